This design comes from an exercise in tuning for small area, a short achievable clock period and few clock cycles per item on the open sky130 flow, not from production work.
Where RTL was checked, it was by simulation tests only, not by an equivalence proof against the original.
Order is by start time. A run may have started before the one above it ended, and the first run may already hold edits.
The series may have gaps, and a smaller design here may also do less where the tests do not look.
Function not checked in runs 1 to 3, 5 and 6: the RTL went through the layout flow alone.
No activity file was given, so power comes from the tool's default toggle rates.

### flow/config.mk
export PLATFORM = sky130hd
export DESIGN_NAME = vpu_int_pipe
export DESIGN_NICKNAME = vpu_int_pipe
export VERILOG_FILES = /design/flow/design.v
export SDC_FILE = /design/flow/constraint.sdc
export NUM_CORES = 4
export LEC_CHECK = 0
export CAP_MARGIN = 20
export CORE_MARGIN = 2
export CORE_UTILIZATION = 40
export SLEW_MARGIN = 20
### flow/constraint.sdc
create_clock -name core_clock -period 6.0 [get_ports {clk}]
set_input_delay 1.2000 -clock core_clock [delete_from_list [all_inputs] [get_ports {clk}]]
set_output_delay 1.2000 -clock core_clock [all_outputs]
set_load 0.01 [all_outputs]
### flow/design.v
module vpu_int_pipe #(
  parameter int LANES = 8,
  parameter int LW    = 16,
  parameter int RW    = 32
) (
  input  logic                clk,
  input  logic                rst,
  input  logic                flush,
  input  logic                in_valid,
  output logic                in_ready,
  input  logic [3:0]          op,
  input  logic [LANES*LW-1:0] vs1,
  input  logic [LANES*LW-1:0] vs2,
  input  logic [LANES-1:0]    mask,
  output logic                out_valid,
  input  logic                out_ready,
  output logic [LANES*LW-1:0] vd,
  output logic [RW-1:0]       rd
);
  localparam int SW   = $clog2(LW);
  localparam int SUMW = LW + $clog2(LANES);   
  localparam int NP   = LANES / 2;            
  localparam logic [3:0] OP_ADD  = 4'd0;
  localparam logic [3:0] OP_SUB  = 4'd1;
  localparam logic [3:0] OP_AND  = 4'd2;
  localparam logic [3:0] OP_OR   = 4'd3;
  localparam logic [3:0] OP_XOR  = 4'd4;
  localparam logic [3:0] OP_MAX  = 4'd5;
  localparam logic [3:0] OP_MIN  = 4'd6;
  localparam logic [3:0] OP_SLL  = 4'd7;
  localparam logic [3:0] OP_SRL  = 4'd8;
  localparam logic [3:0] OP_SRA  = 4'd9;
  localparam logic [3:0] OP_CGE  = 4'd10;
  localparam logic [3:0] OP_CLT  = 4'd11;
  localparam logic [3:0] OP_CEQ  = 4'd12;
  localparam logic [3:0] OP_CNE  = 4'd13;
  localparam logic [3:0] OP_RSUM = 4'd14;
  localparam logic [3:0] OP_RMAX = 4'd15;
  function automatic logic sge(input logic [LW-1:0] x, input logic [LW-1:0] y);
    logic [LW-1:0] gt, eq;
    gt = x & ~y;
    eq = ~(x ^ y);
    gt[LW-1] = ~x[LW-1] & y[LW-1];
    for (int k = 1; k < LW; k = k * 2)
      for (int i = 0; i < LW; i = i + 2 * k) begin
        gt[i] = gt[i + k] | (eq[i + k] & gt[i]);
        eq[i] = eq[i + k] & eq[i];
      end
    sge = gt[0] | eq[0];
  endfunction
  logic                s1_full, s2_free, s1_adv, accept;
  logic [3:0]          s1_op;
  logic                s1_sub;
  logic [LANES*LW-1:0] s1_a, s1_x, x_in;
  logic [LANES-1:0]    s1_mask;
  logic [LANES*LW-1:0] res_vd;
  logic [SUMW-1:0]     res_rd;      
  logic                res_rd_hi;   
  logic [SUMW-1:0]     s2_rd;
  logic                s2_rd_hi;
  assign s2_free  = !out_valid || out_ready;
  assign s1_adv   = s1_full && s2_free;
  assign in_ready = !s1_full || s2_free;
  assign accept   = in_valid && in_ready && !flush;
  always_ff @(posedge clk or negedge rst) begin
    if (!rst) begin
      s1_full   <= 1'b0;
      out_valid <= 1'b0;
    end else begin
      s1_full   <= !flush && (accept || (s1_full && !s1_adv));
      out_valid <= !flush && (s2_free ? s1_full : out_valid);
    end
  end
  always_ff @(posedge clk) begin
    if (in_ready) begin
      s1_op   <= op;
      s1_sub  <= (op == OP_SUB);
      s1_a    <= vs1;
      s1_x    <= x_in;
      s1_mask <= mask;
    end
  end
  always_ff @(posedge clk) begin
    if (s2_free) begin
      vd       <= res_vd;
      s2_rd    <= res_rd;
      s2_rd_hi <= res_rd_hi;
    end
  end
  assign rd = {{(RW-SUMW){s2_rd_hi}}, s2_rd};
  logic [LANES*LW-1:0] x_lane;
  logic [LANES*LW-1:0] x_red;
  for (genvar gi = 0; gi < LANES; gi++) begin : g_in
    logic [LW-1:0] a, b, mm, x, y, shr, xl;
    logic [SW-1:0] sh;
    logic          ge, eq, flag;
    assign a  = vs1[LW*gi +: LW];
    assign b  = vs2[LW*gi +: LW];
    assign sh = b[SW-1:0];
    assign ge = sge(a, b);
    assign eq = (a == b);
    assign mm = ((op == OP_MAX) ^ ge) ? b : a;
    always_comb begin
      for (int i = 0; i < LW; i++) x[i] = (op == OP_SLL) ? a[LW-1-i] : a[i];
      y = $signed({(op == OP_SRA) & a[LW-1], x}) >>> sh;
      for (int i = 0; i < LW; i++) shr[i] = (op == OP_SLL) ? y[LW-1-i] : y[i];
    end
    always_comb begin
      case (op)
        OP_CGE:  flag = ge;
        OP_CLT:  flag = !ge;
        OP_CEQ:  flag = eq;
        default: flag = !eq;
      endcase
    end
    always_comb begin
      case (op)
        OP_ADD:                xl = b;
        OP_SUB:                xl = ~b;
        OP_AND:                xl = a & b;
        OP_OR:                 xl = a | b;
        OP_XOR:                xl = a ^ b;
        OP_MAX, OP_MIN:        xl = mm;
        OP_SLL, OP_SRL, OP_SRA: xl = shr;
        default:               xl = LW'(flag);
      endcase
    end
    assign x_lane[LW*gi +: LW] = xl;
  end
  logic [SUMW-1:0] t [3*LANES];
  always_comb begin
    int n, base;
    for (int i = 0; i < LANES; i++)
      t[i] = SUMW'({!(mask[i] & vs1[LW*i+LW-1]), vs1[LW*i +: LW-1] & {(LW-1){mask[i]}}});
    for (int i = LANES; i < 3 * LANES; i++) t[i] = '0;
    n = LANES;
    base = 0;
    for (int j = 0; j < LANES - 3; j++) begin
      logic [SUMW-1:0] s3, c3;
      s3 = t[base] ^ t[base + 1] ^ t[base + 2];
      c3 = ((t[base] & t[base + 1]) | (t[base] & t[base + 2]) | (t[base + 1] & t[base + 2])) << 1;
      t[base + n]     = s3;
      t[base + n + 1] = c3;
      base = base + 3;
      n = n - 1;
    end
  end
  logic [NP-1:0] pick;
  always_comb begin
    for (int k = 0; k < NP; k++)
      pick[k] = mask[2*k+1] &
                (!mask[2*k] || !sge(vs1[LW*(2*k) +: LW], vs1[LW*(2*k+1) +: LW]));
  end
  always_comb begin
    x_red = '0;
    if (op == OP_RSUM)
      for (int i = 0; i < 3; i++) x_red[SUMW*i +: SUMW] = t[3*(LANES-3) + i];
    else
      x_red[NP-1:0] = pick;
  end
  assign x_in = (op >= OP_RSUM) ? x_red : x_lane;
  logic s1_lane, s1_arith;
  assign s1_lane  = (s1_op <= OP_SRA);
  assign s1_arith = (s1_op <= OP_SUB);
  for (genvar gi = 0; gi < LANES; gi++) begin : g_lane
    logic [LW-1:0] a, x, sum;
    logic [LW:0]   sum1;
    assign a    = s1_a[LW*gi +: LW];
    assign x    = s1_x[LW*gi +: LW];
    assign sum1 = {a, 1'b1} + {x, s1_sub};
    assign sum  = sum1[LW:1];
    assign res_vd[LW*gi +: LW] = !(s1_mask[gi] && s1_lane) ? a :
                                 s1_arith ? sum : x;
  end
  logic [SUMW-1:0] r0, r1, r2, rsum;
  assign r0   = s1_x[0 +: SUMW];
  assign r1   = s1_x[SUMW +: SUMW];
  assign r2   = s1_x[2*SUMW +: SUMW];
  assign rsum = (r0 ^ r1 ^ r2) + (((r0 & r1) | (r0 & r2) | (r1 & r2)) << 1);
  logic [LW-1:0] cand [NP];
  logic [NP-1:0] cv, win;
  logic [LW-1:0] rmax;
  always_comb begin
    logic cge [NP][NP];
    for (int k = 0; k < NP; k++) begin
      cand[k] = s1_x[k] ? s1_a[LW*(2*k+1) +: LW] : s1_a[LW*(2*k) +: LW];
      cv[k]   = s1_mask[2*k] | s1_mask[2*k+1];
    end
    for (int i = 0; i < NP; i++)
      for (int j = i + 1; j < NP; j++)
        cge[i][j] = sge(cand[i], cand[j]);
    for (int i = 0; i < NP; i++) begin
      win[i] = cv[i];
      for (int j = 0; j < i; j++)      win[i] = win[i] & (!cv[j] | !cge[j][i]);
      for (int j = i + 1; j < NP; j++) win[i] = win[i] & (!cv[j] | cge[i][j]);
    end
    rmax = '0;
    for (int i = 0; i < NP; i++) rmax = rmax | (cand[i] & {LW{win[i]}});
  end
  always_comb begin
    res_rd    = '0;
    res_rd_hi = 1'b0;
    if (s1_op == OP_RSUM) begin
      res_rd    = {~rsum[SUMW-1], rsum[SUMW-2:0]};
      res_rd_hi = ~rsum[SUMW-1];
    end else if (s1_op == OP_RMAX) begin
      res_rd    = SUMW'($signed(rmax));
      res_rd_hi = rmax[LW-1];
    end else if (s1_op >= OP_CGE) begin
      for (int i = 0; i < LANES; i++) res_rd[i] = s1_x[LW*i] & s1_mask[i];
    end
  end
endmodule
### flow/run.sh
#!/bin/bash
# synth_recipe.tcl (not shown) runs the flow's synth.tcl, then flattens the netlist and writes it again
# the make line also repeats each setting of config.mk as NAME=value (left out here)
make -C /OpenROAD-flow-scripts/flow DESIGN_CONFIG=/design/flow/config.mk WORK_HOME=/design/flow/orfs CLKGATE_MAP_FILE= SYNTH_SCRIPT=/design/flow/synth_recipe.tcl finish
==> flow_summary.json, run 1 <==
{
  "post_cts_resized": 0,
  "holdBufCountCts": 0,
  "crit_type": "in -> reg",
  "skew_ps": 42.9,
  "path_clk_slew_ps": 60,
  "timing.final.crit_period_ps": 5190,
  "synth_async_sr_flop_share": 0.00478,
  "ant_nets": 0,
  "timing.final.crit_share": 0.866,
  "fp.coreArea_um2": 126000,
  "synthAdderAreaFrac": 0.210,
  "nNetsFinal": 7409,
  "die_x_um": 360,
  "setup_viol": 0,
  "syn_nets": 6929,
  "avgSynthCellArea_um2": 8.65,
  "synth_cell_types": 93,
  "post_cts_buffers": 0,
  "yosys_warnings": 4,
  "antenna_found_initial": 23,
  "rsz0062_at_grt": "no",
  "fin_tns_setup_ps": 0,
  "die_y_um": 360,
  "p_leak_nw": 26.2,
  "netlist_area_um2": 50800,
  "synth.area.mux_share": 0.0973,
  "ys_ff_latch": 418,
  "clk-insertion-delay-late_ps": 690,
  "use_met2": 0.577,
  "worst_hold_slack_ps": 599,
  "die_area_um2": 130000,
  "yosys.area.top_type_share": 0.246,
  "seq_area_frac_synth": 0.247,
  "vias_per_cell": 6.43,
  "wl_per_cell_um": 32.0,
  "timing.critical_path.arrival_ps": 5510,
  "num_rows": 130,
  "gr-total-overflow": 0,
  "synth_compound_area_frac": 0.226,
  "busiest_layer": "met2",
  "hp-class": "reg -> reg",
  "p_total_mw": 13.3,
  "fin_util": 0.481,
  "yosysTopAreaCell": "edfxtp_1",
  "tightest_slew_ps": 1110,
  "synth_xor_xnor_area_share": 0.0229,
  "io_buffers": 434,
  "dp.cells": 7940,
  "critPathCaptureType": "register",
  "status": "no timing/DRC/antenna violations",
  "crit_fanout": 18,
  "synth-simple-area-share": 0.136,
  "syn_inst": 5867,
  "synth_comb_area_leader": "compound AO/OA/AOI/OAI gates",
  "cp-start-kind": "input port",
  "yosysMostFrequentCell": "ha_1",
  "initial_core_util": 0.404,
  "synth_common_cells": "ha_1, a21oi_1, nor2_1",
  "drive_gt1_frac": 0.0893,
  "totalWireLength_um": 257000,
  "vias": 51757,
  "place_congestion": 1.04,
  "first_global_vias": 48310,
  "grt_max_degree": 81,
  "synthToLayoutAreaGrowth_pct": 19.0,
  "cts_made_buffers": 54,
  "gr-usage-met3": 0.0990,
  "post-dp-hpwl_um": 205000,
  "hold_viol_final": 0,
  "clock_path_buffers": 3,
  "cts_sinks": 418,
  "synth-main-ff-cell": "edfxtp_1",
  "powerDensity_nw_per_um2": 221,
  "cts.htree.levels": 2,
  "n_fill_cell": 12108,
  "required_ps": 6320,
  "route.detailed.drc": 0,
  "slew_headroom": 0.256,
  "synth_edf_count": 416,
  "first_pass_iters": 6,
  "track_usage": 0.383,
  "drtIter0Drc": 6728,
  "cts_tree": "built",
  "finalMaxSlewViolations": 0,
  "drv_cap": 0,
  "clock-root-buffer": "clkbuf_16",
  "io_pins": 435,
  "grt_pass1_wl_um": 360000,
  "met1_usage": 0.508,
  "synthTopCellsByArea": "edfxtp_1, ha_1, mux2i_1",
  "vdd_drop_max_v": 0.000235,
  "fin_cells": 8051,
  "max_freq_mhz": 193
}
kinds of logic after synthesis:
group                      after synthesis
and+or+nand+nor                       1543
muxes                                  418
xor gates and xnor gates               126
adders and majority gates              789
AOI/OAI and AO/OA                     1791
buffers and inverters                  782
DFF                                    418
layout make-up:
cell class / count / area, µm² / area share
Sequential cell: 418 / 12500 / 0.208
Multi-Input combinational cell: 4667 / 35300 / 0.584
Clock buffer: 61 / 1380 / 0.0228
Tap cell: 1650 / 2060 / 0.0342
Timing Repair Buffer: 752 / 6920 / 0.115
Inverter: 454 / 1710 / 0.0283
Clock inverter: 39 / 472 / 0.00781
Antenna cell: 10 / 25.0 / 0.000414
per-stage QoR:
stage / setup slack [ps] / area [µm²]
global route: 879 / 60400
global placement: 228 / 58500
floorplan: 343 / 50800
CTS: 989 / 60400
detailed placement: 300 / 58500
finish: 806 / 60400
per-layer routing:
| metal | vias up | routed length [µm] |
|---|---|---|
| met1 | 25270 | 104000 |
| met5 | - | 172 |
| met4 | 24 | 15000 |
| met3 | 638 | 28800 |
| li1 | 22575 | - |
| met2 | 3250 | 110000 |
critical path, stage by stage:
cell and delay, ps:
clkdlybuf4s50_1 970, inv_1 190, ha_1 380, nor4_1 560, nand4_1 220, nor4_2 600, nor4_4 180, xnor2_4 650
mux2i_1 290, o221ai_1 260
flip-flops by register name, indices dropped and copies added, names as in the netlist:
register,flops
s1_mask,8
s1_sub,1
s1_x,128
s1_a,128
s2_rd_hi,1
s1_full,1
vd,128
s2_rd,18
s1_op,4
out_valid,1
power by group:
part | switching [mW] | internal (mW)
registers | 0.437 | 3.61
logic | 3.44 | 2.33
clock network | 1.51 | 2.02
total | 5.39 | 7.95
path summary, 6_finish.rpt:
check	slack [ps]	from	cells after the start	to
max in group asynchronous	5200	rst	1	s1_full
min in group asynchronous	670	rst	1	out_valid
worst min-delay path	600	s1_a[117]	2	vd[117]
worst max-delay path	810	vs1[57]	10	s1_x[57]
worst max register to register	1080	s1_x[2]	12	s2_rd[12]
worst min register to register	600	s1_a[117]	2	vd[117]
cells in the final DEF (no fill, tap or decap), drive strengths merged, types with 47 or more instances in the layout:
master	netlist	final
ha	684	684
a21oi	572	572
nor2	517	517
nand2	506	506
inv	449	454
o21ai	438	438
clkdlybuf4s50	0	433
edfxtp	416	416
mux2i	321	321
buf	92	319
and2	111	111
fa	105	105
a221oi	104	104
nor3	95	95
a211oi	90	90
o221ai	87	87
nand3	85	85
xnor2	84	84
o211ai	70	70
clkbuf	236	61
mux4	56	56
a31oi	47	47
==> inputs of run 2 (changes only) <==
--- a/flow/config.mk
+++ b/flow/config.mk
@@ -8,4 +8,6 @@
 export CAP_MARGIN = 20
 export CORE_MARGIN = 2
 export CORE_UTILIZATION = 40
+export SETUP_SLACK_MARGIN = 2.0
 export SLEW_MARGIN = 20
+export TNS_END_PERCENT = 5
==> run 2 against run 1 <==
Against the previous run:
- area after synthesis stayed put
- utilization is 0.79 points higher
- worst hold slack worse by 0.92 ps
- clock-buffer cell count is 8 lower
- die area stayed put
- wire length is 2.9% lower
- highest routed layer unchanged
- critical path type unchanged
- sequential cell count stayed put
- clock power hardly changed
- synthesized cell count stayed put
==> flow_summary.json, run 2 <==
{
  "final_cell_mix": "ha_1, a21oi_1, nor2_1",
  "place_congestion": 1.07,
  "seq_area_frac_synth": 0.247,
  "num_rows": 130,
  "die_y_um": 360,
  "reg2reg_depth": 15,
  "syn_inst": 5867,
  "cts_tree": "built",
  "die_area_um2": 130000,
  "hp-start": "s1_a[10]",
  "first_pass_iters": 6,
  "totalWireLength_um": 250000,
  "p_sw_frac": 0.406,
  "timing.final.crit_period_ps": 4270,
  "synth_edf_count": 416,
  "clock_path_buffers": 3,
  "clock-root-buffer": "clkbuf_16",
  "crit_path_top_delay_cell": "dlygate4sd2_1",
  "crit_fanout": 6,
  "ff2ff_setup_slack_ps": 1820,
  "skew_ps": 61.2,
  "cp_slowest_stage_delay_ps": 730,
  "rsz0062_at_grt": "yes",
  "synth_async_sr_flop_share": 0.00478,
  "first_global_vias": 48215,
  "yosys.area.top_type_share": 0.246,
  "gr-total-overflow": 0,
  "hp-class": "reg -> reg",
  "vias_per_cell": 6.39,
  "drive_gt1_frac": 0.107,
  "rr_endpoint": "s2_rd[5]",
  "max_freq_mhz": 234,
  "n_fill_cell": 11968,
  "finalMaxSlewViolations": 0,
  "r2r_start": "s1_x[1]",
  "vias": 51721,
  "ys_ff_latch": 418,
  "p_leak_nw": 27.0,
  "drtIter0Drc": 7144,
  "required_ps": 6440,
  "critPathCaptureType": "register",
  "timing.hold.worst_path_depth": 2,
  "fin_tns_setup_ps": 0,
  "yosysTopAreaCell": "edfxtp_1",
  "post-dp-hpwl_um": 196000,
  "cp_cell_sequence": "dlygate4sd2_1 > buf_4 > nand2_1 > fa_1 > fa_1 > fa_1 > nor2_1 > a21oi_1 > o2111ai_1 > a221oi_1 > o21ai_1",
  "combPwrFrac": 0.442,
  "timing.critical_path.arrival_ps": 4710,
  "nNetsFinal": 7446,
  "placed_area_um2": 58300,
  "hold_end": "vd[10]",
  "ant_nets": 0,
  "power.internal_mw": 7.98,
  "final_area_um2": 61400,
  "synth-main-ff-cell": "edfxtp_1",
  "avgSynthCellArea_um2": 8.65,
  "syn_nets": 6929,
  "holdBufCountCts": 0,
  "final_common_cell": "ha_1",
  "hold_viol_final": 0,
  "track_usage": 0.370,
  "synthToLayoutAreaGrowth_pct": 21.0,
  "io_pins": 435,
  "die_x_um": 360,
  "status": "no timing/DRC/antenna violations",
  "crit_type": "in -> reg",
  "antenna_found_initial": 23,
  "synthTopCellsByArea": "edfxtp_1, ha_1, mux2i_1",
  "slew_headroom": 0.210,
  "setup_viol": 0,
  "vdd_drop_max_v": 0.000230,
  "worst_hold_slack_ps": 599,
  "cp-start-kind": "input port",
  "initial_core_util": 0.404,
  "clk-insertion-delay-late_ps": 710,
  "yosys_warnings": 4,
  "cts.htree.levels": 2,
  "cts_sinks": 418,
  "fp.coreArea_um2": 126000,
  "cp_common_cell": "fa_1",
  "tightest_slew_ps": 1180,
  "p_switching_mw": 5.46,
  "top_regs": "s1_a x128, s1_x x128, vd x128",
  "path_clk_slew_ps": 70,
  "power_frac_clock": 0.260,
  "netlist_area_um2": 50800,
  "grt_pass1_wl_um": 351000,
  "power_frac_seq": 0.298,
  "synth_common_cells": "ha_1, a21oi_1, nor2_1",
  "cts_made_buffers": 53,
  "wl_per_cell_um": 30.8,
  "route.detailed.drc": 0,
  "powerDensity_nw_per_um2": 219,
  "grt_max_degree": 117,
  "drv_cap": 0,
  "io_buffers": 434,
  "timing.final.crit_share": 0.711,
  "synth_cell_types": 93,
  "yosysMostFrequentCell": "ha_1"
}
## run 2: worst max-delay path, delay by kind of cell
kind            cells  cell delay [ps]
simple gates        2              200
compound gates      4              720
fa+ha+maj           3             1530
buf+inv             2             1050
## run 2: routing by layer
metal | GRT usage | share of wire | wire (µm)
met5 | 0 | 0.00043 | 108
met4 | 0.208 | 0.067 | 16800
met3 | 0.0902 | 0.12 | 29600
met2 | 0.555 | 0.42 | 106000
met1 | 0.487 | 0.39 | 97700
## run 2: cell type report
class                           instances  area [µm²]  share of cell area
Tap cell                             1650        2060              0.0336
Sequential cell                       418       12500               0.204
Inverter                              454        1720              0.0279
Timing Repair Buffer                  787        7420               0.121
Antenna cell                           17        42.5            0.000693
Multi-Input combinational cell       4670       35800               0.582
Clock inverter                         47         534             0.00870
Clock buffer                           53        1330              0.0216
## run 2: kinds of logic after synthesis
logic type,share of synthesized area
and+or+nand+nor,0.136
xor gates and xnor gates,0.0229
adders and majority gates,0.210
muxes,0.0973
DFF,0.247
AOI/OAI and AO/OA,0.226
buffers and inverters,0.0603
## run 2: power groups by stage
stage               clock, mW  combinational, mW  sequential (mW)
detailed placement          0               5.51             4.06
global route             3.62               6.35             4.02
global placement            0               5.45             4.05
CTS                      3.53               5.65             3.99
floorplan                   0               3.29             3.90
finish                   3.50               5.94             4.00
## run 2: worst max-delay path by stage
stage                         start       end  slack (ps)  cells after the start
final                        vs1[0]  s1_x[20]        1730                     11
after global routing        s1_x[2]  s2_rd_hi        1740                     12
after CTS                   vs2[37]  s1_x[46]        1810                     13
after detailed placement    vs1[61]  s1_x[59]         200                      9
after global placement      vs1[61]  s1_x[59]         160                      9
after floorplan           out_ready  in_ready        1670                      2
## run 2: stage by stage
stage,setup WS [ps],power (mW),utilization,cells
2_1_floorplan,1670,7.19,-,5867
3_3_place_gp,160,9.50,0.464,7917
3_5_place_dp,202,9.56,0.464,7917
4_1_cts,1810,13.2,0.482,8043
5_1_grt,1740,14.0,0.488,8084
6_report,1730,13.4,0.488,8096
## run 2: repair_timing
action                                  CTS  global route
gates cloned                              0             4
gates resized for setup                  72           146
setup buffers                            26            32
endpoints found under the setup margin  149           143
pin swaps                                 9            34
==> inputs of run 3 (changes only) <==
--- a/flow/design.v
+++ b/flow/design.v
@@ -53,6 +53,7 @@
   logic                s1_sub;
   logic [LANES*LW-1:0] s1_a, s1_x, x_in;
   logic [LANES-1:0]    s1_mask;
+  logic [LANES-1:0]    s1_ge, s1_eq, ge_in, eq_in;   
   logic [LANES*LW-1:0] res_vd;
   logic [SUMW-1:0]     res_rd;      
   logic                res_rd_hi;   
@@ -78,6 +79,8 @@
       s1_a    <= vs1;
       s1_x    <= x_in;
       s1_mask <= mask;
+      s1_ge   <= ge_in;
+      s1_eq   <= eq_in;
     end
   end
   always_ff @(posedge clk) begin
@@ -91,27 +94,17 @@
   logic [LANES*LW-1:0] x_lane;
   logic [LANES*LW-1:0] x_red;
   for (genvar gi = 0; gi < LANES; gi++) begin : g_in
-    logic [LW-1:0] a, b, mm, x, y, shr, xl;
+    logic [LW-1:0] a, b, x, y, shr, xl;
     logic [SW-1:0] sh;
-    logic          ge, eq, flag;
     assign a  = vs1[LW*gi +: LW];
     assign b  = vs2[LW*gi +: LW];
     assign sh = b[SW-1:0];
-    assign ge = sge(a, b);
-    assign eq = (a == b);
-    assign mm = ((op == OP_MAX) ^ ge) ? b : a;
+    assign ge_in[gi] = sge(a, b);
+    assign eq_in[gi] = (a == b);
     always_comb begin
       for (int i = 0; i < LW; i++) x[i] = (op == OP_SLL) ? a[LW-1-i] : a[i];
       y = $signed({(op == OP_SRA) & a[LW-1], x}) >>> sh;
       for (int i = 0; i < LW; i++) shr[i] = (op == OP_SLL) ? y[LW-1-i] : y[i];
-    end
-    always_comb begin
-      case (op)
-        OP_CGE:  flag = ge;
-        OP_CLT:  flag = !ge;
-        OP_CEQ:  flag = eq;
-        default: flag = !eq;
-      endcase
     end
     always_comb begin
       case (op)
@@ -120,9 +113,8 @@
         OP_AND:                xl = a & b;
         OP_OR:                 xl = a | b;
         OP_XOR:                xl = a ^ b;
-        OP_MAX, OP_MIN:        xl = mm;
         OP_SLL, OP_SRL, OP_SRA: xl = shr;
-        default:               xl = LW'(flag);
+        default:               xl = b;   
       endcase
     end
     assign x_lane[LW*gi +: LW] = xl;
@@ -145,32 +137,37 @@
       n = n - 1;
     end
   end
-  logic [NP-1:0] pick;
-  always_comb begin
-    for (int k = 0; k < NP; k++)
-      pick[k] = mask[2*k+1] &
-                (!mask[2*k] || !sge(vs1[LW*(2*k) +: LW], vs1[LW*(2*k+1) +: LW]));
+  logic [NP*LW-1:0] cand_in;
+  always_comb begin
+    for (int k = 0; k < NP; k++) begin
+      logic pick;
+      pick = mask[2*k+1] &
+             (!mask[2*k] || !sge(vs1[LW*(2*k) +: LW], vs1[LW*(2*k+1) +: LW]));
+      cand_in[LW*k +: LW] = pick ? vs1[LW*(2*k+1) +: LW] : vs1[LW*(2*k) +: LW];
+    end
   end
   always_comb begin
     x_red = '0;
     if (op == OP_RSUM)
       for (int i = 0; i < 3; i++) x_red[SUMW*i +: SUMW] = t[3*(LANES-3) + i];
     else
-      x_red[NP-1:0] = pick;
+      x_red[NP*LW-1:0] = cand_in;
   end
   assign x_in = (op >= OP_RSUM) ? x_red : x_lane;
   logic s1_lane, s1_arith;
   assign s1_lane  = (s1_op <= OP_SRA);
   assign s1_arith = (s1_op <= OP_SUB);
   for (genvar gi = 0; gi < LANES; gi++) begin : g_lane
-    logic [LW-1:0] a, x, sum;
+    logic [LW-1:0] a, x, sum, mm;
     logic [LW:0]   sum1;
     assign a    = s1_a[LW*gi +: LW];
     assign x    = s1_x[LW*gi +: LW];
     assign sum1 = {a, 1'b1} + {x, s1_sub};
     assign sum  = sum1[LW:1];
+    assign mm  = ((s1_op == OP_MAX) ^ s1_ge[gi]) ? x : a;
     assign res_vd[LW*gi +: LW] = !(s1_mask[gi] && s1_lane) ? a :
-                                 s1_arith ? sum : x;
+                                 s1_arith ? sum :
+                                 (s1_op == OP_MAX || s1_op == OP_MIN) ? mm : x;
   end
   logic [SUMW-1:0] r0, r1, r2, rsum;
   assign r0   = s1_x[0 +: SUMW];
@@ -183,7 +180,7 @@
   always_comb begin
     logic cge [NP][NP];
     for (int k = 0; k < NP; k++) begin
-      cand[k] = s1_x[k] ? s1_a[LW*(2*k+1) +: LW] : s1_a[LW*(2*k) +: LW];
+      cand[k] = s1_x[LW*k +: LW];
       cv[k]   = s1_mask[2*k] | s1_mask[2*k+1];
     end
     for (int i = 0; i < NP; i++)
@@ -206,8 +203,14 @@
     end else if (s1_op == OP_RMAX) begin
       res_rd    = SUMW'($signed(rmax));
       res_rd_hi = rmax[LW-1];
-    end else if (s1_op >= OP_CGE) begin
-      for (int i = 0; i < LANES; i++) res_rd[i] = s1_x[LW*i] & s1_mask[i];
+    end else if (s1_op == OP_CGE) begin
+      res_rd[LANES-1:0] = s1_ge & s1_mask;
+    end else if (s1_op == OP_CLT) begin
+      res_rd[LANES-1:0] = ~s1_ge & s1_mask;
+    end else if (s1_op == OP_CEQ) begin
+      res_rd[LANES-1:0] = s1_eq & s1_mask;
+    end else if (s1_op == OP_CNE) begin
+      res_rd[LANES-1:0] = ~s1_eq & s1_mask;
     end
   end
 endmodule
--- a/flow/config.mk
+++ b/flow/config.mk
@@ -8,6 +8,6 @@
 export CAP_MARGIN = 20
 export CORE_MARGIN = 2
 export CORE_UTILIZATION = 40
-export SETUP_SLACK_MARGIN = 2.0
+export SETUP_SLACK_MARGIN = 2.5
 export SLEW_MARGIN = 20
 export TNS_END_PERCENT = 5
==> run 3 against run 2 <==
Against the previous run:
- largest cell class unchanged
- final cell count is 3.2% lower
- via count is 0.33% lower
- die area hardly changed
- worst hold slack worse by 20 ps
- fmax is 13% higher
- critical path type is now reg -> reg
- global-route usage is 1.2 points higher
- critical endpoint is now s2_rd[6]
- sequential share of layout area is 0.49 points higher
- total power is 5.9% higher
- clock-buffer cell count is 15 higher
- non-clock buffer count is 44 higher
- register-to-register slack better by 400 ps
==> flow_summary.json, run 3 <==
{
  "finalMaxSlewViolations": 0,
  "fin_cells": 7840,
  "required_ps": 6510,
  "clock-root-buffer": "clkbuf_16",
  "io_buffers": 434,
  "yosysTopAreaCell": "edfxtp_1",
  "drv_cap": 0,
  "ys_ff_latch": 434,
  "place_congestion": 1.06,
  "nNetsFinal": 7194,
  "clk-insertion-delay-late_ps": 690,
  "synth_async_sr_flop_share": 0.00461,
  "reg2reg_depth": 8,
  "syn_inst": 5557,
  "multi_input_area_um2": 35800,
  "path_clk_slew_ps": 60,
  "first_global_vias": 48284,
  "dp.cells": 7539,
  "timing.final.crit_share": 0.630,
  "seq_area_frac_synth": 0.257,
  "critPathCaptureType": "register",
  "synth_cell_types": 88,
  "die_area_um2": 130000,
  "hp-class": "reg -> reg",
  "ant_nets": 0,
  "track_usage": 0.382,
  "antenna_found_initial": 37,
  "route.detailed.drc": 0,
  "final_cell_mix": "ha_1, nand2_1, edfxtp_1",
  "cts_tree": "built",
  "powerDensity_nw_per_um2": 229,
  "setup_viol": 0,
  "synth-main-ff-cell": "edfxtp_1",
  "r2r_start": "s1_op[2]",
  "vias_per_cell": 6.58,
  "cts.htree.levels": 2,
  "skew_ps": 40.2,
  "initial_core_util": 0.403,
  "rr_endpoint": "s2_rd[6]",
  "synth_common_cells": "ha_1, nand2_1, edfxtp_1",
  "yosysMostFrequentCell": "ha_1",
  "status": "no timing/DRC/antenna violations",
  "fp.coreArea_um2": 126000,
  "p_leak_nw": 26.5,
  "area.sequential_um2": 13000,
  "top_regs": "s1_a x128, s1_x x128, vd x128",
  "die_x_um": 360,
  "totalWireLength_um": 257000,
  "drtIter0Drc": 7112,
  "rsz0062_at_grt": "yes",
  "synthTopCellsByArea": "edfxtp_1, ha_1, mux2i_1",
  "fin_tns_setup_ps": 0,
  "vias": 51551,
  "timing.critical_path.arrival_ps": 4290,
  "cp-start-kind": "register",
  "num_rows": 130,
  "hold_end": "vd[105]",
  "die_y_um": 360,
  "timing.hold.worst_path_depth": 2,
  "vdd_drop_max_v": 0.000237,
  "netlist_area_um2": 50700,
  "cts_sinks": 434,
  "post-dp-hpwl_um": 192000,
  "holdBufCountCts": 0,
  "hold_viol_final": 0,
  "grt_pass1_wl_um": 360000,
  "syn_nets": 6619,
  "final_common_cell": "ha_1",
  "n_fill_cell": 11850,
  "slew_headroom": 0.191,
  "timing.final.crit_period_ps": 3780,
  "io_pins": 435,
  "clock_path_buffers": 3,
  "ff2ff_setup_slack_ps": 2220,
  "avgSynthCellArea_um2": 9.13,
  "wl_per_cell_um": 32.8,
  "crit_type": "reg -> reg",
  "yosys_warnings": 4,
  "crit_fanout": 31,
  "hp-start": "s1_a[105]",
  "gr-total-overflow": 0,
  "first_pass_iters": 8,
  "cts_made_buffers": 55,
  "tightest_slew_ps": 1210,
  "max_freq_mhz": 264,
  "p_total_mw": 14.2,
  "synthToLayoutAreaGrowth_pct": 22.8,
  "drive_gt1_frac": 0.137,
  "grt_max_degree": 130,
  "yosys.area.top_type_share": 0.256,
  "synth_edf_count": 432
}
run 3: cell types whose count changed after synthesis, moves of 45 or more:
cell | previous run | this run
a21oi_1 | 571 | 369
a22oi_1 | 37 | 90
inv_1 | 437 | 374
mux2i_1 | 320 | 263
mux4_2 | 56 | 101
nor2_1 | 516 | 393
o21ai_0 | 427 | 334
o221ai_1 | 87 | 38
o22ai_1 | 20 | 93
run 3: stage by stage:
step	utilization	cell area [µm²]	setup slack, ps	hold slack [ps]
after floorplan	-	50800	1980	525
after global placement	0.459	57700	716	553
after detailed placement	0.459	57700	660	553
after CTS	0.486	61100	2370	567
after global routing	0.495	62200	2310	606
final	0.495	62300	2220	578
run 3: layer usage:
layer	GRT usage	share of wire	vias to the layer above	wire length, µm
met1	0.509	0.40	25125	102000
met3	0.141	0.14	765	35400
met4	0.188	0.058	28	15000
li1	-	-	22061	-
met5	0	0.0012	-	319
met2	0.539	0.40	3572	104000
run 3: worst max-delay path, cell delays in order (launching register included):
cell and delay (ps):
edfxtp_1 430, buf_4 350, and3_1 260, buf_4 200
nand2_1 510, nand2_1 420, o31ai_1 1000, a311o_1 270
o31a_1 170
run 3: power breakdown:
group          switching, mW  internal, mW
clock network           1.47          1.87
logic                   4.00          2.81
registers              0.321          3.77
run 3: final cells by class:
cell class,instances,area share
Clock buffer,68,0.0232
Tap cell,1650,0.0332
Inverter,398,0.0251
Timing Repair Buffer,831,0.130
Multi-Input combinational cell,4412,0.574
Antenna cell,18,0.000723
Clock inverter,29,0.00432
Sequential cell,434,0.209
run 3: how the worst max path moves through the flow:
stage / from / cells past startpoint / to / slack, ps
6_report: s1_op[2] / 8 / s2_rd[6] / 2220
5_1_grt: vs1[114] / 12 / s1_x[55] / 2310
4_1_cts: vs1[48] / 14 / s1_x[26] / 2370
3_5_place_dp: op[1] / 9 / s1_x[31] / 660
3_3_place_gp: op[1] / 9 / s1_x[31] / 720
2_1_floorplan: out_ready / 2 / s2_rd[0] / 1980
run 3: what timing repair did:
item,in CTS,in global routing
gates cloned,10,1
gates resized for setup,285,111
setup buffers,94,81
endpoints found under the setup margin,178,173
pin swaps,19,29
run 3: logic make-up (layout without fill, tap and decap cells):
logic type               count (synthesis)  after routing  share of synthesized area
AO/OA/AOI/OAI                         1677           1677                      0.223
AND/OR/NAND/NOR                       1443           1449                      0.133
adder cells (fa/ha/maj)                789            789                      0.210
buffers and inverters                  717           1326                     0.0566
flip-flops                             434            434                      0.257
multiplexers                           380            380                      0.100
XOR/XNOR                               117            117                     0.0202
other                                    0             18                          0
==> inputs of run 4 (changes only) <==
--- a/flow/design.v
+++ b/flow/design.v
@@ -36,6 +36,18 @@
   localparam logic [3:0] OP_CNE  = 4'd13;
   localparam logic [3:0] OP_RSUM = 4'd14;
   localparam logic [3:0] OP_RMAX = 4'd15;
+  function automatic logic [1:0] sge_eq(input logic [LW-1:0] x, input logic [LW-1:0] y);
+    logic [LW-1:0] gt, eq;
+    gt = x & ~y;
+    eq = ~(x ^ y);
+    gt[LW-1] = ~x[LW-1] & y[LW-1];
+    for (int k = 1; k < LW; k = k * 2)
+      for (int i = 0; i < LW; i = i + 2 * k) begin
+        gt[i] = gt[i + k] | (eq[i + k] & gt[i]);
+        eq[i] = eq[i + k] & eq[i];
+      end
+    sge_eq = {gt[0] | eq[0], eq[0]};
+  endfunction
   function automatic logic sge(input logic [LW-1:0] x, input logic [LW-1:0] y);
     logic [LW-1:0] gt, eq;
     gt = x & ~y;
@@ -99,8 +111,7 @@
     assign a  = vs1[LW*gi +: LW];
     assign b  = vs2[LW*gi +: LW];
     assign sh = b[SW-1:0];
-    assign ge_in[gi] = sge(a, b);
-    assign eq_in[gi] = (a == b);
+    assign {ge_in[gi], eq_in[gi]} = sge_eq(a, b);
     always_comb begin
       for (int i = 0; i < LW; i++) x[i] = (op == OP_SLL) ? a[LW-1-i] : a[i];
       y = $signed({(op == OP_SRA) & a[LW-1], x}) >>> sh;
==> run 4 against run 3 <==
Against the previous run:
- still clean on timing, DRC and antenna
- sequential power hardly changed
- wire length is 2.1% lower
- global-route usage is 0.11 points lower
- utilization is 0.41 points higher
- largest power group unchanged
==> flow_summary.json, run 4 <==
{
  "status": "no timing/DRC/antenna violations",
  "hold_end": "vd[67]",
  "required_ps": 6400,
  "grt_max_degree": 120,
  "die_x_um": 357,
  "route.detailed.drc": 0,
  "cts_made_buffers": 54,
  "first_global_vias": 47575,
  "syn_inst": 5569,
  "io_buffers": 434,
  "drv_cap": 0,
  "timing.final.crit_period_ps": 3760,
  "holdBufCountCts": 0,
  "cp_common_cell": "fa_1",
  "synth-main-ff-cell": "edfxtp_1",
  "ff2ff_setup_slack_ps": 2320,
  "cp_cell_sequence": "clkdlybuf4s50_1 > and2_1 > fa_1 > fa_1 > fa_1 > nor2_1 > a21oi_1 > nor2_2 > o22ai_4",
  "yosysTopAreaCell": "edfxtp_1",
  "fin_ws_ps": 2240,
  "synth_common_cells": "ha_1, nor2_1, edfxtp_1",
  "cts_sinks": 434,
  "vias_per_cell": 6.55,
  "die_area_um2": 128000,
  "drive_gt1_frac": 0.135,
  "timing.hold.worst_path_depth": 2,
  "cp_slowest_stage_delay_ps": 640,
  "worst-path-buf-inv": 1,
  "power_frac_seq": 0.284,
  "io_pins": 435,
  "path_clk_slew_ps": 60,
  "hold_viol_final": 0,
  "timing.critical_path.arrival_ps": 4160,
  "area.sequential_um2": 13000,
  "hp-start": "s1_a[67]",
  "crit_type": "in -> reg",
  "netlist_area_um2": 49900,
  "n_fill_cell": 11667,
  "timing.final.crit_share": 0.626,
  "synth_edf_count": 432,
  "antenna_found_initial": 32,
  "final_common_cell": "ha_1",
  "p_switching_mw": 5.85,
  "fin_tns_setup_ps": 0,
  "initial_core_util": 0.403,
  "critPathCaptureType": "register",
  "clk-insertion-delay-late_ps": 710,
  "multi_input_area_um2": 35000,
  "synthTopCellsByArea": "edfxtp_1, ha_1, mux2i_1",
  "totalWireLength_um": 252000,
  "final_cell_mix": "ha_1, nor2_1, edfxtp_1",
  "max_freq_mhz": 266,
  "avgSynthCellArea_um2": 8.96,
  "power.internal_mw": 8.49,
  "place_ws_ps": 621,
  "powerDensity_nw_per_um2": 232,
  "power_frac_clock": 0.240,
  "clock-root-buffer": "clkbuf_16",
  "place_congestion": 1.04,
  "hp-class": "reg -> reg",
  "r2r_start": "s1_x[40]",
  "crit_path_top_delay_cell": "clkdlybuf4s50_1",
  "gr-total-overflow": 0,
  "grt_pass1_wl_um": 350000,
  "rsz0062_at_grt": "yes",
  "tightest_slew_ps": 1050,
  "skew_ps": 40.2,
  "crit_fanout": 2,
  "drtIter0Drc": 7384,
  "track_usage": 0.381,
  "cp-start-kind": "input port",
  "yosys_warnings": 4,
  "synthToLayoutAreaGrowth_pct": 23.9,
  "num_rows": 129,
  "wl_per_cell_um": 32.1,
  "ys_ff_latch": 434,
  "syn_nets": 6631,
  "nNetsFinal": 7215,
  "post-dp-hpwl_um": 185000,
  "die_y_um": 357,
  "crit_family": "adder cells",
  "vias": 51327,
  "p_leak_nw": 26.4,
  "combPwrFrac": 0.477,
  "cts_tree": "built",
  "setup_viol": 0,
  "fp.coreArea_um2": 124000,
  "yosysMostFrequentCell": "ha_1",
  "rr_endpoint": "s2_rd[16]",
  "ant_nets": 0,
  "cts.htree.levels": 2,
  "worst_hold_slack_ps": 564,
  "synth_cell_types": 84,
  "p_sw_frac": 0.408,
  "reg2reg_depth": 12,
  "vdd_drop_max_v": 0.000235,
  "first_pass_iters": 27,
  "finalMaxSlewViolations": 0,
  "synth_async_sr_flop_share": 0.00461,
  "slew_headroom": 0.295,
  "clock_path_buffers": 3,
  "seq_area_frac_synth": 0.261,
  "top_regs": "s1_a x128, s1_x x128, vd x128",
  "yosys.area.top_type_share": 0.260
}
-- run 4: changes by cell type after synthesis, sizes merged, moves of 25 or more --
cell / delta
nand2: -42
nand3: -32
a21oi: +46
and2: -38
nor2: +113
o21ai: +25
mux4: -35
-- run 4: tightest hold or removal path, cell delays in order (launching register included) --
cell	delay, ps
edfxtp_1	350
nand2_1	50
o21ai_0	60
-- run 4: power by group through the flow --
stage                     clock [mW]  sequential, mW  combinational (mW)
after floorplan                    0            4.10                3.59
after global placement             0            4.29                5.74
after detailed placement           0            4.30                5.79
after CTS                       3.47            4.05                6.45
after global routing            3.57            4.09                7.29
final                           3.44            4.07                6.83
-- run 4: worst max-delay path by stage --
stage / slack [ps] / depth (start not counted) / endpoint / startpoint
after global placement: 660 / 11 / s1_x[52] / mask[0]
after CTS: 2380 / 8 / s1_x[26] / vs1[87]
after detailed placement: 620 / 11 / s1_x[52] / mask[0]
final: 2240 / 9 / s1_x[53] / vs1[46]
after floorplan: 1980 / 2 / s2_rd[0] / out_ready
after global routing: 2240 / 12 / s2_rd[16] / s1_x[40]
-- run 4: stage by stage --
stage               cell area, µm²  cells   util  total power, mW
finish                       61800   7838  0.499             14.3
global route                 61800   7837  0.499             14.9
CTS                          60900   7782  0.492             14.0
floorplan                    49900   5569      -             7.68
global placement             56800   7534  0.458             10.0
detailed placement           56800   7534  0.458             10.1
-- run 4: repair_timing --
item                                    CTS  global route
gates resized for setup                 371           144
endpoints found under the setup margin  171           182
pin swaps                                53            14
setup buffers                           132            49
cloned                                   16             3
-- run 4: area by class of cell --
cell class / instances / area share
multi-input cells: 4400 / 0.566
flip-flops and latches: 434 / 0.211
repair buffers: 840 / 0.135
well taps: 1637 / 0.0331
inverters: 423 / 0.0269
clock buffers: 67 / 0.0232
clock inverters: 33 / 0.00553
diodes: 4 / 0.000162
-- run 4: routing by layer --
layer	vias to the layer above	track usage	wire length, µm
li1	22052	-	-
met1	24961	0.521	101000
met5	-	0	253
met2	3566	0.543	102000
met3	714	0.122	34800
met4	34	0.174	14300
-- run 4: cell families (layout without fill, tap and decap cells) --
logic type	Yosys count	after routing	synth area share
other	0	4	0
AND/OR/NAND/NOR	1392	1394	0.125
adder cells (fa/ha/maj)	789	789	0.214
multiplexers	324	324	0.0816
flip-flops	434	434	0.261
buffers and inverters	739	1363	0.0599
AO/OA/AOI/OAI	1768	1770	0.237
XOR/XNOR	123	123	0.0216
Testbench counts for the RTL of run 4, summed over its fixed seeds: cycles 16,016, items 16,000.
==> inputs of run 5 (changes only) <==
--- a/flow/design.v
+++ b/flow/design.v
@@ -62,10 +62,9 @@
   endfunction
   logic                s1_full, s2_free, s1_adv, accept;
   logic [3:0]          s1_op;
-  logic                s1_sub;
+  logic                s1_cin;      
   logic [LANES*LW-1:0] s1_a, s1_x, x_in;
   logic [LANES-1:0]    s1_mask;
-  logic [LANES-1:0]    s1_ge, s1_eq, ge_in, eq_in;   
   logic [LANES*LW-1:0] res_vd;
   logic [SUMW-1:0]     res_rd;      
   logic                res_rd_hi;   
@@ -87,12 +86,10 @@
   always_ff @(posedge clk) begin
     if (in_ready) begin
       s1_op   <= op;
-      s1_sub  <= (op == OP_SUB);
+      s1_cin  <= sub_in;
       s1_a    <= vs1;
       s1_x    <= x_in;
       s1_mask <= mask;
-      s1_ge   <= ge_in;
-      s1_eq   <= eq_in;
     end
   end
   always_ff @(posedge clk) begin
@@ -104,6 +101,9 @@
   end
   assign rd = {{(RW-SUMW){s2_rd_hi}}, s2_rd};
   logic [LANES*LW-1:0] x_lane;
+  logic                sub_in;
+  assign sub_in = (op == OP_SUB) || (op == OP_MAX) || (op == OP_MIN) ||
+                  ((op >= OP_CGE) && (op <= OP_CNE));
   logic [LANES*LW-1:0] x_red;
   for (genvar gi = 0; gi < LANES; gi++) begin : g_in
     logic [LW-1:0] a, b, x, y, shr, xl;
@@ -111,7 +111,6 @@
     assign a  = vs1[LW*gi +: LW];
     assign b  = vs2[LW*gi +: LW];
     assign sh = b[SW-1:0];
-    assign {ge_in[gi], eq_in[gi]} = sge_eq(a, b);
     always_comb begin
       for (int i = 0; i < LW; i++) x[i] = (op == OP_SLL) ? a[LW-1-i] : a[i];
       y = $signed({(op == OP_SRA) & a[LW-1], x}) >>> sh;
@@ -120,12 +119,11 @@
     always_comb begin
       case (op)
         OP_ADD:                xl = b;
-        OP_SUB:                xl = ~b;
         OP_AND:                xl = a & b;
         OP_OR:                 xl = a | b;
         OP_XOR:                xl = a ^ b;
         OP_SLL, OP_SRL, OP_SRA: xl = shr;
-        default:               xl = b;   
+        default:               xl = ~b;   
       endcase
     end
     assign x_lane[LW*gi +: LW] = xl;
@@ -138,7 +136,7 @@
     for (int i = LANES; i < 3 * LANES; i++) t[i] = '0;
     n = LANES;
     base = 0;
-    for (int j = 0; j < LANES - 3; j++) begin
+    for (int j = 0; j < LANES - 4; j++) begin
       logic [SUMW-1:0] s3, c3;
       s3 = t[base] ^ t[base + 1] ^ t[base + 2];
       c3 = ((t[base] & t[base + 1]) | (t[base] & t[base + 2]) | (t[base + 1] & t[base + 2])) << 1;
@@ -160,7 +158,7 @@
   always_comb begin
     x_red = '0;
     if (op == OP_RSUM)
-      for (int i = 0; i < 3; i++) x_red[SUMW*i +: SUMW] = t[3*(LANES-3) + i];
+      for (int i = 0; i < 4; i++) x_red[SUMW*i +: SUMW] = t[3*(LANES-4) + i];
     else
       x_red[NP*LW-1:0] = cand_in;
   end
@@ -168,23 +166,29 @@
   logic s1_lane, s1_arith;
   assign s1_lane  = (s1_op <= OP_SRA);
   assign s1_arith = (s1_op <= OP_SUB);
+  logic [LANES-1:0] s1_ge, s1_eq;   
   for (genvar gi = 0; gi < LANES; gi++) begin : g_lane
     logic [LW-1:0] a, x, sum, mm;
-    logic [LW:0]   sum1;
+    logic [LW+1:0] sum2;
     assign a    = s1_a[LW*gi +: LW];
     assign x    = s1_x[LW*gi +: LW];
-    assign sum1 = {a, 1'b1} + {x, s1_sub};
-    assign sum  = sum1[LW:1];
-    assign mm  = ((s1_op == OP_MAX) ^ s1_ge[gi]) ? x : a;
+    assign sum2 = {1'b0, ~a[LW-1], a[LW-2:0], 1'b1} + {1'b0, ~x[LW-1], x[LW-2:0], s1_cin};
+    assign sum  = sum2[LW:1];
+    assign s1_ge[gi] = sum2[LW+1];
+    assign s1_eq[gi] = &(a ^ x);
+    assign mm  = ((s1_op == OP_MAX) ^ s1_ge[gi]) ? ~x : a;
     assign res_vd[LW*gi +: LW] = !(s1_mask[gi] && s1_lane) ? a :
                                  s1_arith ? sum :
                                  (s1_op == OP_MAX || s1_op == OP_MIN) ? mm : x;
   end
-  logic [SUMW-1:0] r0, r1, r2, rsum;
+  logic [SUMW-1:0] r0, r1, r2, r3, q0, q1, rsum;
   assign r0   = s1_x[0 +: SUMW];
   assign r1   = s1_x[SUMW +: SUMW];
   assign r2   = s1_x[2*SUMW +: SUMW];
-  assign rsum = (r0 ^ r1 ^ r2) + (((r0 & r1) | (r0 & r2) | (r1 & r2)) << 1);
+  assign r3   = s1_x[3*SUMW +: SUMW];
+  assign q0   = r0 ^ r1 ^ r2;
+  assign q1   = ((r0 & r1) | (r0 & r2) | (r1 & r2)) << 1;
+  assign rsum = (q0 ^ q1 ^ r3) + (((q0 & q1) | (q0 & r3) | (q1 & r3)) << 1);
   logic [LW-1:0] cand [NP];
   logic [NP-1:0] cv, win;
   logic [LW-1:0] rmax;
--- a/flow/config.mk
+++ b/flow/config.mk
@@ -8,6 +8,6 @@
 export CAP_MARGIN = 20
 export CORE_MARGIN = 2
 export CORE_UTILIZATION = 40
-export SETUP_SLACK_MARGIN = 2.5
+export SETUP_SLACK_MARGIN = 3.0
 export SLEW_MARGIN = 20
 export TNS_END_PERCENT = 5
==> run 5 against run 4 <==
Against the previous run:
- global-route usage increased by 0.66 points
- worst setup slack got worse by 340 ps
- utilization increased by 0.69 points
- combinational power increased by 22%
- register-to-register slack got worse by 370 ps
- area after synthesis increased by 5.2%
- non-clock buffer count increased by 87
- critical endpoint is now s1_x[79]
- critical path depth decreased by 1
- largest power group unchanged
- final cell count increased by 7.0%
- clock power decreased by 4%
- total power increased by 9.7%
- wire length increased by 9.9%
==> flow_summary.json, run 5 <==
{
  "synth-main-ff-cell": "edfxtp_1",
  "hold_viol_final": 0,
  "fin_tns_setup_ps": 0,
  "crit_type": "in -> reg",
  "clk-insertion-delay-late_ps": 700,
  "yosys_warnings": 4,
  "tightest_slew_ps": 1130,
  "cp_common_cell": "mux2i_1",
  "syn_nets": 6930,
  "cts_made_buffers": 52,
  "die_x_um": 366,
  "yosysMostFrequentCell": "nand2_1",
  "vias": 57320,
  "wl_per_cell_um": 33.0,
  "avgSynthCellArea_um2": 8.77,
  "status": "no timing/DRC/antenna violations",
  "p_total_mw": 15.7,
  "grt_pass1_wl_um": 381000,
  "final_common_cell": "nand2_1",
  "yosysTopAreaCell": "edfxtp_1",
  "setup_viol": 0,
  "fp.coreArea_um2": 130000,
  "clock-root-buffer": "clkbuf_16",
  "crit_fanout": 12,
  "skew_ps": 25.1,
  "drtIter0Drc": 9451,
  "cp-start-kind": "input port",
  "totalWireLength_um": 277000,
  "ant_nets": 0,
  "first_pass_iters": 10,
  "timing.final.crit_period_ps": 4090,
  "critPathCaptureType": "register",
  "slew_headroom": 0.245,
  "grt_max_degree": 159,
  "hp-class": "reg -> reg",
  "reg2reg_depth": 14,
  "netlist_area_um2": 52500,
  "vdd_drop_max_v": 0.000240,
  "n_fill_cell": 12174,
  "yosys.area.top_type_share": 0.238,
  "track_usage": 0.387,
  "rsz0062_at_grt": "yes",
  "synth_common_cells": "nand2_1, ha_1, edfxtp_1",
  "synth_async_sr_flop_share": 0.00478,
  "area.sequential_um2": 12500,
  "place_congestion": 1.05,
  "num_rows": 132,
  "cp_slowest_stage_delay_ps": 640,
  "syn_inst": 5987,
  "final_cell_mix": "nand2_1, ha_1, edfxtp_1",
  "max_freq_mhz": 244,
  "io_buffers": 434,
  "top_regs": "s1_a x128, s1_x x128, vd x128",
  "die_area_um2": 134000,
  "p_leak_nw": 27.2,
  "vias_per_cell": 6.84,
  "finalMaxSlewViolations": 0,
  "path_clk_slew_ps": 60,
  "synthToLayoutAreaGrowth_pct": 25.2,
  "cts_sinks": 418,
  "nNetsFinal": 7525,
  "synth_edf_count": 416,
  "post-dp-hpwl_um": 198000,
  "required_ps": 6420,
  "synthTopCellsByArea": "edfxtp_1, ha_1, mux2i_1",
  "timing.hold.worst_path_depth": 2,
  "cp_cell_sequence": "clkdlybuf4s50_1 > inv_1 > mux4_2 > mux2i_1 > mux2i_1 > a21oi_1 > nor2_1 > o221a_2",
  "seq_area_frac_synth": 0.239,
  "timing.final.crit_share": 0.682,
  "cts_tree": "built",
  "antenna_found_initial": 33,
  "synth_cell_types": 90,
  "die_y_um": 366,
  "crit_path_top_delay_cell": "inv_1",
  "multi_input_area_um2": 38500,
  "first_global_vias": 51922,
  "gr-total-overflow": 0,
  "cts.htree.levels": 2,
  "holdBufCountCts": 0,
  "clock_path_buffers": 3,
  "ys_ff_latch": 418,
  "drive_gt1_frac": 0.170,
  "route.detailed.drc": 0,
  "timing.critical_path.arrival_ps": 4510,
  "drv_cap": 0,
  "initial_core_util": 0.404,
  "powerDensity_nw_per_um2": 239,
  "io_pins": 435
}
-- run 5: cell count changes after synthesis, moves of 49 or more --
cell | previous run | this run
a21o_1 | 64 | 114
clkbuf_1 | 226 | 291
ha_1 | 684 | 563
nand2_1 | 423 | 586
nand3_1 | 58 | 107
nor2_1 | 506 | 404
o211ai_1 | 93 | 151
-- run 5: repair_timing --
item | CTS | global route
gates resized for setup | 458 | 352
hold endpoints to repair | 0 | 0
pin swaps | 67 | 56
gates cloned | 12 | 7
setup buffers | 131 | 155
setup endpoints to repair | 290 | 290
-- run 5: final timing paths --
path                       startpoint  slack [ps]        end
max                           vs2[64]        1910   s1_x[79]
min                          s1_a[74]         620     vd[74]
max reg2reg                   s1_x[2]        1950   s2_rd[7]
min reg2reg                  s1_a[74]         620     vd[74]
max in group asynchronous         rst        5190  out_valid
min in group asynchronous         rst         680    s1_full
-- run 5: area by class of cell --
cell class	instances	area share
Timing Repair Buffer	927	0.139
Multi-Input combinational cell	4772	0.586
Clock inverter	36	0.00569
Tap cell	1742	0.0332
Timing Repair inverter	1	0.0000761
Sequential cell	418	0.191
Clock buffer	60	0.0203
Inverter	410	0.0250
Antenna cell	19	0.000723
-- run 5: cells by family (layout without fill, tap and decap cells) --
| group | Yosys count | count (layout) | share of synthesized area |
|---|---|---|---|
| adder cells (fa/ha/maj) | 670 | 670 | 0.175 |
| buffers and inverters | 806 | 1434 | 0.0612 |
| XOR/XNOR | 125 | 125 | 0.0209 |
| multiplexers | 427 | 427 | 0.109 |
| AO/OA/AOI/OAI | 2000 | 2005 | 0.261 |
| AND/OR/NAND/NOR | 1541 | 1545 | 0.133 |
| flip-flops | 418 | 418 | 0.239 |
| other | 0 | 19 | 0 |
-- run 5: metrics by stage --
| step | instance area [µm²] | util | cells | hold WS (ps) | setup slack, ps |
|---|---|---|---|---|---|
| finish | 65700 | 0.506 | 8385 | 622 | 1910 |
| global route | 65700 | 0.506 | 8375 | 659 | 1920 |
| CTS | 63200 | 0.487 | 8204 | 623 | 2060 |
| detailed placement | 59200 | 0.456 | 7965 | 616 | 750 |
| global placement | 59200 | 0.456 | 7965 | 612 | 625 |
| floorplan | 52500 | - | 5987 | 532 | 1980 |
-- run 5: worst max-delay path, delay by kind of cell --
| family | cells | cell delay [ps] |
|---|---|---|
| and+or+nand+nor | 1 | 90 |
| AOI/OAI and AO/OA | 2 | 870 |
| muxes | 3 | 1180 |
| buffers and inverters | 2 | 1150 |
-- run 5: where the power goes --
group | internal (mW) | switching (mW) | total, mW
logic | 3.46 | 4.90 | 8.35
registers | 3.65 | 0.434 | 4.08
clock network | 1.82 | 1.47 | 3.29
total | 8.92 | 6.80 | 15.7
-- run 5: per-layer routing --
| layer | global-route usage | vias to the layer above | wire [µm] |
|---|---|---|---|
| met1 | 0.518 | 27641 | 106000 |
| met5 | 0.00214 | - | 136 |
| met3 | 0.163 | 930 | 45200 |
| met4 | 0.201 | 18 | 18200 |
| li1 | - | 24091 | - |
| met2 | 0.525 | 4640 | 107000 |
==> inputs of run 6 (changes only) <==
--- a/flow/design.v
+++ b/flow/design.v
@@ -62,9 +62,10 @@
   endfunction
   logic                s1_full, s2_free, s1_adv, accept;
   logic [3:0]          s1_op;
-  logic                s1_cin;      
+  logic                s1_sub;
   logic [LANES*LW-1:0] s1_a, s1_x, x_in;
   logic [LANES-1:0]    s1_mask;
+  logic [LANES-1:0]    s1_ge, s1_eq, ge_in, eq_in;   
   logic [LANES*LW-1:0] res_vd;
   logic [SUMW-1:0]     res_rd;      
   logic                res_rd_hi;   
@@ -86,10 +87,12 @@
   always_ff @(posedge clk) begin
     if (in_ready) begin
       s1_op   <= op;
-      s1_cin  <= sub_in;
+      s1_sub  <= (op == OP_SUB);
       s1_a    <= vs1;
       s1_x    <= x_in;
       s1_mask <= mask;
+      s1_ge   <= ge_in;
+      s1_eq   <= eq_in;
     end
   end
   always_ff @(posedge clk) begin
@@ -101,9 +104,6 @@
   end
   assign rd = {{(RW-SUMW){s2_rd_hi}}, s2_rd};
   logic [LANES*LW-1:0] x_lane;
-  logic                sub_in;
-  assign sub_in = (op == OP_SUB) || (op == OP_MAX) || (op == OP_MIN) ||
-                  ((op >= OP_CGE) && (op <= OP_CNE));
   logic [LANES*LW-1:0] x_red;
   for (genvar gi = 0; gi < LANES; gi++) begin : g_in
     logic [LW-1:0] a, b, x, y, shr, xl;
@@ -111,6 +111,7 @@
     assign a  = vs1[LW*gi +: LW];
     assign b  = vs2[LW*gi +: LW];
     assign sh = b[SW-1:0];
+    assign {ge_in[gi], eq_in[gi]} = sge_eq(a, b);
     always_comb begin
       for (int i = 0; i < LW; i++) x[i] = (op == OP_SLL) ? a[LW-1-i] : a[i];
       y = $signed({(op == OP_SRA) & a[LW-1], x}) >>> sh;
@@ -119,11 +120,12 @@
     always_comb begin
       case (op)
         OP_ADD:                xl = b;
+        OP_SUB:                xl = ~b;
         OP_AND:                xl = a & b;
         OP_OR:                 xl = a | b;
         OP_XOR:                xl = a ^ b;
         OP_SLL, OP_SRL, OP_SRA: xl = shr;
-        default:               xl = ~b;   
+        default:               xl = b;   
       endcase
     end
     assign x_lane[LW*gi +: LW] = xl;
@@ -166,17 +168,14 @@
   logic s1_lane, s1_arith;
   assign s1_lane  = (s1_op <= OP_SRA);
   assign s1_arith = (s1_op <= OP_SUB);
-  logic [LANES-1:0] s1_ge, s1_eq;   
   for (genvar gi = 0; gi < LANES; gi++) begin : g_lane
     logic [LW-1:0] a, x, sum, mm;
-    logic [LW+1:0] sum2;
+    logic [LW:0]   sum1;
     assign a    = s1_a[LW*gi +: LW];
     assign x    = s1_x[LW*gi +: LW];
-    assign sum2 = {1'b0, ~a[LW-1], a[LW-2:0], 1'b1} + {1'b0, ~x[LW-1], x[LW-2:0], s1_cin};
-    assign sum  = sum2[LW:1];
-    assign s1_ge[gi] = sum2[LW+1];
-    assign s1_eq[gi] = &(a ^ x);
-    assign mm  = ((s1_op == OP_MAX) ^ s1_ge[gi]) ? ~x : a;
+    assign sum1 = {a, 1'b1} + {x, s1_sub};
+    assign sum  = sum1[LW:1];
+    assign mm  = ((s1_op == OP_MAX) ^ s1_ge[gi]) ? x : a;
     assign res_vd[LW*gi +: LW] = !(s1_mask[gi] && s1_lane) ? a :
                                  s1_arith ? sum :
                                  (s1_op == OP_MAX || s1_op == OP_MIN) ? mm : x;
--- a/flow/config.mk
+++ b/flow/config.mk
@@ -6,8 +6,9 @@
 export NUM_CORES = 4
 export LEC_CHECK = 0
 export CAP_MARGIN = 20
-export CORE_MARGIN = 2
-export CORE_UTILIZATION = 40
+export CORE_AREA = 2.3 2.72 357.88 356.32
+export CTS_BUF_LIST = sky130_fd_sc_hd__clkbuf_8
+export DIE_AREA = 0 0 360.11 360.11
 export SETUP_SLACK_MARGIN = 3.0
 export SLEW_MARGIN = 20
 export TNS_END_PERCENT = 5
==> run 6 against run 5 <==
Against the previous run:
- sequential power grew 5%
- cell area shrank 5.0%
- still clean on timing, DRC and antenna
- synthesized cell count shrank 8.6%
- critical endpoint is now s2_rd[17]
- sequential share of layout area grew 1.8 points
- die area shrank 3.4%
- clock power shrank 7.0%
- fmax shrank 5.0%
- clock-buffer cell count grew 24
- area after synthesis shrank 4.9%
- clock skew grew 29 ps
- global-route usage shrank 0.54 points
- via count shrank 8.8%
==> flow_summary.json, run 6 <==
{
  "path_clk_slew_ps": 70,
  "fp.coreArea_um2": 126000,
  "avgSynthCellArea_um2": 9.12,
  "netlist_area_um2": 49900,
  "skew_ps": 54.3,
  "crit_family": "compound AO/OA/AOI/OAI gates",
  "yosysTopAreaCell": "edfxtp_1",
  "setup_viol": 0,
  "totalWireLength_um": 261000,
  "seq_area_frac_synth": 0.261,
  "track_usage": 0.382,
  "tightest_slew_ps": 1130,
  "gr-total-overflow": 0,
  "timing.hold.worst_path_depth": 2,
  "num_rows": 130,
  "n_fill_cell": 11735,
  "r2r_start": "s1_x[59]",
  "io_buffers": 434,
  "reg2reg_depth": 13,
  "hp-class": "reg -> reg",
  "critPathCaptureType": "register",
  "hold_viol_final": 0,
  "synthToLayoutAreaGrowth_pct": 25.1,
  "required_ps": 6520,
  "initial_core_util": 0.397,
  "first_pass_iters": 10,
  "worst_hold_slack_ps": 562,
  "top_regs": "s1_a x128, s1_x x128, vd x128",
  "worst-path-buf-inv": 2,
  "synth_async_sr_flop_share": 0.00461,
  "slew_headroom": 0.240,
  "syn_inst": 5475,
  "dp.cells": 7478,
  "final_common_cell": "ha_1",
  "synth_cell_types": 90,
  "crit_path_top_delay_cell": "edfxtp_1",
  "clock_path_buffers": 3,
  "status": "no timing/DRC/antenna violations",
  "yosys_warnings": 4,
  "fin_cells": 7890,
  "post-dp-hpwl_um": 192000,
  "cp_cell_sequence": "inv_1 > fa_1 > inv_2 > fa_2 > a211o_1 > a21oi_2 > o21ai_2 > a211oi_2 > o21ai_1 > a31oi_2 > a211oi_2 > xor2_1 > a21o_1",
  "clock-root-buffer": "clkbuf_8",
  "cts_tree": "built",
  "synthTopCellsByArea": "edfxtp_1, ha_1, mux2i_1",
  "synth_edf_count": 432,
  "clk-insertion-delay-late_ps": 830,
  "cp-start-kind": "register",
  "route.detailed.drc": 0,
  "die_area_um2": 130000,
  "ff2ff_setup_slack_ps": 1690,
  "grt_pass1_wl_um": 359000,
  "yosysMostFrequentCell": "ha_1",
  "max_freq_mhz": 232,
  "crit_type": "reg -> reg",
  "cp_common_cell": "a211oi_2",
  "p_total_mw": 14.8,
  "cp_slowest_stage_delay_ps": 780,
  "powerDensity_nw_per_um2": 238,
  "hold_end": "vd[114]",
  "synth_common_cells": "ha_1, edfxtp_1, inv_1",
  "synth-main-ff-cell": "edfxtp_1",
  "fin_util": 0.497,
  "timing.final.crit_share": 0.719,
  "ys_ff_latch": 434,
  "timing.critical_path.arrival_ps": 4830,
  "crit_fanout": 4,
  "nNetsFinal": 7229,
  "vias": 52296,
  "antenna_found_initial": 41,
  "cts_sinks": 434,
  "hp-start": "s1_a[114]",
  "first_global_vias": 48430,
  "drv_cap": 0,
  "die_y_um": 360,
  "drive_gt1_frac": 0.147,
  "syn_nets": 6538,
  "io_pins": 435,
  "cts_made_buffers": 81,
  "grt_max_degree": 145,
  "timing.final.crit_period_ps": 4310,
  "final_cell_mix": "ha_1, edfxtp_1, inv_1",
  "vias_per_cell": 6.63,
  "ant_nets": 0,
  "die_x_um": 360,
  "place_congestion": 1.06,
  "wl_per_cell_um": 33.1,
  "vdd_drop_max_v": 0.000186,
  "cts.htree.levels": 3,
  "rsz0062_at_grt": "yes",
  "finalMaxSlewViolations": 0,
  "yosys.area.top_type_share": 0.260,
  "fin_tns_setup_ps": 0,
  "drtIter0Drc": 8163,
  "p_leak_nw": 27.2,
  "rr_endpoint": "s2_rd[17]"
}
-- run 6: per-stage QoR --
stage / instance area [µm²] / setup WS [ps]
finish: 62400 / 1690
global route: 62400 / 1720
CTS: 60200 / 1800
detailed placement: 57000 / 732
global placement: 57000 / 636
floorplan: 49900 / 1980
-- run 6: per-layer routing --
layer / routed length (µm) / vias to the layer above / track usage
li1: - / 22087 / -
met4: 16700 / 32 / 0.201
met1: 102000 / 25179 / 0.507
met3: 39200 / 923 / 0.151
met5: 411 / - / 0.00925
met2: 103000 / 4075 / 0.528
-- run 6: cell families (layout without fill, tap and decap cells) --
family	after synthesis	after routing	share of synthesized area
adder cells (fa/ha/maj)	790	790	0.214
XOR/XNOR	135	135	0.0237
flip-flops	434	434	0.261
other	0	17	0
buffers and inverters	748	1486	0.0597
multiplexers	358	358	0.0861
AND/OR/NAND/NOR	1214	1223	0.111
AO/OA/AOI/OAI	1796	1797	0.244
-- run 6: how the worst max path moves through the flow --
stage	start	end	depth (start not counted)
2_1_floorplan	out_ready	s2_rd[0]	2
3_3_place_gp	vs1[115]	s1_x[54]	14
3_5_place_dp	vs1[115]	s1_x[54]	14
4_1_cts	s1_x[39]	s2_rd[17]	14
5_1_grt	s1_x[39]	s2_rd[17]	14
6_report	s1_x[59]	s2_rd[17]	13
-- run 6: tightest hold or removal path: stages (launching register included) --
cell and delay, ps:
edfxtp_1 350, nand2_1 50, o21ai_0 60
-- run 6: timing repair --
item | 4_1_cts | 5_1_grt
setup endpoints to repair | 262 | 285
setup buffers | 106 | 132
gates cloned | 9 | 8
hold buffers | 0 | 0
resized for setup | 243 | 306
pin swaps | 51 | 47
-- run 6: where the power goes --
group | switching, mW | internal (mW)
registers | 0.496 | 3.78
clock network | 1.49 | 1.57
logic | 4.39 | 3.12
total | 6.37 | 8.47
-- run 6: final cells by class --
cell class | instances | area [µm²] | area share
Tap cell | 1650 | 2060 | 0.0331
Inverter | 432 | 1670 | 0.0268
Multi-Input combinational cell | 4303 | 35100 | 0.563
Antenna cell | 17 | 42.5 | 0.000681
Clock buffer | 84 | 1160 | 0.0185
Clock inverter | 56 | 444 | 0.00711
Sequential cell | 434 | 13000 | 0.209
Timing Repair Buffer | 914 | 8910 | 0.143
==> inputs of run 7 (changes only) <==
--- a/flow/design.v
+++ b/flow/design.v
@@ -65,7 +65,6 @@
   logic                s1_sub;
   logic [LANES*LW-1:0] s1_a, s1_x, x_in;
   logic [LANES-1:0]    s1_mask;
-  logic [LANES-1:0]    s1_ge, s1_eq, ge_in, eq_in;   
   logic [LANES*LW-1:0] res_vd;
   logic [SUMW-1:0]     res_rd;      
   logic                res_rd_hi;   
@@ -91,8 +90,6 @@
       s1_a    <= vs1;
       s1_x    <= x_in;
       s1_mask <= mask;
-      s1_ge   <= ge_in;
-      s1_eq   <= eq_in;
     end
   end
   always_ff @(posedge clk) begin
@@ -111,7 +108,6 @@
     assign a  = vs1[LW*gi +: LW];
     assign b  = vs2[LW*gi +: LW];
     assign sh = b[SW-1:0];
-    assign {ge_in[gi], eq_in[gi]} = sge_eq(a, b);
     always_comb begin
       for (int i = 0; i < LW; i++) x[i] = (op == OP_SLL) ? a[LW-1-i] : a[i];
       y = $signed({(op == OP_SRA) & a[LW-1], x}) >>> sh;
@@ -148,26 +144,22 @@
       n = n - 1;
     end
   end
-  logic [NP*LW-1:0] cand_in;
-  always_comb begin
-    for (int k = 0; k < NP; k++) begin
-      logic pick;
-      pick = mask[2*k+1] &
-             (!mask[2*k] || !sge(vs1[LW*(2*k) +: LW], vs1[LW*(2*k+1) +: LW]));
-      cand_in[LW*k +: LW] = pick ? vs1[LW*(2*k+1) +: LW] : vs1[LW*(2*k) +: LW];
-    end
-  end
+  logic [NP-1:0] pick_in, s1_pick;
+  always_comb begin
+    for (int k = 0; k < NP; k++)
+      pick_in[k] = mask[2*k+1] &
+                   (!mask[2*k] || !sge(vs1[LW*(2*k) +: LW], vs1[LW*(2*k+1) +: LW]));
+  end
+  always_ff @(posedge clk) if (in_ready) s1_pick <= pick_in;
   always_comb begin
     x_red = '0;
-    if (op == OP_RSUM)
-      for (int i = 0; i < 4; i++) x_red[SUMW*i +: SUMW] = t[3*(LANES-4) + i];
-    else
-      x_red[NP*LW-1:0] = cand_in;
+    for (int i = 0; i < 4; i++) x_red[SUMW*i +: SUMW] = t[3*(LANES-4) + i];
   end
   assign x_in = (op >= OP_RSUM) ? x_red : x_lane;
   logic s1_lane, s1_arith;
   assign s1_lane  = (s1_op <= OP_SRA);
   assign s1_arith = (s1_op <= OP_SUB);
+  logic [LANES-1:0] s1_ge, s1_eq;   
   for (genvar gi = 0; gi < LANES; gi++) begin : g_lane
     logic [LW-1:0] a, x, sum, mm;
     logic [LW:0]   sum1;
@@ -175,6 +167,7 @@
     assign x    = s1_x[LW*gi +: LW];
     assign sum1 = {a, 1'b1} + {x, s1_sub};
     assign sum  = sum1[LW:1];
+    assign {s1_ge[gi], s1_eq[gi]} = sge_eq(a, x);
     assign mm  = ((s1_op == OP_MAX) ^ s1_ge[gi]) ? x : a;
     assign res_vd[LW*gi +: LW] = !(s1_mask[gi] && s1_lane) ? a :
                                  s1_arith ? sum :
@@ -194,7 +187,7 @@
   always_comb begin
     logic cge [NP][NP];
     for (int k = 0; k < NP; k++) begin
-      cand[k] = s1_x[LW*k +: LW];
+      cand[k] = s1_pick[k] ? s1_a[LW*(2*k+1) +: LW] : s1_a[LW*(2*k) +: LW];
       cv[k]   = s1_mask[2*k] | s1_mask[2*k+1];
     end
     for (int i = 0; i < NP; i++)
--- a/flow/config.mk
+++ b/flow/config.mk
@@ -9,6 +9,6 @@
 export CORE_AREA = 2.3 2.72 357.88 356.32
 export CTS_BUF_LIST = sky130_fd_sc_hd__clkbuf_8
 export DIE_AREA = 0 0 360.11 360.11
-export SETUP_SLACK_MARGIN = 3.0
+export SETUP_SLACK_MARGIN = 2.5
 export SLEW_MARGIN = 20
 export TNS_END_PERCENT = 5
==> run 7 against run 6 <==
Against the previous run:
- still clean
- clock-buffer cell count did not move
- cell area fell by 5.3%
- final cell count fell by 4.0%
- critical path depth did not move
- sequential share of layout area rose by 0.56 points
- global-route usage fell by 1.9 points
- clock skew rose by 17 ps
- first-iteration DRC count fell by 13%
- register-to-register slack improved by 220 ps
- synthesized cell count fell by 0.58%
- combinational power rose by 1%
- largest cell class unchanged
- highest routed layer unchanged
==> flow_summary.json, run 7 <==
{
  "yosysMostFrequentCell": "ha_1",
  "totalWireLength_um": 245000,
  "crit_type": "reg -> reg",
  "initial_core_util": 0.396,
  "seq_area_frac_synth": 0.254,
  "post-dp-hpwl_um": 189000,
  "timing.final.crit_share": 0.681,
  "die_x_um": 360,
  "gr-total-overflow": 0,
  "num_rows": 130,
  "ys_ff_latch": 422,
  "wl_per_cell_um": 32.4,
  "cts_tree": "built",
  "cp_slowest_stage_delay_ps": 570,
  "timing.final.crit_period_ps": 4090,
  "cts_made_buffers": 82,
  "io_buffers": 434,
  "synth_cell_types": 96,
  "status": "no timing/DRC/antenna violations",
  "hold_viol_final": 0,
  "drive_gt1_frac": 0.105,
  "first_pass_iters": 6,
  "synth_async_sr_flop_share": 0.00474,
  "skew_ps": 71.1,
  "worst-path-buf-inv": 2,
  "yosysTopAreaCell": "edfxtp_1",
  "vdd_drop_max_v": 0.000284,
  "yosys.area.top_type_share": 0.253,
  "tightest_slew_ps": 1130,
  "grt_pass1_wl_um": 342000,
  "cts.htree.levels": 3,
  "max_freq_mhz": 245,
  "die_area_um2": 130000,
  "first_global_vias": 45767,
  "slew_headroom": 0.246,
  "p_total_mw": 14.9,
  "clock_path_buffers": 3,
  "required_ps": 6520,
  "place_congestion": 1.01,
  "top_regs": "s1_a x128, s1_x x128, vd x128",
  "timing.critical_path.arrival_ps": 4610,
  "die_y_um": 360,
  "io_pins": 435,
  "ant_nets": 0,
  "avgSynthCellArea_um2": 9.16,
  "path_clk_slew_ps": 70,
  "crit_path_top_delay_cell": "edfxtp_1",
  "hp-class": "in -> async",
  "setup_viol": 0,
  "fp.coreArea_um2": 126000,
  "synth-main-ff-cell": "edfxtp_1",
  "synthToLayoutAreaGrowth_pct": 18.6,
  "cp_cell_sequence": "fa_1 > inv_2 > fa_1 > inv_2 > ha_4 > a211oi_4 > o21ai_2 > a211o_1 > a2111oi_4 > nor3_2 > a31oi_2 > xnor2_2 > a21o_1",
  "cp-start-kind": "register",
  "clk-insertion-delay-late_ps": 850,
  "final_common_cell": "ha_1",
  "crit_fanout": 3,
  "syn_inst": 5443,
  "drv_cap": 0,
  "synthTopCellsByArea": "edfxtp_1, ha_1, mux2i_1",
  "syn_nets": 6506,
  "p_leak_nw": 25.2,
  "nNetsFinal": 6912,
  "crit_family": "compound AO/OA/AOI/OAI gates",
  "synth_edf_count": 420,
  "vias_per_cell": 6.51,
  "fin_tns_setup_ps": 0,
  "route.detailed.drc": 0,
  "antenna_found_initial": 36,
  "final_cell_mix": "ha_1, inv_1, clkdlybuf4s50_1",
  "track_usage": 0.363,
  "cts_sinks": 422,
  "critPathCaptureType": "register",
  "synth_common_cells": "ha_1, inv_1, edfxtp_1",
  "yosys_warnings": 4,
  "finalMaxSlewViolations": 0,
  "grt_max_degree": 153,
  "netlist_area_um2": 49800,
  "placed_area_um2": 56000,
  "drtIter0Drc": 7089,
  "final_area_um2": 59100,
  "powerDensity_nw_per_um2": 252,
  "rsz0062_at_grt": "yes",
  "clock-root-buffer": "clkbuf_8",
  "vias": 49291
}
[run 7: what timing repair did]
action / in CTS / in global routing
setup buffers: 54 / 26
gates cloned: 2 / 2
endpoints found under the hold margin: 0 / 0
pin swaps: 26 / 20
hold buffers: 0 / 0
endpoints found under the setup margin: 260 / 267
gates resized for setup: 128 / 60
[run 7: worst reg2reg max path: stages (launching register included)]
cell	delay, ps
edfxtp_1	570
fa_1	570
inv_2	40
fa_1	540
inv_2	50
ha_4	220
a211oi_4	230
o21ai_2	110
a211o_1	340
a2111oi_4	320
nor3_2	100
a31oi_2	240
xnor2_2	170
a21o_1	260
[run 7: kinds of logic (layout without fill, tap and decap cells)]
logic type | Yosys count | count (layout) | synth area share
AOI/OAI and AO/OA | 1627 | 1627 | 0.222
and+or+nand+nor | 1223 | 1227 | 0.114
buffers and inverters | 875 | 1340 | 0.0705
adders and majority gates | 790 | 790 | 0.214
DFF | 422 | 422 | 0.254
muxes | 367 | 367 | 0.100
xor gates and xnor gates | 139 | 139 | 0.0244
other | 0 | 15 | 0
[run 7: power by group]
part	internal (mW)	switching (mW)	total, mW	leakage (nW)
combinational	3.09	4.49	7.59	19.8
clock	1.61	1.49	3.11	0.890
sequential	3.70	0.501	4.20	4.52
[run 7: final cells by class]
class	count	area [µm²]
Clock buffer	84	1160
Clock inverter	63	489
Sequential cell	422	12700
Multi-Input combinational cell	4150	34500
Inverter	548	2080
Fill cell	11987	66600
Timing Repair Buffer	645	6170
Tap cell	1650	2060
Antenna cell	15	37.5
[run 7: layer usage]
layer / track usage / wire length, µm / up-vias
met5: 0 / 123 / -
met4: 0.156 / 11500 / 18
met3: 0.0935 / 29100 / 543
met2: 0.531 / 103000 / 3252
met1: 0.503 / 101000 / 24318
li1: - / - / 21160
[run 7: final timing paths]
kind	from	endpoint	slack (ps)	cells after the start
max	s1_x[2]	s2_rd_hi	1910	13
min	rst	out_valid	580	1
max reg2reg	s1_x[2]	s2_rd_hi	1910	13
min reg2reg	s1_a[23]	vd[23]	690	2
max in group asynchronous	rst	s1_full	5290	1
min in group core_clock	s1_a[23]	vd[23]	690	2
[run 7: per-stage QoR]
stage                     setup WS [ps]  hold WS (ps)  std cells  utilization
after floorplan                    1980           545       5443            -
after global placement              784           632       7331        0.446
after detailed placement            683           643       7331        0.446
after CTS                          1940           522       7534        0.466
after global routing               1930           555       7566        0.470
final                              1910           583       7577        0.470
Testbench counts for the RTL of run 7, summed over its fixed seeds: cycles 16,016, items 16,000.
==> inputs of run 8 (changes only) <==
--- a/flow/config.mk
+++ b/flow/config.mk
@@ -9,6 +9,6 @@
 export CORE_AREA = 2.3 2.72 357.88 356.32
 export CTS_BUF_LIST = sky130_fd_sc_hd__clkbuf_8
 export DIE_AREA = 0 0 360.11 360.11
-export SETUP_SLACK_MARGIN = 2.5
+export SETUP_SLACK_MARGIN = 2.0
 export SLEW_MARGIN = 20
 export TNS_END_PERCENT = 5
==> run 8 against run 7 <==
Against the previous run:
- still clean on timing, DRC and antenna
- via count down 1.5%
- fmax fell by 6.1%
- area after synthesis unchanged
- critical path type unchanged
- critical endpoint is now vd[56]
- largest power group unchanged
==> flow_summary.json, run 8 <==
{
  "n_fill_cell": 12084,
  "power_frac_seq": 0.287,
  "required_ps": 6490,
  "nNetsFinal": 6879,
  "die_y_um": 360,
  "worst-path-buf-inv": 1,
  "area.sequential_um2": 12700,
  "path_clk_slew_ps": 60,
  "drive_gt1_frac": 0.0904,
  "crit_path_top_delay_cell": "o21ai_1",
  "use_met2": 0.518,
  "skew_ps": 68.6,
  "synth-main-ff-cell": "edfxtp_1",
  "yosys.area.top_type_share": 0.253,
  "fp.coreArea_um2": 126000,
  "setup_viol": 0,
  "powerDensity_nw_per_um2": 249,
  "synth_compound_area_frac": 0.222,
  "slew_headroom": 0.210,
  "syn_nets": 6506,
  "clock-root-buffer": "clkbuf_8",
  "drv_cap": 0,
  "first_global_vias": 45176,
  "initial_core_util": 0.396,
  "synth_common_cells": "ha_1, inv_1, edfxtp_1",
  "cp-start-kind": "register",
  "final_cell_mix": "ha_1, inv_1, clkdlybuf4s50_1",
  "cp_common_cell": "nand4_1",
  "cp_slowest_stage_delay_ps": 610,
  "avgSynthCellArea_um2": 9.16,
  "cp_cell_sequence": "inv_1 > ha_1 > nand4_1 > nor4_1 > nand4_1 > o2111ai_2 > mux2i_1 > nand2_2 > o21ai_1",
  "met1_usage": 0.500,
  "synth.area.mux_share": 0.100,
  "io_pins": 435,
  "vias_per_cell": 6.44,
  "yosysTopAreaCell": "edfxtp_1",
  "antenna_found_initial": 20,
  "tightest_slew_ps": 1180,
  "p_leak_nw": 25.0,
  "place_congestion": 1.03,
  "cts.htree.levels": 3,
  "critPathCaptureType": "register",
  "synthToLayoutAreaGrowth_pct": 17.1,
  "grt_pass1_wl_um": 336000,
  "die_x_um": 360,
  "clk-insertion-delay-late_ps": 830,
  "seq_area_frac_synth": 0.254,
  "cts_sinks": 422,
  "synth_cell_types": 96,
  "hold_viol_final": 0,
  "post-dp-hpwl_um": 186000,
  "yosysMostFrequentCell": "ha_1",
  "holdBufCountCts": 0,
  "crit_family": "simple AND/OR/NAND/NOR gates",
  "status": "no timing/DRC/antenna violations",
  "crit_fanout": 23,
  "r2r_start": "s1_x[59]",
  "power_frac_clock": 0.214,
  "yosys_warnings": 4,
  "fin_tns_setup_ps": 0,
  "first_pass_iters": 10,
  "track_usage": 0.356,
  "power.internal_mw": 8.22,
  "grt_max_degree": 139,
  "die_area_um2": 130000,
  "timing.critical_path.arrival_ps": 4850,
  "ys_ff_latch": 422,
  "drtIter0Drc": 6396,
  "timing.final.crit_period_ps": 4350,
  "syn_inst": 5443,
  "top_regs": "s1_a x128, s1_x x128, vd x128",
  "totalWireLength_um": 239000,
  "synth_edf_count": 420,
  "gr-usage-met3": 0.0814,
  "vdd_drop_max_v": 0.000246,
  "route.detailed.drc": 0,
  "multi_input_area_um2": 34000,
  "max_freq_mhz": 230,
  "synth_xor_xnor_area_share": 0.0244,
  "synthAdderAreaFrac": 0.214,
  "timing.final.crit_share": 0.725,
  "synth_comb_area_leader": "compound AO/OA/AOI/OAI gates",
  "p_total_mw": 14.6,
  "synthTopCellsByArea": "edfxtp_1, ha_1, mux2i_1",
  "p_sw_frac": 0.435,
  "hp-class": "in -> async",
  "busiest_layer": "met2",
  "crit_start": "s1_x[59]",
  "ant_nets": 0,
  "gr-total-overflow": 0,
  "crit_type": "reg -> reg",
  "rsz0062_at_grt": "yes",
  "vias": 48572,
  "cts_made_buffers": 85,
  "wl_per_cell_um": 31.7,
  "num_rows": 130,
  "finalMaxSlewViolations": 0,
  "netlist_area_um2": 49800,
  "io_buffers": 434,
  "synth-simple-area-share": 0.114,
  "p_switching_mw": 6.33,
  "combPwrFrac": 0.498,
  "cts_tree": "built",
  "clock_path_buffers": 3,
  "synth_async_sr_flop_share": 0.00474,
  "final_common_cell": "ha_1"
}
[run 8: routing by layer]
| layer | up-vias | wire [µm] | share of wire |
|---|---|---|---|
| li1 | 21102 | - | - |
| met1 | 23833 | 101000 | 0.42 |
| met2 | 3074 | 99500 | 0.42 |
| met3 | 545 | 26500 | 0.11 |
| met4 | 18 | 12100 | 0.051 |
| met5 | - | 115 | 0.00048 |
[run 8: final timing paths]
check	end	slack (ps)	cells after the start
setup / recovery	vd[56]	1650	9
hold / removal	s1_full	590	1
setup reg to reg	vd[56]	1650	9
hold reg to reg	vd[122]	670	2
max in group asynchronous	out_valid	5290	1
min in group core_clock	vd[122]	670	2
[run 8: cells by family after synthesis]
group	count (synthesis)
AOI/OAI and AO/OA	1627
and+or+nand+nor	1223
buffers and inverters	875
adders and majority gates	790
DFF	422
muxes	367
xor gates and xnor gates	139
[run 8: timing repair]
| action | 4_1_cts | 5_1_grt |
|---|---|---|
| pin swaps | 6 | 13 |
| endpoints found under the setup margin | 119 | 186 |
| setup buffers | 31 | 26 |
| resized for setup | 48 | 34 |
| hold endpoints to repair | 0 | 0 |
[run 8: metrics by stage]
stage | cells | hold WS [ps] | setup WS [ps] | util | instance area, µm²
finish | 7544 | 590 | 1650 | 0.464 | 58400
global route | 7535 | 567 | 1760 | 0.464 | 58300
CTS | 7507 | 514 | 1840 | 0.461 | 58000
detailed placement | 7322 | 644 | 880 | 0.445 | 56000
global placement | 7322 | 636 | 894 | 0.445 | 56000
floorplan | 5443 | 544 | 1640 | - | 49900
[run 8: layout make-up]
class / instances / area share
multi-input combinational: 4146 / 0.583
clock inverter: 66 / 0.00817
timing repair buffer: 613 / 0.100
tap: 1650 / 0.0354
clock buffer: 88 / 0.0208
antenna: 11 / 0.000472
inverter: 548 / 0.0354
sequential: 422 / 0.217
[run 8: power by group through the flow]
stage	registers, mW	clock network, mW	logic, mW
finish	4.18	3.12	7.25
floorplan	4.04	0	4.02
CTS	4.18	3.16	6.81
detailed placement	4.28	0	6.59
global route	4.20	3.27	7.70
global placement	4.28	0	6.57
==> inputs of run 9 (changes only) <==
--- a/flow/design.v
+++ b/flow/design.v
@@ -103,25 +103,16 @@
   logic [LANES*LW-1:0] x_lane;
   logic [LANES*LW-1:0] x_red;
   for (genvar gi = 0; gi < LANES; gi++) begin : g_in
-    logic [LW-1:0] a, b, x, y, shr, xl;
-    logic [SW-1:0] sh;
-    assign a  = vs1[LW*gi +: LW];
-    assign b  = vs2[LW*gi +: LW];
-    assign sh = b[SW-1:0];
-    always_comb begin
-      for (int i = 0; i < LW; i++) x[i] = (op == OP_SLL) ? a[LW-1-i] : a[i];
-      y = $signed({(op == OP_SRA) & a[LW-1], x}) >>> sh;
-      for (int i = 0; i < LW; i++) shr[i] = (op == OP_SLL) ? y[LW-1-i] : y[i];
-    end
+    logic [LW-1:0] a, b, xl;
+    assign a = vs1[LW*gi +: LW];
+    assign b = vs2[LW*gi +: LW];
     always_comb begin
       case (op)
-        OP_ADD:                xl = b;
-        OP_SUB:                xl = ~b;
-        OP_AND:                xl = a & b;
-        OP_OR:                 xl = a | b;
-        OP_XOR:                xl = a ^ b;
-        OP_SLL, OP_SRL, OP_SRA: xl = shr;
-        default:               xl = b;   
+        OP_SUB:  xl = ~b;
+        OP_AND:  xl = a & b;
+        OP_OR:   xl = a | b;
+        OP_XOR:  xl = a ^ b;
+        default: xl = b;   
       endcase
     end
     assign x_lane[LW*gi +: LW] = xl;
@@ -161,7 +152,7 @@
   assign s1_arith = (s1_op <= OP_SUB);
   logic [LANES-1:0] s1_ge, s1_eq;   
   for (genvar gi = 0; gi < LANES; gi++) begin : g_lane
-    logic [LW-1:0] a, x, sum, mm;
+    logic [LW-1:0] a, x, sum, mm, sx, sy, shr;
     logic [LW:0]   sum1;
     assign a    = s1_a[LW*gi +: LW];
     assign x    = s1_x[LW*gi +: LW];
@@ -169,9 +160,18 @@
     assign sum  = sum1[LW:1];
     assign {s1_ge[gi], s1_eq[gi]} = sge_eq(a, x);
     assign mm  = ((s1_op == OP_MAX) ^ s1_ge[gi]) ? x : a;
-    assign res_vd[LW*gi +: LW] = !(s1_mask[gi] && s1_lane) ? a :
-                                 s1_arith ? sum :
-                                 (s1_op == OP_MAX || s1_op == OP_MIN) ? mm : x;
+    always_comb begin
+      for (int i = 0; i < LW; i++) sx[i] = (s1_op == OP_SLL) ? a[LW-1-i] : a[i];
+      sy = $signed({(s1_op == OP_SRA) & a[LW-1], sx}) >>> x[SW-1:0];
+      for (int i = 0; i < LW; i++) shr[i] = (s1_op == OP_SLL) ? sy[LW-1-i] : sy[i];
+    end
+    always_comb begin
+      if (!(s1_mask[gi] && s1_lane))               res_vd[LW*gi +: LW] = a;
+      else if (s1_arith)                           res_vd[LW*gi +: LW] = sum;
+      else if (s1_op == OP_MAX || s1_op == OP_MIN) res_vd[LW*gi +: LW] = mm;
+      else if (s1_op >= OP_SLL)                    res_vd[LW*gi +: LW] = shr;
+      else                                         res_vd[LW*gi +: LW] = x;
+    end
   end
   logic [SUMW-1:0] r0, r1, r2, r3, q0, q1, rsum;
   assign r0   = s1_x[0 +: SUMW];
--- a/flow/config.mk
+++ b/flow/config.mk
@@ -9,6 +9,6 @@
 export CORE_AREA = 2.3 2.72 357.88 356.32
 export CTS_BUF_LIST = sky130_fd_sc_hd__clkbuf_8
 export DIE_AREA = 0 0 360.11 360.11
-export SETUP_SLACK_MARGIN = 2.0
+export SETUP_SLACK_MARGIN = 2.5
 export SLEW_MARGIN = 20
 export TNS_END_PERCENT = 5
==> run 9 against run 8 <==
Against the previous run:
- cell area up 8.8%
- final cell count up 7.9%
- combinational power up 9.1%
==> flow_summary.json, run 9 <==
{
  "power_frac_seq": 0.271,
  "grt_pass1_wl_um": 375000,
  "yosysTopAreaCell": "edfxtp_1",
  "powerDensity_nw_per_um2": 239,
  "skew_ps": 70.9,
  "ff2ff_setup_slack_ps": 1960,
  "slew_headroom": 0.188,
  "wl_per_cell_um": 33.0,
  "hold_viol_final": 0,
  "path_clk_slew_ps": 70,
  "use_met2": 0.573,
  "crit_path_top_delay_cell": "edfxtp_1",
  "grt_max_degree": 161,
  "yosysMostFrequentCell": "ha_1",
  "timing.critical_path.arrival_ps": 4550,
  "first_global_vias": 50584,
  "power_frac_clock": 0.207,
  "n_fill_cell": 11678,
  "die_y_um": 360,
  "vdd_drop_max_v": 0.000159,
  "place_congestion": 1.05,
  "cts.htree.levels": 3,
  "gr-total-overflow": 0,
  "synth_edf_count": 420,
  "synth_common_cells": "ha_1, a21oi_1, inv_1",
  "ys_ff_latch": 422,
  "cp_slowest_stage_delay_ps": 740,
  "netlist_area_um2": 52300,
  "timing.final.crit_period_ps": 4040,
  "clock-root-buffer": "clkbuf_8",
  "seq_area_frac_synth": 0.242,
  "avgSynthCellArea_um2": 8.95,
  "drv_cap": 0,
  "cp_cell_sequence": "inv_1 > ha_1 > nand4_1 > o41ai_2 > a221o_1 > a21oi_1 > xnor2_1 > buf_4 > mux2i_1 > a221oi_1 > a21oi_1 > o21ai_0",
  "timing.final.crit_share": 0.673,
  "met1_usage": 0.538,
  "first_pass_iters": 14,
  "setup_viol": 0,
  "synth_cell_types": 90,
  "cts_tree": "built",
  "yosys_warnings": 4,
  "drtIter0Drc": 8486,
  "nNetsFinal": 7474,
  "rsz0062_at_grt": "yes",
  "p_switching_mw": 6.64,
  "top_regs": "s1_a x128, s1_x x128, vd x128",
  "finalMaxSlewViolations": 0,
  "vias": 54237,
  "num_rows": 130,
  "fp.coreArea_um2": 126000,
  "critPathCaptureType": "register",
  "synth_async_sr_flop_share": 0.00474,
  "cts_sinks": 422,
  "rr_endpoint": "vd[50]",
  "worst_hold_slack_ps": 566,
  "totalWireLength_um": 269000,
  "clock_path_buffers": 3,
  "power.internal_mw": 8.54,
  "hp-class": "in -> async",
  "antenna_found_initial": 29,
  "clk-insertion-delay-late_ps": 830,
  "io_pins": 435,
  "status": "no timing/DRC/antenna violations",
  "crit_fanout": 15,
  "max_freq_mhz": 247,
  "reg2reg_depth": 12,
  "crit_end": "vd[50]",
  "synthToLayoutAreaGrowth_pct": 21.4,
  "fin_tns_setup_ps": 0,
  "io_buffers": 434,
  "final_common_cell": "ha_1",
  "p_total_mw": 15.2,
  "cp_common_cell": "a21oi_1",
  "syn_inst": 5842,
  "die_x_um": 360,
  "cts_made_buffers": 81,
  "initial_core_util": 0.416,
  "fin_util": 0.505,
  "p_leak_nw": 27.3,
  "gr-usage-met3": 0.120,
  "crit_type": "reg -> reg",
  "r2r_start": "s1_x[62]",
  "p_sw_frac": 0.438,
  "vias_per_cell": 6.66,
  "final_cell_mix": "ha_1, a21oi_1, inv_1",
  "route.detailed.drc": 0,
  "track_usage": 0.399,
  "tightest_slew_ps": 1210,
  "crit_start": "s1_x[62]",
  "combPwrFrac": 0.521,
  "ant_nets": 0,
  "synth-main-ff-cell": "edfxtp_1",
  "busiest_layer": "met2",
  "synthTopCellsByArea": "edfxtp_1, ha_1, a21oi_1",
  "syn_nets": 6905,
  "drive_gt1_frac": 0.138,
  "yosys.area.top_type_share": 0.241,
  "required_ps": 6510,
  "die_area_um2": 130000,
  "cp-start-kind": "register",
  "post-dp-hpwl_um": 202000
}
run 9: cell count changes after synthesis, sizes merged, moves of 54 or more:
cell	change
a222oi	+56
nor2	+115
mux2i	-54
a21oi	+253
a22oi	-88
clkbuf	+65
run 9: layout make-up:
cell class,instances,area [µm²],share of cell area
Clock inverter,70,568,0.00894
Timing Repair Buffer,861,8130,0.128
Tap cell,1650,2060,0.0325
Multi-Input combinational cell,4480,36800,0.579
Clock buffer,81,1110,0.0176
Sequential cell,422,12700,0.199
Inverter,565,2160,0.0340
Antenna cell,12,30.0,0.000473
run 9: worst max-delay path: cells and delay by family (launching register included):
kind / cells / cell delay, ps
xor+xnor: 1 / 260
compound gates: 6 / 1470
buf+inv: 2 / 390
fa+ha+maj: 1 / 370
mux: 1 / 210
flops: 1 / 740
simple gates: 1 / 280
run 9: how the worst min path moves through the flow:
stage	startpoint	end	slack [ps]	cells past startpoint
floorplan	s1_full	out_valid	610	2
global placement	s1_full	out_valid	640	2
detailed placement	s1_full	out_valid	640	2
CTS	rst	out_valid	500	1
global route	rst	out_valid	560	1
finish	rst	out_valid	570	1
run 9: metal layers:
layer	share of wire	wire length, µm
met1	0.39	105000
met2	0.41	110000
met3	0.14	36600
met4	0.060	16000
met5	0.00084	227
run 9: cell families (layout without fill, tap and decap cells):
logic type | after synthesis | in the layout | share of synthesized area
xor+xnor | 152 | 153 | 0.0254
mux | 386 | 386 | 0.109
compound gates | 1833 | 1834 | 0.234
buf+inv | 944 | 1577 | 0.0711
fa+ha+maj | 790 | 790 | 0.204
flops | 422 | 422 | 0.242
other cells | 0 | 12 | 0
simple gates | 1315 | 1317 | 0.114
run 9: power by group through the flow:
| stage | Sequential [mW] | Combinational [mW] | Clock (mW) |
|---|---|---|---|
| 2_1_floorplan | 4.01 | 4.33 | 0 |
| 3_3_place_gp | 4.36 | 6.81 | 0 |
| 3_5_place_dp | 4.36 | 6.82 | 0 |
| 4_1_cts | 4.15 | 7.44 | 3.20 |
| 5_1_grt | 4.12 | 8.37 | 3.29 |
| 6_report | 4.12 | 7.91 | 3.15 |
run 9: what timing repair did:
item / in CTS / in global routing
hold endpoints to repair: 0 / 0
pin swaps: 39 / 17
setup endpoints to repair: 162 / 205
cloned: 6 / 1
setup buffers: 156 / 68
resized for setup: 120 / 73
hold buffers: 0 / 0
run 9: through the flow:
step                setup WS (ps)  std cells  cell area [µm²]
CTS                          2010       8059            62500
global placement              733       7745            58900
floorplan                    1980       5842            52300
finish                       1960       8141            63500
detailed placement            806       7746            58900
global route                 1870       8131            63500
Testbench counts for the RTL of run 9, summed over its fixed seeds: cycles 16,016, items 16,000.
==> inputs of run 10 (changes only) <==
==> flow/design.v: back to that of run 4 <==
==> run 10 against run 9 <==
Against the previous run:
- critical path depth decreased by 3
- via count shrank 5.0%
- clock skew decreased by 25 ps
- die area stayed put
- utilization is 1.8 points lower
- sequential share of layout area rose by 1.3 points
- wire length decreased by 5.6%
- register-to-register slack improved by 330 ps
- fmax is 3.0% higher
- synthesized cell count down 4.7%
- clock power increased by 1%
- worst setup slack improved by 120 ps
- critical path type is now in -> reg
- critical endpoint is now s1_x[60]
==> flow_summary.json, run 10 <==
{
  "slew_headroom": 0.219,
  "hold_viol_final": 0,
  "syn_inst": 5569,
  "initial_core_util": 0.397,
  "synthAdderAreaFrac": 0.214,
  "worst_hold_slack_ps": 569,
  "p_leak_nw": 26.4,
  "grt_max_degree": 85,
  "seq_area_frac_synth": 0.261,
  "holdBufCountCts": 0,
  "vdd_drop_max_v": 0.000190,
  "cts.htree.levels": 3,
  "drive_gt1_frac": 0.131,
  "grt_pass1_wl_um": 352000,
  "clock-root-buffer": "clkbuf_8",
  "synth_compound_area_frac": 0.237,
  "synth_comb_area_leader": "compound AO/OA/AOI/OAI gates",
  "io_pins": 435,
  "cts_sinks": 434,
  "synth_async_sr_flop_share": 0.00461,
  "finalMaxSlewViolations": 0,
  "use_met2": 0.528,
  "avgSynthCellArea_um2": 8.96,
  "totalWireLength_um": 254000,
  "vias_per_cell": 6.51,
  "ff2ff_setup_slack_ps": 2290,
  "ys_ff_latch": 434,
  "syn_nets": 6631,
  "die_x_um": 360,
  "yosys_warnings": 4,
  "fin_tns_setup_ps": 0,
  "crit_type": "in -> reg",
  "crit_fanout": 9,
  "post-dp-hpwl_um": 187000,
  "synth_common_cells": "ha_1, nor2_1, edfxtp_1",
  "synth.area.mux_share": 0.0816,
  "critPathCaptureType": "register",
  "synthTopCellsByArea": "edfxtp_1, ha_1, mux2i_1",
  "cts_tree": "built",
  "skew_ps": 45.4,
  "synth_edf_count": 432,
  "final_area_um2": 61200,
  "busiest_layer": "met2",
  "synthToLayoutAreaGrowth_pct": 22.7,
  "netlist_area_um2": 49900,
  "cp-start-kind": "input port",
  "placed_area_um2": 56800,
  "status": "no timing/DRC/antenna violations",
  "drtIter0Drc": 7966,
  "tightest_slew_ps": 1170,
  "antenna_found_initial": 33,
  "dp.cells": 7550,
  "met1_usage": 0.511,
  "track_usage": 0.374,
  "timing.final.crit_share": 0.654,
  "required_ps": 6560,
  "synth_xor_xnor_area_share": 0.0216,
  "vias": 51530,
  "powerDensity_nw_per_um2": 229,
  "route.detailed.drc": 0,
  "fin_util": 0.487,
  "first_pass_iters": 9,
  "cts_made_buffers": 86,
  "die_area_um2": 130000,
  "fin_cells": 7910,
  "yosys.area.top_type_share": 0.260,
  "final_common_cell": "ha_1",
  "die_y_um": 360,
  "synth-simple-area-share": 0.125,
  "yosysMostFrequentCell": "ha_1",
  "fp.coreArea_um2": 126000,
  "place_ws_ps": 650,
  "gr-total-overflow": 0,
  "clk-insertion-delay-late_ps": 820,
  "synth_cell_types": 84,
  "path_clk_slew_ps": 70,
  "num_rows": 130,
  "final_cell_mix": "ha_1, nor2_1, edfxtp_1",
  "top_regs": "s1_a x128, s1_x x128, vd x128",
  "fin_ws_ps": 2080,
  "timing.final.crit_period_ps": 3920,
  "p_total_mw": 14.0,
  "hp-class": "in -> async",
  "place_congestion": 1.07,
  "yosysTopAreaCell": "edfxtp_1",
  "nNetsFinal": 7240,
  "drv_cap": 0,
  "clock_path_buffers": 3,
  "ant_nets": 0,
  "max_freq_mhz": 255,
  "gr-usage-met3": 0.112,
  "synth-main-ff-cell": "edfxtp_1",
  "timing.critical_path.arrival_ps": 4480,
  "first_global_vias": 47746,
  "wl_per_cell_um": 32.1,
  "rsz0062_at_grt": "yes",
  "io_buffers": 434,
  "setup_viol": 0
}
==> run 10: cell count changes after synthesis, sizes merged, moves of 37 or more <==
| cell | change |
|---|---|
| mux2 | -60 |
| mux2i | +71 |
| clkbuf | -60 |
| a222oi | -71 |
| o22ai | +47 |
| o21ai | +57 |
| a211oi | +68 |
| inv | -149 |
| and3 | +37 |
| mux4 | -73 |
| o211ai | +50 |
| a21oi | -192 |
| nor2 | +38 |
==> run 10: final cells by class <==
type                            instances  area, µm²
Fill cell                           12032      64500
Multi-Input combinational cell       4400      34700
Sequential cell                       434      13000
Timing Repair Buffer                  833       8020
Tap cell                             1650       2060
Inverter                              423       1640
Clock buffer                           88       1210
Clock inverter                         70        495
Antenna cell                           12       30.0
==> run 10: final timing paths <==
| kind | from | to | cells past startpoint |
|---|---|---|---|
| worst max register to register | s1_x[35] | s2_rd[3] | 11 |
| max in group asynchronous | rst | s1_full | 1 |
| worst min-delay path | rst | out_valid | 1 |
| worst min register to register | s1_a[74] | vd[74] | 2 |
| worst max-delay path | vs1[63] | s1_x[60] | 9 |
| min in group core_clock | s1_a[74] | vd[74] | 2 |
==> run 10: what timing repair did <==
action | 4_1_cts | 5_1_grt
endpoints found under the setup margin | 184 | 183
gates resized for setup | 147 | 212
cloned | 7 | 8
setup buffers | 115 | 60
pin swaps | 14 | 28
==> run 10: layer usage <==
metal  part of all wire  up-vias
met3               0.14      752
met4              0.063       26
li1                   -    22110
met5            0.00066        -
met1               0.40    24947
met2               0.40     3695
==> run 10: power breakdown <==
| part | internal, mW | switching [mW] |
|---|---|---|
| clock | 1.64 | 1.55 |
| combinational | 2.74 | 3.97 |
| sequential | 3.76 | 0.329 |
| total | 8.14 | 5.85 |
==> run 10: logic make-up after synthesis <==
logic type,after synthesis
simple gates,1392
compound gates,1768
flops,434
buf+inv,739
fa+ha+maj,789
xor+xnor,123
mux,324
==> run 10: critical path: stages <==
cell and delay (ps):
dlygate4sd2_1 900, inv_1 380, nor3_2 710, nor2_1 170, a21o_1 230, o21ai_0 170, a21oi_1 100, buf_4 150
o22ai_1 440
Testbench counts for the RTL of run 10, summed over its fixed seeds: cycles 16,016, items 16,000.
==> inputs of run 11 (changes only) <==
==> flow/design.v: back to that of run 7 <==
--- a/flow/config.mk
+++ b/flow/config.mk
@@ -6,9 +6,9 @@
 export NUM_CORES = 4
 export LEC_CHECK = 0
 export CAP_MARGIN = 20
-export CORE_AREA = 2.3 2.72 357.88 356.32
+export CORE_AREA = 2.3 2.72 330.7 329.2
 export CTS_BUF_LIST = sky130_fd_sc_hd__clkbuf_8
-export DIE_AREA = 0 0 360.11 360.11
+export DIE_AREA = 0 0 333.0 333.0
 export SETUP_SLACK_MARGIN = 2.5
 export SLEW_MARGIN = 20
 export TNS_END_PERCENT = 5
==> run 11 against run 10 <==
Against the previous run:
- global-route usage increased by 4.3 points
- sequential power grew 2%
- total power rose by 8.0%
- largest cell class unchanged
- clock power is 3% higher
- critical path depth rose by 2
- die area shrank 14%
- non-clock buffer count is 186 lower
- via count down 4.4%
- still clean
- cell area decreased by 3.5%
- highest routed layer unchanged
==> flow_summary.json, run 11 <==
{
  "status": "no timing/DRC/antenna violations",
  "vias_per_cell": 6.72,
  "wl_per_cell_um": 32.5,
  "clock-root-buffer": "clkbuf_8",
  "slew_headroom": 0.182,
  "avgSynthCellArea_um2": 9.16,
  "critPathCaptureType": "register",
  "first_global_vias": 45985,
  "timing.final.crit_period_ps": 4010,
  "totalWireLength_um": 238000,
  "vias": 49255,
  "seq_area_frac_synth": 0.254,
  "crit_type": "reg -> reg",
  "timing.final.crit_share": 0.669,
  "finalMaxSlewViolations": 0,
  "max_freq_mhz": 249,
  "nNetsFinal": 6916,
  "holdBufCountCts": 0,
  "cts_sinks": 422,
  "synth_cell_types": 96,
  "initial_core_util": 0.466,
  "p_leak_nw": 25.3,
  "netlist_area_um2": 49800,
  "ys_ff_latch": 422,
  "power_frac_clock": 0.218,
  "top_regs": "s1_a x128, s1_x x128, vd x128",
  "first_pass_iters": 8,
  "io_buffers": 434,
  "timing.critical_path.arrival_ps": 4490,
  "fin_tns_setup_ps": 0,
  "gr-total-overflow": 0,
  "cts_tree": "built",
  "drv_cap": 0,
  "p_switching_mw": 6.53,
  "synth-main-ff-cell": "edfxtp_1",
  "p_sw_frac": 0.432,
  "syn_nets": 6506,
  "crit_fanout": 5,
  "power.internal_mw": 8.59,
  "fin_cells": 7333,
  "io_pins": 435,
  "synthTopCellsByArea": "edfxtp_1, ha_1, mux2i_1",
  "die_y_um": 333,
  "hp-class": "reg -> reg",
  "tightest_slew_ps": 1230,
  "setup_viol": 0,
  "yosys.area.top_type_share": 0.253,
  "placed_area_um2": 55700,
  "clock_path_buffers": 3,
  "path_clk_slew_ps": 70,
  "die_x_um": 333,
  "powerDensity_nw_per_um2": 256,
  "antenna_found_initial": 26,
  "route.detailed.drc": 0,
  "clk-insertion-delay-late_ps": 770,
  "yosys_warnings": 4,
  "hold_viol_final": 0,
  "ant_nets": 0,
  "place_congestion": 1.06,
  "track_usage": 0.417,
  "synth_edf_count": 420,
  "syn_inst": 5443,
  "final_common_cell": "ha_1",
  "combPwrFrac": 0.506,
  "die_area_um2": 111000,
  "num_rows": 120,
  "synth_async_sr_flop_share": 0.00474,
  "required_ps": 6470,
  "final_area_um2": 59100,
  "final_cell_mix": "ha_1, inv_1, clkdlybuf4s50_1",
  "grt_pass1_wl_um": 336000,
  "cts.htree.levels": 3,
  "synth_common_cells": "ha_1, inv_1, edfxtp_1",
  "rsz0062_at_grt": "yes",
  "dp.cells": 7074,
  "grt_max_degree": 155,
  "cp-start-kind": "register",
  "post-dp-hpwl_um": 182000,
  "vdd_drop_max_v": 0.000281,
  "yosysMostFrequentCell": "ha_1",
  "cts_made_buffers": 84,
  "skew_ps": 54.1,
  "synthToLayoutAreaGrowth_pct": 18.6,
  "power_frac_seq": 0.276,
  "drive_gt1_frac": 0.110,
  "yosysTopAreaCell": "edfxtp_1",
  "fp.coreArea_um2": 107000,
  "drtIter0Drc": 6940
}
-- run 11: changes by cell type in the layout (fill, tap and decap cells not counted), moves of 53 or more --
cell and delta:
a21oi_1 -54, a22oi_1 +53, buf_4 -149, clkdlybuf4s50_1 +66
inv_1 +143, nor2_1 -147
-- run 11: cells by family after synthesis --
group | Yosys count | share of synthesized area
compound gates | 1627 | 0.222
xor+xnor | 139 | 0.0244
fa+ha+maj | 790 | 0.214
buf+inv | 875 | 0.0705
flops | 422 | 0.254
mux | 367 | 0.100
simple gates | 1223 | 0.114
-- run 11: what timing repair did --
item	4_1_cts	5_1_grt
gates resized for setup	149	60
setup buffers	64	28
endpoints found under the setup margin	242	268
gates cloned	4	0
pin swaps	39	8
-- run 11: layer usage --
metal | share of wire | vias up | global-route usage
met3 | 0.12 | 645 | 0.104
met2 | 0.41 | 3352 | 0.594
met5 | 0.00054 | - | 0.00174
met4 | 0.059 | 18 | 0.209
li1 | - | 21173 | -
met1 | 0.41 | 24067 | 0.583
-- run 11: final cells by class --
type / instances / area, µm²
Fill cell: 9852 / 47900
Multi-Input combinational cell: 4150 / 34600
Sequential cell: 422 / 12700
Timing Repair Buffer: 647 / 6240
Inverter: 548 / 2070
Tap cell: 1403 / 1760
Clock buffer: 85 / 1170
Clock inverter: 69 / 616
Antenna cell: 9 / 22.5
-- run 11: power by group through the flow --
stage / clock network (mW) / registers [mW] / logic [mW]
floorplan: 0 / 4.04 / 4.03
global placement: 0 / 4.28 / 6.51
detailed placement: 0 / 4.28 / 6.54
CTS: 3.34 / 4.17 / 7.20
global route: 3.44 / 4.18 / 8.07
finish: 3.30 / 4.17 / 7.64
-- run 11: final timing paths --
| check | from | endpoint | slack (ps) | cells past startpoint |
|---|---|---|---|---|
| worst max-delay path | s1_x[48] | s2_rd_hi | 1990 | 11 |
| worst min-delay path | s1_a[127] | vd[127] | 630 | 2 |
| worst max register to register | s1_x[48] | s2_rd_hi | 1990 | 11 |
| worst min register to register | s1_a[127] | vd[127] | 630 | 2 |
| max in group asynchronous | rst | out_valid | 5230 | 1 |
| min in group asynchronous | rst | s1_full | 640 | 1 |
-- run 11: critical path: stages, from the launching register on --
cell and delay, ps:
edfxtp_1 560, fa_1 580, fa_1 470, ha_4 290
a211oi_4 290, o21ai_2 140, a211o_1 330, a2111oi_4 390
nor3_2 100, a31oi_2 190, xnor2_2 150, a21o_1 230
-- run 11: stage by stage --
stage                     utilization  setup slack (ps)  hold slack [ps]  power [mW]
final                           0.552              1990              631        15.1
after global routing            0.552              1910              613        15.7
after CTS                       0.548              2080              579        14.7
after detailed placement        0.520               806              616        10.8
after global placement          0.520               861              616        10.8
after floorplan                     -              1980              545        8.06
Testbench counts for the RTL of run 11, summed over its fixed seeds: cycles 16,016, items 16,000.
==> inputs of run 12 (changes only) <==
==> flow/design.v: back to that of run 4 <==
==> run 12 against run 11 <==
Against the previous run:
- still clean
- sequential share of layout area about the same
- sequential power down 3%
- first-iteration DRC count up 18%
- wire length grew 5.0%
- critical path type is now in -> reg
- critical endpoint is now s1_x[29]
- highest routed layer unchanged
==> flow_summary.json, run 12 <==
{
  "wl_met1_um": 98300,
  "vias": 51810,
  "synth.area.mux_share": 0.0816,
  "timing.critical_path.arrival_ps": 4320,
  "yosysTopAreaCell": "edfxtp_1",
  "grt_max_degree": 129,
  "timing.final.crit_period_ps": 3820,
  "powerDensity_nw_per_um2": 232,
  "max_freq_mhz": 262,
  "hold_viol_final": 0,
  "synth_common_cells": "ha_1, nor2_1, edfxtp_1",
  "tightest_slew_ps": 1100,
  "yosys_warnings": 4,
  "holdBufCountCts": 0,
  "synthAdderAreaFrac": 0.214,
  "die_x_um": 333,
  "crit_fanout": 10,
  "p_leak_nw": 26.3,
  "num_rows": 120,
  "synthTopCellsByArea": "edfxtp_1, ha_1, mux2i_1",
  "die_y_um": 333,
  "fp.coreArea_um2": 107000,
  "initial_core_util": 0.466,
  "first_pass_iters": 9,
  "cp_slowest_stage_delay_ps": 770,
  "path_clk_slew_ps": 60,
  "cp_cell_sequence": "clkdlybuf4s50_1 > and2_1 > fa_1 > fa_1 > fa_1 > nor2_1 > a21oi_1 > o22a_1",
  "synth-main-ff-cell": "edfxtp_1",
  "status": "no timing/DRC/antenna violations",
  "io_buffers": 434,
  "timing.final.crit_share": 0.637,
  "synth_xor_xnor_area_share": 0.0216,
  "die_area_um2": 111000,
  "routed.top_layer": "met5",
  "grt_pass1_wl_um": 347000,
  "wl_met2_um": 99800,
  "avgSynthCellArea_um2": 8.96,
  "synth_edf_count": 432,
  "final_cell_mix": "ha_1, nor2_1, edfxtp_1",
  "route.detailed.drc": 0,
  "skew_ps": 58.5,
  "top_regs": "s1_a x128, s1_x x128, vd x128",
  "synthToLayoutAreaGrowth_pct": 21.7,
  "netlist_area_um2": 49900,
  "io_pins": 435,
  "place_congestion": 1.04,
  "setup_viol": 0,
  "vias_per_cell": 6.78,
  "nNetsFinal": 7219,
  "synth_async_sr_flop_share": 0.00461,
  "clock_path_buffers": 3,
  "fin_tns_setup_ps": 0,
  "critPathCaptureType": "register",
  "drv_cap": 0,
  "yosys.area.top_type_share": 0.260,
  "totalWireLength_um": 250000,
  "track_usage": 0.433,
  "ys_ff_latch": 434,
  "yosysMostFrequentCell": "ha_1",
  "hp-class": "reg -> reg",
  "synth_comb_area_leader": "compound AO/OA/AOI/OAI gates",
  "first_global_vias": 47313,
  "crit_path_top_delay_cell": "clkdlybuf4s50_1",
  "syn_nets": 6631,
  "post-dp-hpwl_um": 185000,
  "p_total_mw": 14.1,
  "ant_nets": 0,
  "synth-simple-area-share": 0.125,
  "final_common_cell": "ha_1",
  "rsz0062_at_grt": "yes",
  "drtIter0Drc": 8186,
  "vdd_drop_max_v": 0.000171,
  "cp-start-kind": "input port",
  "wl_per_cell_um": 32.7,
  "syn_inst": 5569,
  "synth_cell_types": 84,
  "clk-insertion-delay-late_ps": 780,
  "gr-total-overflow": 0,
  "clock-root-buffer": "clkbuf_8",
  "crit_type": "in -> reg",
  "worst_hold_slack_ps": 568,
  "dr_wl_met3_um": 35900,
  "cts_made_buffers": 86,
  "required_ps": 6500,
  "cts_sinks": 434,
  "antenna_found_initial": 31,
  "drive_gt1_frac": 0.123,
  "cts_tree": "built",
  "cts.htree.levels": 3,
  "cp_common_cell": "fa_1",
  "finalMaxSlewViolations": 0,
  "synth_compound_area_frac": 0.237,
  "slew_headroom": 0.269,
  "seq_area_frac_synth": 0.261
}
==> run 12: cell count changes in the layout (fill, tap and decap cells not counted), sizes merged, moves of 31 or more <==
cell / delta
a211oi: +40
a21oi: +61
a22oi: -58
buf: +160
clkdlybuf4s50: -47
inv: -136
mux4: -32
nor2: +153
nor4: +32
o21ai: +52
xnor2: -31
==> run 12: per-stage QoR <==
stage / utilization / setup slack, ps / instance area, µm² / cells
after detailed placement: 0.529 / 745 / 56600 / 7323
after CTS: 0.556 / 2210 / 59600 / 7578
final: 0.567 / 2180 / 60700 / 7640
after global placement: 0.529 / 658 / 56600 / 7323
after floorplan: - / 1980 / 49900 / 5569
after global routing: 0.567 / 2180 / 60700 / 7632
==> run 12: cells by family (layout without fill, tap and decap cells) <==
family | count (synthesis) | in the layout
and+or+nand+nor | 1392 | 1396
xor gates and xnor gates | 123 | 123
AOI/OAI and AO/OA | 1768 | 1771
muxes | 324 | 324
DFF | 434 | 434
buffers and inverters | 739 | 1387
other | 0 | 13
adders and majority gates | 789 | 789
==> run 12: critical path: cells and delay by family <==
family | cells | cell delay, ps
fa+ha+maj | 3 | 1470
compound gates | 2 | 330
simple gates | 2 | 540
buf+inv | 1 | 770
==> run 12: repair_timing <==
| action | CTS | global route |
|---|---|---|
| setup buffers | 94 | 46 |
| pin swaps | 10 | 19 |
| gates resized for setup | 94 | 192 |
| endpoints found under the setup margin | 163 | 164 |
| cloned | 6 | 3 |
==> run 12: layout make-up <==
class                   count  area (µm²)
diodes                     13        32.5
clock buffers              88        1210
clock inverters            67         517
fillers                  9799       46300
inverters                 423        1630
multi-input cells        4403       34800
flip-flops and latches    434       13000
well taps                1403        1760
repair buffers            809        7750
==> run 12: worst paths after layout <==
kind	from	endpoint	slack [ps]	cells past startpoint
worst max-delay path	vs1[25]	s1_x[29]	2180	8
worst min-delay path	s1_a[98]	vd[98]	570	2
max in group asynchronous	rst	s1_full	5260	1
worst min register to register	s1_a[98]	vd[98]	570	2
min in group asynchronous	rst	out_valid	620	1
worst max register to register	s1_x[19]	vd[31]	2280	12
==> run 12: report_power, final <==
| part | switching (mW) | total, mW | internal [mW] |
|---|---|---|---|
| registers | 0.297 | 4.05 | 3.76 |
| clock network | 1.50 | 3.22 | 1.71 |
| logic | 4.04 | 6.79 | 2.75 |
| total | 5.84 | 14.1 | 8.22 |
==> run 12: metal layers <==
metal / up-vias / track usage
li1: 22065 / -
met1: 25020 / 0.588
met2: 3829 / 0.606
met3: 862 / 0.150
met4: 34 / 0.220
met5: - / 0
Testbench counts for the RTL of run 12, summed over its fixed seeds: cycles 16,016, items 16,000.
==> inputs of run 13 (changes only) <==
--- a/flow/config.mk
+++ b/flow/config.mk
@@ -9,6 +9,6 @@
 export CORE_AREA = 2.3 2.72 330.7 329.2
 export CTS_BUF_LIST = sky130_fd_sc_hd__clkbuf_8
 export DIE_AREA = 0 0 333.0 333.0
-export SETUP_SLACK_MARGIN = 2.5
+export SETUP_SLACK_MARGIN = 3.0
 export SLEW_MARGIN = 20
 export TNS_END_PERCENT = 5
==> run 13 against run 12 <==
Against the previous run:
- still clean on timing, DRC and antenna
- sequential share of layout area is 1.1 points lower
- cell area is 5.1% higher
- via count is 2.4% higher
- global-route usage is 1.5 points higher
- first-iteration DRC count is 5.4% higher
- final cell count is 2.7% higher
- sequential power is 1% lower
- total power is 4.2% higher
- utilization is 2.9 points higher
- largest cell class unchanged
- largest power group unchanged
- highest routed layer unchanged
==> flow_summary.json, run 13 <==
{
  "rsz0062_at_grt": "yes",
  "timing.final.crit_period_ps": 3660,
  "vias": 53066,
  "crit_end": "s1_x[35]",
  "critPathCaptureType": "register",
  "grt_max_degree": 129,
  "finalMaxSlewViolations": 0,
  "drive_gt1_frac": 0.189,
  "drtIter0Drc": 8626,
  "r2r_start": "s1_x[21]",
  "cts.htree.levels": 3,
  "track_usage": 0.448,
  "timing.critical_path.arrival_ps": 4180,
  "yosys_warnings": 4,
  "syn_inst": 5569,
  "powerDensity_nw_per_um2": 229,
  "clock-root-buffer": "clkbuf_8",
  "crit_fanout": 3,
  "cp-start-kind": "input port",
  "path_clk_slew_ps": 60,
  "synth_common_cells": "ha_1, nor2_1, edfxtp_1",
  "final_common_cell": "ha_1",
  "slew_headroom": 0.268,
  "fp.coreArea_um2": 107000,
  "num_rows": 120,
  "synthToLayoutAreaGrowth_pct": 27.9,
  "io_pins": 435,
  "hold_viol_final": 0,
  "cts_sinks": 434,
  "gr-total-overflow": 0,
  "clk-insertion-delay-late_ps": 790,
  "p_leak_nw": 27.7,
  "status": "no timing/DRC/antenna violations",
  "netlist_area_um2": 49900,
  "vias_per_cell": 6.76,
  "syn_nets": 6631,
  "tightest_slew_ps": 1100,
  "drv_cap": 0,
  "ant_nets": 0,
  "nNetsFinal": 7415,
  "yosys.area.top_type_share": 0.260,
  "timing.final.crit_share": 0.610,
  "synth_cell_types": 84,
  "placed_area_um2": 56600,
  "place_congestion": 1.04,
  "cts_made_buffers": 86,
  "route.detailed.drc": 0,
  "setup_viol": 0,
  "vdd_drop_max_v": 0.000170,
  "io_buffers": 434,
  "ff2ff_setup_slack_ps": 2430,
  "synth_async_sr_flop_share": 0.00461,
  "synthTopCellsByArea": "edfxtp_1, ha_1, mux2i_1",
  "top_regs": "s1_a x128, s1_x x128, vd x128",
  "wl_per_cell_um": 33.0,
  "die_x_um": 333,
  "antenna_found_initial": 29,
  "hp-class": "reg -> reg",
  "max_freq_mhz": 273,
  "reg2reg_depth": 12,
  "skew_ps": 56.8,
  "initial_core_util": 0.466,
  "die_area_um2": 111000,
  "yosysMostFrequentCell": "ha_1",
  "grt_pass1_wl_um": 359000,
  "rr_endpoint": "s2_rd[16]",
  "fin_tns_setup_ps": 0,
  "crit_start": "vs1[31]",
  "final_cell_mix": "ha_1, nor2_1, edfxtp_1",
  "clock_path_buffers": 3,
  "synth-main-ff-cell": "edfxtp_1",
  "synth_edf_count": 432,
  "final_area_um2": 63800,
  "ys_ff_latch": 434,
  "first_pass_iters": 9,
  "required_ps": 6520,
  "totalWireLength_um": 259000,
  "crit_type": "in -> reg",
  "cts_tree": "built",
  "die_y_um": 333,
  "seq_area_frac_synth": 0.261,
  "first_global_vias": 48677,
  "avgSynthCellArea_um2": 8.96,
  "post-dp-hpwl_um": 185000,
  "yosysTopAreaCell": "edfxtp_1"
}
==> run 13: critical path, cell delays in order <==
cell and delay (ps):
clkdlybuf4s50_1 730, nand2_1 200, fa_1 570, fa_1 440, ha_1 300, nor3_2 470, a211oi_1 100, buf_4 160
==> run 13: through the flow <==
stage	util	std cells	hold slack, ps	total power [mW]	setup WS (ps)
2_1_floorplan	-	5569	525	7.68	1980
3_3_place_gp	0.529	7323	560	10.1	658
3_5_place_dp	0.529	7323	565	10.1	745
4_1_cts	0.579	7710	560	14.1	2410
5_1_grt	0.596	7827	599	15.2	2350
6_report	0.596	7845	568	14.6	2340
==> run 13: how the worst min path moves through the flow <==
stage                        start        end  depth (start not counted)
final                     s1_a[98]     vd[98]                          2
after global placement    s1_a[98]     vd[98]                          2
after floorplan           s1_a[94]     vd[94]                          2
after global routing           rst    s1_full                          1
after CTS                      rst  out_valid                          1
after detailed placement  s1_a[21]     vd[21]                          2
==> run 13: routing by layer <==
layer | vias up | share of wire | GRT usage
met5 | - | 0.0012 | 0.00695
met4 | 28 | 0.068 | 0.256
met3 | 947 | 0.15 | 0.164
met2 | 4087 | 0.40 | 0.623
met1 | 25525 | 0.38 | 0.594
li1 | 22479 | - | -
==> run 13: kinds of logic after synthesis <==
group / share of synthesized area
xor+xnor: 0.0216
fa+ha+maj: 0.214
buf+inv: 0.0599
mux: 0.0816
compound gates: 0.237
flops: 0.261
simple gates: 0.125
==> run 13: cell type report <==
cell class | count | area (µm²)
Fill cell | 9515 | 43200
Multi-Input combinational cell | 4407 | 35900
Sequential cell | 434 | 13000
Timing Repair Buffer | 1001 | 9640
Tap cell | 1403 | 1760
Inverter | 423 | 1740
Clock buffer | 88 | 1210
Clock inverter | 67 | 517
Antenna cell | 22 | 55.1
==> run 13: repair_timing <==
action,in CTS,in global routing
gates resized for setup,530,376
endpoints found under the setup margin,265,285
setup buffers,216,111
pin swaps,92,84
hold buffers,0,0
gates cloned,16,2
==> run 13: power by group <==
group / leakage, nW / switching, mW / internal, mW
combinational: 22.1 / 4.34 / 3.08
clock: 0.953 / 1.51 / 1.71
sequential: 4.66 / 0.244 / 3.76
total: 27.7 / 6.09 / 8.55
==> inputs of run 14 (changes only) <==
--- a/flow/config.mk
+++ b/flow/config.mk
@@ -9,6 +9,6 @@
 export CORE_AREA = 2.3 2.72 330.7 329.2
 export CTS_BUF_LIST = sky130_fd_sc_hd__clkbuf_8
 export DIE_AREA = 0 0 333.0 333.0
-export SETUP_SLACK_MARGIN = 3.0
+export SETUP_SLACK_MARGIN = 2.5
 export SLEW_MARGIN = 20
-export TNS_END_PERCENT = 5
+export TNS_END_PERCENT = 20
==> run 14 against run 13 <==
Against the previous run:
- utilization shrank 1.8 points
- global-route usage shrank 0.97 points
- total power shrank 2.3%
- via count shrank 1.3%
- first-iteration DRC count shrank 4.9%
- sequential power is essentially flat
- clock power is essentially flat
- combinational power shrank 4.7%
- critical path type unchanged
==> flow_summary.json, run 14 <==
{
  "final_cell_mix": "ha_1, nor2_1, edfxtp_1",
  "p_total_mw": 14.3,
  "post-dp-hpwl_um": 185000,
  "skew_ps": 60.9,
  "syn_inst": 5569,
  "place_congestion": 1.04,
  "first_pass_iters": 10,
  "wl_per_cell_um": 32.7,
  "combPwrFrac": 0.495,
  "finalMaxSlewViolations": 0,
  "status": "no timing/DRC/antenna violations",
  "critPathCaptureType": "register",
  "hold_viol_final": 0,
  "die_area_um2": 111000,
  "avgSynthCellArea_um2": 8.96,
  "cts_tree": "built",
  "ys_ff_latch": 434,
  "power_frac_clock": 0.225,
  "crit_type": "in -> reg",
  "slew_headroom": 0.283,
  "drive_gt1_frac": 0.150,
  "timing.final.crit_period_ps": 3820,
  "timing.final.crit_share": 0.637,
  "hp-class": "reg -> reg",
  "crit_fanout": 9,
  "cts_made_buffers": 86,
  "totalWireLength_um": 253000,
  "synthToLayoutAreaGrowth_pct": 24.1,
  "yosys.area.top_type_share": 0.260,
  "synth_edf_count": 432,
  "die_y_um": 333,
  "vias": 52381,
  "grt_pass1_wl_um": 351000,
  "io_pins": 435,
  "initial_core_util": 0.466,
  "drv_cap": 0,
  "tightest_slew_ps": 1080,
  "cp_slowest_stage_delay_ps": 720,
  "synthTopCellsByArea": "edfxtp_1, ha_1, mux2i_1",
  "yosys_warnings": 4,
  "crit_path_top_delay_cell": "clkdlybuf4s15_1",
  "synth_cell_types": 84,
  "cts.htree.levels": 3,
  "synth_common_cells": "ha_1, nor2_1, edfxtp_1",
  "route.detailed.drc": 0,
  "grt_max_degree": 129,
  "timing.critical_path.arrival_ps": 4260,
  "rsz0062_at_grt": "yes",
  "clock_path_buffers": 3,
  "clk-insertion-delay-late_ps": 790,
  "drtIter0Drc": 8202,
  "seq_area_frac_synth": 0.261,
  "num_rows": 120,
  "yosysMostFrequentCell": "ha_1",
  "p_switching_mw": 5.94,
  "cp_cell_sequence": "clkdlybuf4s15_1 > inv_1 > ha_1 > inv_1 > a21oi_1 > o21bai_1 > a21oi_1 > o21bai_1 > a221oi_1 > o221ai_2",
  "die_x_um": 333,
  "holdBufCountCts": 0,
  "required_ps": 6440,
  "synth-main-ff-cell": "edfxtp_1",
  "netlist_area_um2": 49900,
  "path_clk_slew_ps": 80,
  "vias_per_cell": 6.77,
  "power_frac_seq": 0.281,
  "antenna_found_initial": 32,
  "ant_nets": 0,
  "io_buffers": 434,
  "p_leak_nw": 26.8,
  "synth_async_sr_flop_share": 0.00461,
  "yosysTopAreaCell": "edfxtp_1",
  "track_usage": 0.438,
  "fp.coreArea_um2": 107000,
  "setup_viol": 0,
  "syn_nets": 6631,
  "final_common_cell": "ha_1",
  "cp-start-kind": "input port",
  "vdd_drop_max_v": 0.000171,
  "first_global_vias": 47732,
  "top_regs": "s1_a x128, s1_x x128, vd x128",
  "powerDensity_nw_per_um2": 231,
  "max_freq_mhz": 262,
  "power.internal_mw": 8.36,
  "p_sw_frac": 0.415,
  "fin_tns_setup_ps": 0,
  "nNetsFinal": 7314,
  "cts_sinks": 434,
  "gr-total-overflow": 0,
  "clock-root-buffer": "clkbuf_8"
}
==> run 14: cell counts after synthesis <==
No cell type changed its count.
==> run 14: layout make-up <==
class                           count  area (µm²)
Fill cell                        9688       45100
Multi-Input combinational cell   4406       35100
Sequential cell                   434       13000
Timing Repair Buffer              901        8600
Tap cell                         1403        1760
Inverter                          423        1680
Clock buffer                       88        1210
Clock inverter                     67         517
Antenna cell                       16        40.0
==> run 14: logic make-up after synthesis <==
logic type      after synthesis  synth area share
fa+ha+maj                   789             0.214
flops                       434             0.261
mux                         324            0.0816
xor+xnor                    123            0.0216
buf+inv                     739            0.0599
compound gates             1768             0.237
simple gates               1392             0.125
==> run 14: power by group through the flow <==
stage	registers [mW]	clock network (mW)	logic (mW)
finish	4.02	3.21	7.07
global route	4.04	3.35	7.48
CTS	4.02	3.24	6.59
detailed placement	4.29	0	5.84
global placement	4.29	0	5.79
floorplan	4.10	0	3.59
==> run 14: final timing paths <==
path | endpoint | cells after the start | startpoint | slack (ps)
setup reg to reg | s2_rd[3] | 13 | s1_x[25] | 2420
hold / removal | vd[98] | 2 | s1_a[98] | 570
max in group asynchronous | s1_full | 1 | rst | 5270
min in group asynchronous | out_valid | 1 | rst | 610
setup / recovery | s1_ge[2] | 10 | vs1[35] | 2180
hold reg to reg | vd[98] | 2 | s1_a[98] | 570
==> run 14: metal layers <==
layer | track usage | vias up | share of wire
li1 | - | 22274 | -
met1 | 0.588 | 25223 | 0.39
met2 | 0.610 | 3989 | 0.40
met3 | 0.161 | 873 | 0.15
met4 | 0.233 | 22 | 0.064
met5 | 0 | - | 0.00059
==> run 14: stage by stage <==
stage	utilization	hold slack, ps	setup slack (ps)	cells	instance area, µm²
final	0.578	570	2180	7738	61900
after global routing	0.578	595	2320	7727	61900
after global placement	0.529	560	658	7323	56600
after CTS	0.563	560	2210	7621	60300
after floorplan	-	525	1980	5569	49900
after detailed placement	0.529	565	745	7323	56600
==> run 14: worst max-delay path, delay by kind of cell <==
family / cells / cell delay (ps)
AOI/OAI and AO/OA: 6 / 1440
buffers and inverters: 3 / 1160
adders and majority gates: 1 / 450
==> run 14: timing repair <==
item	in CTS	in global routing
resized for setup	202	280
setup buffers	132	97
pin swaps	27	51
setup endpoints to repair	163	158
gates cloned	11	4

re-timing with driven ports:
Ports are ideal in the flow. The routed layouts listed here were re-timed in OpenROAD.
Step 1 sets driving cells, clkbuf_16 on the clock port and buf_2 on the other inputs (assumed; they add their load-dependent delay and slew).
Step 2, shift: input delay + t, output delay - t, t = (earliest + latest rising clock arrival at the registers) / 2. This alone moves slack from input paths to output paths.
Three values: ideal, step 1, step 2; two values: the first two.
| run | t, ns | setup slack, ns | worst hold slack (ns) | worst setup path after step 2 | worst register clock-pin slew, ns |
|---|---|---|---|---|---|
| run 1 | 0.752 | 0.806 / 0.858 / 0.107 | 0.599 / 0.599 / 0.599 | input to register | 0.08 / 0.08 |
| run 2 | 0.758 | 1.732 / 1.783 / 1.025 | 0.599 / 0.599 / 0.599 | input to register | 0.08 / 0.08 |
| run 3 | 0.754 | 2.218 / 2.218 / 1.555 | 0.578 / 0.578 / 0.578 | input to register | 0.07 / 0.07 |
| run 4 | 0.770 | 2.241 / 2.294 / 1.524 | 0.564 / 0.564 / 0.564 | input to register | 0.07 / 0.07 |
| run 5 | 0.760 | 1.905 / 1.867 / 1.107 | 0.622 / 0.622 / 0.622 | input to register | 0.07 / 0.07 |
| run 6 | 0.867 | 1.688 / 1.688 / 0.944 | 0.562 / 0.549 / 0.562 | input to register | 0.08 / 0.08 |
| run 7 | 0.881 | 1.912 / 1.912 / 1.203 | 0.583 / 0.546 / 0.693 | input to register | 0.08 / 0.08 |
| run 8 | 0.873 | 1.647 / 1.647 / 1.225 | 0.590 / 0.536 / 0.667 | input to register | 0.08 / 0.08 |
| run 9 | 0.863 | 1.959 / 1.959 / 1.276 | 0.566 / 0.518 / 0.783 | input to register | 0.07 / 0.07 |
| run 10 | 0.873 | 2.075 / 2.118 / 1.245 | 0.569 / 0.525 / 0.569 | input to register | 0.08 / 0.08 |
| run 11 | 0.816 | 1.987 / 1.987 / 1.314 | 0.631 / 0.631 / 0.631 | input to register | 0.07 / 0.07 |
| run 12 | 0.813 | 2.176 / 2.212 / 1.399 | 0.568 / 0.568 / 0.568 | input to register | 0.08 / 0.08 |
| run 13 | 0.829 | 2.340 / 2.384 / 1.556 | 0.568 / 0.568 / 0.568 | input to register | 0.08 / 0.08 |
| run 14 | 0.824 | 2.180 / 2.225 / 1.401 | 0.570 / 0.570 / 0.570 | input to register | 0.08 / 0.08 |
After both steps every run listed still meets setup and hold. The setup slack of run 10, which loses most, moves by +0.043 ns with the drivers and by -0.830 ns with both steps.
